This design comes from an exercise in tuning for small area, a short achievable clock period and few clock cycles per item on the open sky130 flow, not from production work. The RTL was checked by simulation tests, not by an equivalence proof against the original design. Order is by start time. A run may have started before the one above it ended, and the first run may already hold edits. The series may have gaps, and a smaller design here may also do less where the tests do not look. Power figures rest on the tool's default switching activity, not on a simulated workload.

==> flow/constraint.sdc <==
create_clock -name core_clock -period 10.0 [get_ports {i_clk}]
set_input_delay 2.0000 -clock core_clock [delete_from_list [all_inputs] [get_ports {i_clk}]]
set_output_delay 2.0000 -clock core_clock [all_outputs]
set_load 0.01 [all_outputs]
==> flow/run.sh <==
#!/bin/bash
# synth_recipe.tcl (not shown) runs the flow's synth.tcl, then flattens the netlist and writes it again
# the make line also repeats each setting of config.mk as NAME=value (left out here)
make -C /OpenROAD-flow-scripts/flow DESIGN_CONFIG=/design/flow/config.mk WORK_HOME=/design/flow/orfs CLKGATE_MAP_FILE= SYNTH_SCRIPT=/design/flow/synth_recipe.tcl finish
==> flow/design.v <==
package fir_pkg;
  localparam int DATA_W_DEF = 18;
  localparam int COEF_W_DEF = 16;
  localparam int FRAC_W_DEF = 15;
  localparam logic [1:0] ST_IDLE = 2'd0;
  localparam logic [1:0] ST_MAC  = 2'd1;
  localparam logic [1:0] ST_OUT  = 2'd2;
  function automatic int clog2(input int n);
    integer r;
    r = 0;
    while ((1 << r) < n) r = r + 1;
    clog2 = r;
  endfunction
endpackage
module fir_round_sat #(
  parameter int ACC_W  = 38,
  parameter int FRAC_W = 15,
  parameter int DATA_W = 18
) (
  input  logic signed [ACC_W-1:0]  i_acc,
  output logic signed [DATA_W-1:0] o_data,
  output logic                     o_sat
);
  localparam int Q_W = ACC_W - FRAC_W + 1;
  localparam logic signed [Q_W-1:0] MAX_Q = Q_W'((64'sd1 <<< (DATA_W - 1)) - 64'sd1);
  localparam logic signed [Q_W-1:0] MIN_Q = Q_W'(-(64'sd1 <<< (DATA_W - 1)));
  logic signed [Q_W-1:0] q;
  logic signed [Q_W-1:0] r;
  logic                  g;
  logic                  s;
  logic                  inc;
  assign q   = Q_W'(i_acc >>> FRAC_W);
  assign g   = i_acc[FRAC_W-1];
  assign s   = |i_acc[FRAC_W-2:0];
  assign inc = g && (s || q[0]);
  assign r   = q + {{(Q_W-1){1'b0}}, inc};
  always_comb begin
    o_data = r[DATA_W-1:0];
    o_sat  = 1'b0;
    if (r > MAX_Q) begin
      o_data = MAX_Q[DATA_W-1:0];
      o_sat  = 1'b1;
    end else if (r < MIN_Q) begin
      o_data = MIN_Q[DATA_W-1:0];
      o_sat  = 1'b1;
    end
  end
endmodule
module fir_serial_mac #(
  parameter int DATA_W = fir_pkg::DATA_W_DEF,
  parameter int COEF_W = fir_pkg::COEF_W_DEF,
  parameter int TAPS   = 11,
  parameter int FRAC_W = fir_pkg::FRAC_W_DEF,
  parameter int ADDR_W = fir_pkg::clog2(TAPS)
) (
  input  logic                     i_clk,
  input  logic                     i_rst,
  input  logic                     i_valid,
  output logic                     o_ready,
  input  logic signed [DATA_W-1:0] i_data,
  input  logic                     i_coef_we,
  input  logic [ADDR_W-1:0]        i_coef_addr,
  input  logic signed [COEF_W-1:0] i_coef_data,
  output logic                     o_valid,
  output logic signed [DATA_W-1:0] o_data,
  output logic                     o_sat
);
  localparam int PROD_W = DATA_W + COEF_W;
  localparam int ACC_W  = DATA_W + COEF_W + fir_pkg::clog2(TAPS);
  localparam logic [ADDR_W-1:0] LAST_TAP = ADDR_W'(TAPS - 1);
  localparam logic [ADDR_W:0]   TAPS_L   = (ADDR_W + 1)'(TAPS);
  logic [1:0]               state;
  logic signed [DATA_W-1:0] delay [TAPS];
  logic signed [COEF_W-1:0] coef  [TAPS];
  logic [ADDR_W-1:0]        cnt;
  logic signed [ACC_W-1:0]  acc;
  logic signed [PROD_W-1:0] prod;
  logic signed [DATA_W-1:0] rs_data;
  logic                     rs_sat;
  logic                     accept;
  logic                     coef_wr;
  assign o_ready = (state == fir_pkg::ST_IDLE);
  assign accept  = i_valid && o_ready;
  assign coef_wr = i_coef_we && (state == fir_pkg::ST_IDLE) && ({1'b0, i_coef_addr} < TAPS_L);
  assign prod    = delay[cnt] * coef[cnt];
  fir_round_sat #(
    .ACC_W  (ACC_W),
    .FRAC_W (FRAC_W),
    .DATA_W (DATA_W)
  ) u_round_sat (
    .i_acc  (acc),
    .o_data (rs_data),
    .o_sat  (rs_sat)
  );
  always_ff @(posedge i_clk) begin
    if (i_rst) begin
      state   <= fir_pkg::ST_IDLE;
      cnt     <= '0;
      acc     <= '0;
      o_valid <= 1'b0;
      o_data  <= '0;
      o_sat   <= 1'b0;
      for (int k = 0; k < TAPS; k++) begin
        delay[k] <= '0;
        coef[k]  <= '0;
      end
    end else begin
      o_valid <= 1'b0;
      if (coef_wr) coef[i_coef_addr] <= i_coef_data;
      case (state)
        fir_pkg::ST_IDLE: begin
          if (accept) begin
            delay[0] <= i_data;
            for (int k = 1; k < TAPS; k++) delay[k] <= delay[k-1];
            acc   <= '0;
            cnt   <= '0;
            state <= fir_pkg::ST_MAC;
          end
        end
        fir_pkg::ST_MAC: begin
          acc <= acc + ACC_W'(prod);
          if (cnt == LAST_TAP) state <= fir_pkg::ST_OUT;
          else                 cnt   <= cnt + ADDR_W'(1);
        end
        fir_pkg::ST_OUT: begin
          o_data  <= rs_data;
          o_sat   <= rs_sat;
          o_valid <= 1'b1;
          state   <= fir_pkg::ST_IDLE;
        end
        default: state <= fir_pkg::ST_IDLE;
      endcase
    end
  end
endmodule
==> flow/config.mk <==
export PLATFORM = sky130hd
export DESIGN_NAME = fir_serial_mac
export DESIGN_NICKNAME = fir_serial_mac
export VERILOG_FILES = /design/flow/design.v
export SDC_FILE = /design/flow/constraint.sdc
export NUM_CORES = 4
export LEC_CHECK = 0
export CAP_MARGIN = 20
export CORE_MARGIN = 2
export CORE_UTILIZATION = 40
export PLACE_DENSITY = 0.6
export SLEW_MARGIN = 20
==> results of run 1 <==
-- worst paths after layout --
kind / startpoint / endpoint / depth (start not counted)
max reg2reg: cnt[0] / acc[35] / 30
min: delay[4][3] / delay[5][3] / 2
max: cnt[0] / acc[35] / 30
min reg2reg: delay[4][3] / delay[5][3] / 2
-- synthesized netlist by cell type (all sizes together) (43+ instances only) --
| cell type | count | area share |
|---|---|---|
| clkbuf | 150 | 0.017 |
| dfxtp | 282 | 0.17 |
| nand2 | 587 | 0.065 |
| nand3 | 52 | 0.0078 |
| ha | 115 | 0.042 |
| nand2b | 43 | 0.0079 |
| nor2 | 358 | 0.040 |
| mux4 | 70 | 0.046 |
| fa | 345 | 0.20 |
| edfxtp | 240 | 0.21 |
| a22oi | 75 | 0.017 |
| inv | 393 | 0.043 |
| a21oi | 285 | 0.043 |
-- area by class of cell --
class | instances | area (µm²)
Fill cell | 8009 | 46540
Multi-Input combinational cell | 2368 | 19340
Sequential cell | 522 | 12860
Clock buffer | 75 | 1545
Inverter | 393 | 1475
Tap cell | 1144 | 1431
Timing Repair Buffer | 122 | 1109
Clock inverter | 32 | 447.9
-- power by group through the flow --
stage | logic [mW] | clock network [mW] | registers (mW)
global placement | 2.51 | 0 | 2.50
global route | 2.90 | 2.36 | 2.46
detailed placement | 2.53 | 0 | 2.50
CTS | 2.54 | 2.28 | 2.45
finish | 2.52 | 2.23 | 2.45
floorplan | 1.98 | 0 | 2.44
-- worst max-delay path: cells and delay by family, from the launching register on --
kind	cells	cell delay (ns)
adder cells (fa/ha/maj)	8	3.39
buffers and inverters	7	0.93
XOR/XNOR	1	0.14
AO/OA/AOI/OAI	9	2.47
AND/OR/NAND/NOR	5	1.07
flip-flops	1	0.39
-- sequential cells by signal, summed over array words and instances (netlist names), named ones only --
register,count
coef,256
delay,198
acc,38
o_data,18
cnt,4
state,2
o_sat,1
o_valid,1
-- metrics by stage --
step | util | area [µm²] | hold slack (ns) | std cells
finish | 0.4508 | 38210 | 0.4309 | 4656
detailed placement | 0.4271 | 36200 | 0.4406 | 4548
floorplan | - | 34370 | 0.4208 | 3472
CTS | 0.4506 | 38190 | 0.4382 | 4655
global placement | 0.4271 | 36200 | 0.4324 | 4548
global route | 0.4508 | 38210 | 0.4634 | 4656
-- cells by family after synthesis --
kind of cell | after synthesis | synth area share
muxes | 92 | 0.05310
other | 1 | 0.0001101
xor gates and xnor gates | 57 | 0.01487
DFF | 522 | 0.3772
adders and majority gates | 460 | 0.2449
AOI/OAI and AO/OA | 513 | 0.09900
buffers and inverters | 582 | 0.06632
and+or+nand+nor | 1166 | 0.1444
-- layer usage --
layer  global-route usage  wire (µm)
met1               0.2688      36880
met3              0.02308       4146
met5                    0          0
met4              0.05336       2107
met2               0.3436      42030
==> summary.txt, run 1 <==
* Result of the run: no timing/DRC/antenna violations
* Data required time at the worst endpoint at about 11 ns
* Starting utilization of the core area at 0.4020
* Most common cell after layout, fill and taps aside: nand2_1
* DIE AREA at roughly 0.088 mm²
* CP Capture Type: flip-flop
* DRC violation count after routing at 0
* Detailed-router iteration count before antenna repair at 8
* Die X-Extent at 295.9 µm
* Global-route usage over all layers at 0.2002
* Switching fraction of total power at 0.3493
* Placeable core region at ~0.085 mm²
* Count of yosys warnings during synthesis at 3
* Synth-to-layout area growth at 12.14%
* Pin count of the biggest net entering global routing at 95
* Row count at 107
* Wire length of the first global-routing pass at 137500 µm
* Most frequent CP cell: fa_1
* Count of inserted antenna diode cells at 0
* Avg Cell Area, Syn at roughly 10 µm²
* Clock tree root driver cell: clkbuf_16
* Clock edge transition at the registers on the reported setup and hold paths at 0.06 ns
* Post-Synthesis Cell Area at 0.03407 mm²
* Buffer count from post-CTS setup fixing at 0
* Net switching power at between 2 and 3 mW
* Post-placement setup slack at between 1.5 and 2 ns
* Category of the worst setup path launch point: flip-flop
* Sequential share of the synthesized area at 0.3772
* Unrepaired setup endpoints after global routing: no
* TritonCTS buffer count at 58
* CTS Buffer Depth at 3
* Via density per instance at slightly above 5
* Sequential power share at 0.340
* Number of gates given a new drive strength after cts at 0
* Share of cells above drive strength 1 at 0.08542
* Final min period at around 8.5 ns
* Count of boundary I/O pins at 63
* Maximum resistive drop on vdd at between 0.15 and 0.2 mV
* Yosys cell types at between 70 and 80
* Antenna violations before repair at 0
* Mapped Cells at around 3400
* Areal power density over the cells at 188.5 mW/mm²
* Routed wire per std cell at 18.29 µm
* Type of the tightest min-delay check: reg -> reg
* Slew Limit Headroom at 0.2431
* Placed wire-length estimate after detailed placement at 59430 µm
* Vertical die dimension at just under 300 µm
* Global route total overflow at 0
* Commonest cells after routing, fill and taps aside: nand2_1, inv_1, nor2_1
* CTS H-tree depth at 2
* Total wire length after detailed routing at 85170 µm
* Minimum setup slack in the final design at ~1.5 ns
* Static power due to leakage at between 15 and 20 nW
* Worst setup skew after layout at 0.04678 ns
* Max FO, Critical Path at 13
* Data arrival time of the critical path at approximately 9.0 ns
* Count of buffers from port buffering at 62
* Layout Nets at between 3000 and 4000
* Count of clock tree sinks at roughly 520
* Post-route fraction of the period consumed by the critical path at 0.8525
* Setup violations, final at 0
* Hold Violations, Final at 0
* Register-to-register setup slack at between 1 and 1.5 ns
* Sum of internal, switching and leakage power at 7.200 mW
* Part of the power in combinational logic at 0.351
* Power Internal at 4.685 mW
* Total count of max-transition violations in the final report at 0
* Flop and latch count out of synthesis at ~520
* Post-route ant nets at 0
* Critical path class: reg -> reg
* Max Freq at about 120 MHz
* Fraction of power consumed by the clock network at 0.309
* Share of flip-flops with an asynchronous set or reset at 0
* # hold bufs at CTS at 0
* Reported max-cap violation count at 0
* Number of enable flip-flop cells after synthesis at 240
* Iter 0 DRT Violations at approximately 1900
* Placer Congestion at around 0.84
* Slowest stage delay, CP at 0.66 ns
* Via count of the first global-routing pass at 24601
* Total negative slack at 0 ns
* Critical path's slowest cell: a21oi_1
* Transition time at the pin with the least slew margin at around 1.1 ns
* CTS tree: built
* Primary FF master, synth: dfxtp_1
* Clock latency at the later pin of the worst-skew pair at 0.65 ns
* Total number of vias at 24128
Testbench counts, summed over its fixed seeds: cycles 24,976, items 1,920.
--- run 2: outline of the changes from run 1 ---
flow/design.v: 135 -> 5651 lines; modules unchanged: 0
  fir_round_sat: edited, 34 -> 24 lines
  fir_serial_mac: edited, 87 -> 5613 lines, shown in part
==> module fir_round_sat as of run 2 <==
module fir_round_sat #(
  parameter int ACC_W  = 37,
  parameter int FRAC_W = 15,
  parameter int DATA_W = 18
) (
  input  logic [ACC_W-1:0]         i_acc,
  output logic signed [DATA_W-1:0] o_data,
  output logic                     o_sat
);
  localparam int Q_W = ACC_W - FRAC_W;
  logic [Q_W-1:0] q;
  logic           tie;
  logic           hi_ones;
  logic           hi_zeros;
  assign q        = i_acc[ACC_W-1:FRAC_W];
  assign tie      = ~|i_acc[FRAC_W-1:0];
  assign hi_ones  = &q[Q_W-1:DATA_W-1];
  assign hi_zeros = ~|q[Q_W-1:DATA_W-1];
  always_comb begin
    o_sat  = ~(hi_ones | hi_zeros);
    o_data = {q[DATA_W-1:1], q[0] & ~tie};
    if (o_sat) o_data = {q[Q_W-1], {(DATA_W-1){~q[Q_W-1]}}};
  end
endmodule
==> module fir_serial_mac, changes in run 2, first 68 of 5655 lines <==
@@ -19,67 +19,5593 @@
 );
-  localparam int PROD_W = DATA_W + COEF_W;
-  localparam int ACC_W  = DATA_W + COEF_W + fir_pkg::clog2(TAPS);
-  localparam logic [ADDR_W-1:0] LAST_TAP = ADDR_W'(TAPS - 1);
-  localparam logic [ADDR_W:0]   TAPS_L   = (ADDR_W + 1)'(TAPS);
-  logic [1:0]               state;
-  logic signed [DATA_W-1:0] delay [TAPS];
-  logic signed [COEF_W-1:0] coef  [TAPS];
-  logic [ADDR_W-1:0]        cnt;
-  logic signed [ACC_W-1:0]  acc;
-  logic signed [PROD_W-1:0] prod;
-  logic signed [DATA_W-1:0] rs_data;
-  logic                     rs_sat;
-  logic                     accept;
-  logic                     coef_wr;
-  assign o_ready = (state == fir_pkg::ST_IDLE);
-  assign accept  = i_valid && o_ready;
-  assign coef_wr = i_coef_we && (state == fir_pkg::ST_IDLE) && ({1'b0, i_coef_addr} < TAPS_L);
-  assign prod    = delay[cnt] * coef[cnt];
-  fir_round_sat #(
-    .ACC_W  (ACC_W),
-    .FRAC_W (FRAC_W),
-    .DATA_W (DATA_W)
-  ) u_round_sat (
-    .i_acc  (acc),
-    .o_data (rs_data),
-    .o_sat  (rs_sat)
-  );
+  logic [17:0] h1;
+  logic [17:0] h2;
+  logic [17:0] h3;
+  logic [17:0] h4;
+  logic [17:0] h5;
+  logic [17:0] h6;
+  logic [17:0] h7;
+  logic [17:0] h8;
+  logic [17:0] h9;
+  logic [17:0] h10;
+  logic [23:0] ce0;
+  logic [23:0] ce1;
+  logic [23:0] ce2;
+  logic [23:0] ce3;
+  logic [23:0] ce4;
+  logic [23:0] ce5;
+  logic [23:0] ce6;
+  logic [23:0] ce7;
+  logic [23:0] ce8;
+  logic [23:0] ce9;
+  logic [23:0] ce10;
+  logic [17:0] x_pend;
+  logic redo, vb, vc;
+  logic pa_0_0;
+  logic pa_0_1;
+  logic pa_0_2;
+  logic pa_0_3;
+  logic pa_1_0;
+  logic pa_1_1;
+  logic pa_1_2;
+  logic pa_1_3;
+  logic pa_2_0;
+  logic pa_2_1;
+  logic pa_2_2;
+  logic pa_2_3;
+  logic pa_3_0;
+  logic pa_3_1;
+  logic pa_3_2;
+  logic pa_3_3;
==> run 2 against run 1 <==
Still clean; register-to-register slack gained 2.0 ns; core utilization down 2.2 points; sequential share of layout area down 19 points; flip-flop and latch count is 174 higher; clock power up 62%; clock skew is 0.056 ns higher; critical endpoint is now pa_23_3; largest power group unchanged.
==> summary.txt, run 2 <==
* Result of the run: no timing/DRC/antenna violations
* Count of yosys warnings during synthesis at 2
* Clock latency at the later pin of the worst-skew pair at roughly 0.85 ns
* Static power due to leakage at approximately 36 nW
* Part of the power in combinational logic at 0.398
* Vertical die dimension at ~490 µm
* Layout Nets at 11148
* Synth area leaders: fa_1, dfxtp_1, a22oi_1
* Data arrival time of the critical path at between 7 and 8 ns
* Post-Synthesis Cell Area at around 0.093 mm²
* Area share of the largest cell type after synthesis at 0.3520
* Critical path class: reg -> reg
* Setup violations, final at 0
* Fraction of power consumed by the clock network at 0.308
* DIE AREA at between 0.2 and 0.25 mm²
* End point of the most critical hold path: o_valid
* Category of the worst setup path launch point: flip-flop
* Slew Limit Headroom at 0.1474
* Switching fraction of total power at 0.4190
* Mapped Cells at approximately 10000
* Iter 0 DRT Violations at ~13000
* Endpoint of the most critical register-to-register path: pa_23_3
* Sequential power share at 0.294
* Share of cells above drive strength 1 at 0.05592
* CTS Buffer Depth at 3
* # hold bufs at CTS at 0
* Buffer count from post-CTS setup fixing at 0
* Flop and latch count out of synthesis at about 700
* Reported max-cap violation count at 0
* Via count of the first global-routing pass at between 70000 and 80000
* Post-placement setup slack at 3.659 ns
* Cells on worst reg2reg path at 13
* Data required time at the worst endpoint at approximately 11 ns
* Max FO, Critical Path at 14
* Launch point of the worst hold path: vc
* Power Internal at just under 7 mW
* DRC violation count after routing at 0
* Row count at around 180
* Net switching power at roughly 4.9 mW
* Unrepaired setup endpoints after global routing: no
* Routed wire per std cell at 39.09 µm
* Synth-to-layout area growth at 6.497%
* Sequential share of the synthesized area at 0.1523
* Primary FF master, synth: dfxtp_1
* Placed wire-length estimate after detailed placement at between 300000 and 400000 µm
* Clock edge transition at the registers on the reported setup and hold paths at 0.06 ns
* Total wire length after detailed routing at roughly 490000 µm
* Met2 track demand over resource in global routing at 0.5813
* Dominant cell type by area after synthesis: fa_1
* TritonCTS buffer count at 91
* Number of enable flip-flop cells after synthesis at 18
* Yosys cell types at about 70
* Type of the tightest min-delay check: reg -> reg
* Largest regs: pb_c (36), pb_s (36)
* Wire length of the first global-routing pass at roughly 660000 µm
* Worst setup skew after layout at 0.1032 ns
* Antenna violations before repair at 32
* Most common cell after layout, fill and taps aside: fa_1
* CTS H-tree depth at 3
* Avg Cell Area, Syn at between 9 and 10 µm²
* Minimum setup slack in the final design at 3.505 ns
* Met1 GRT Util at 0.5177
* Detailed-router iteration count before antenna repair at 16
* Starting utilization of the core area at 0.4028
* Count of clock tree sinks at slightly below 700
* Non-filler cells in the finished layout at between 10000 and 15000
* Via density per instance at just over 6
* Maximum resistive drop on vdd at roughly 0.17 mV
* Top-count cell post-synth: fa_1
* Global-route layer with the greatest usage: met2
* Total count of max-transition violations in the final report at 0
* Count of buffers from port buffering at a little over 60
* Global-route usage over all layers at 0.4107
* Placer Congestion at around 1.1
* Register-to-register setup slack at around 3.5 ns
* Post-route ant nets at 0
* CTS tree: built
* Hold Path Cell Cnt at 1
* Die X-Extent at 485.4 µm
* Placeable core region at between 0.2 and 0.25 mm²
* Max Freq at ~150 MHz
* Top post-synthesis cells by count: fa_1, inv_1, a22oi_1, clkbuf_1, xor2_1
* Total number of vias at approximately 78000
* Clock tree root driver cell: clkbuf_16
* Start of the worst register-to-register path: ce2[20]
* Final min period at around 6.5 ns
* Share of flip-flops with an asynchronous set or reset at 0
* Count of boundary I/O pins at between 60 and 70
* Total negative slack at 0 ns
* Commonest cells after routing, fill and taps aside: fa_1, inv_1, a22oi_1
* Post-route fraction of the period consumed by the critical path at 0.6495
* Number of gates given a new drive strength after cts at 0
* Transition time at the pin with the least slew margin at 1.271 ns
* Areal power density over the cells at ~120 mW/mm²
* CP Capture Type: flip-flop
* Cell total after placement at around 12000
* Hold Violations, Final at 0
* Met3 routing resource usage after global routing at 0.1551
* Global route total overflow at 0
* Pin count of the biggest net entering global routing at between 150 and 200
[run 2: cell types whose count changed after synthesis, moves of 94 or more]
cell      previous run  this run
dfxtp_1            282       678
a21oi_1            274       399
edfxtp_1           240        18
xnor2_1             40       808
a22oi_1             73      1496
buf_1                7       150
fa_1               345      1630
o21ai_0             19       113
clkbuf_1           150       943
a211oi_1             7       104
xor2_1              16       890
nor2_1             355       130
nand2_1            586       838
inv_1              393      1511
[run 2: worst max-delay path by stage]
stage                  from       to  depth (start not counted)
floorplan            ce5[2]  pa_18_3                         14
global placement    ce2[20]  pa_23_3                         13
detailed placement  ce2[20]  pa_23_3                         13
CTS                 ce2[20]  pa_18_3                         13
global route        ce2[20]  pa_18_3                         13
finish              ce2[20]  pa_23_3                         13
[run 2: cell type report]
class,count,area [µm²]
Sequential cell,696,14120
Clock buffer,115,2477
Timing Repair Buffer,359,2918
Tap cell,3026,3786
Fill cell,22284,131400
Multi-Input combinational cell,6729,68880
Clock inverter,57,716.9
Inverter,1521,5709
Antenna cell,46,115.1
[run 2: cell families (layout without fill, tap and decap cells)]
group                    after synthesis  after routing  share of synthesized area
AO/OA/AOI/OAI                       2192           2192                     0.1644
XOR/XNOR                            1700           1700                     0.1609
adder cells (fa/ha/maj)             1708           1708                     0.3626
buffers and inverters               2626           2052                     0.1067
flip-flops                           696            696                     0.1523
multiplexers                          74             74                   0.008274
other                                  0             46                          0
AND/OR/NAND/NOR                     1055           1055                    0.04495
[run 2: per-stage QoR]
stage | utilization | power (mW) | area (µm²) | hold WS [ns]
final | 0.4290 | 11.71 | 98720 | 0.4378
after global routing | 0.4286 | 12.27 | 98620 | 0.4739
after CTS | 0.4283 | 11.62 | 98570 | 0.4419
after detailed placement | 0.4145 | 8.011 | 95370 | 0.4272
after global placement | 0.4144 | 7.955 | 95370 | 0.4163
after floorplan | - | 6.133 | 92700 | 0.4138
[run 2: power by group through the flow]
stage / clock (mW) / combinational, mW / sequential (mW)
detailed placement: 0 / 4.52 / 3.49
finish: 3.61 / 4.66 / 3.45
CTS: 3.64 / 4.54 / 3.43
global route: 3.75 / 5.06 / 3.46
global placement: 0 / 4.47 / 3.49
floorplan: 0 / 2.80 / 3.34
[run 2: layer usage]
metal,vias to the layer above,part of all wire,wire length [µm]
met2,6543,0.41,200900
met5,-,0.00033,161
met1,39739,0.37,179700
met3,1352,0.14,67240
li1,30567,-,-
met4,26,0.087,42600
[run 2: worst max-delay path, cell delays in order (launching register included)]
cell and delay [ns]:
dfxtp_1 0.57, clkinv_1 0.89, xnor2_1 0.43, fa_1 0.43, fa_1 0.74, inv_1 0.11
fa_1 0.57, inv_1 0.07, fa_1 0.40, fa_1 0.47, fa_1 0.54, fa_1 0.57
inv_1 0.07, fa_1 0.46
Testbench counts for the RTL of run 2, summed over its fixed seeds: cycles 1,968, items 1,920.
==> run 3: too many edits to list; what changed since run 2 <==
flow/design.v: 5651 -> 5670 lines; modules unchanged: 1
  fir_serial_mac: edited, 5613 -> 5613 lines, shown in part
  fir_fa: new, 10 lines
  fir_ha: new, 9 lines
==> module fir_serial_mac as of run 3, first 80 of 5613 lines <==
module fir_serial_mac #(
  parameter int DATA_W = fir_pkg::DATA_W_DEF,
  parameter int COEF_W = fir_pkg::COEF_W_DEF,
  parameter int TAPS   = 11,
  parameter int FRAC_W = fir_pkg::FRAC_W_DEF,
  parameter int ADDR_W = fir_pkg::clog2(TAPS)
) (
  input  logic                     i_clk,
  input  logic                     i_rst,
  input  logic                     i_valid,
  output logic                     o_ready,
  input  logic signed [DATA_W-1:0] i_data,
  input  logic                     i_coef_we,
  input  logic [ADDR_W-1:0]        i_coef_addr,
  input  logic signed [COEF_W-1:0] i_coef_data,
  output logic                     o_valid,
  output logic signed [DATA_W-1:0] o_data,
  output logic                     o_sat
);
  logic [17:0] h1;
  logic [17:0] h2;
  logic [17:0] h3;
  logic [17:0] h4;
  logic [17:0] h5;
  logic [17:0] h6;
  logic [17:0] h7;
  logic [17:0] h8;
  logic [17:0] h9;
  logic [17:0] h10;
  logic [23:0] ce0;
  logic [23:0] ce1;
  logic [23:0] ce2;
  logic [23:0] ce3;
  logic [23:0] ce4;
  logic [23:0] ce5;
  logic [23:0] ce6;
  logic [23:0] ce7;
  logic [23:0] ce8;
  logic [23:0] ce9;
  logic [23:0] ce10;
  logic [17:0] x_pend;
  logic redo, vb, vc;
  logic pa_0_0;
  logic pa_0_1;
  logic pa_0_2;
  logic pa_0_3;
  logic pa_1_0;
  logic pa_1_1;
  logic pa_1_2;
  logic pa_1_3;
  logic pa_2_0;
  logic pa_2_1;
  logic pa_2_2;
  logic pa_2_3;
  logic pa_3_0;
  logic pa_3_1;
  logic pa_3_2;
  logic pa_3_3;
  logic pa_4_0;
  logic pa_4_1;
  logic pa_4_2;
  logic pa_4_3;
  logic pa_5_0;
  logic pa_5_1;
  logic pa_5_2;
  logic pa_5_3;
  logic pa_6_0;
  logic pa_6_1;
  logic pa_6_2;
  logic pa_6_3;
  logic pa_7_0;
  logic pa_7_1;
  logic pa_7_2;
  logic pa_7_3;
  logic pa_8_0;
  logic pa_8_1;
  logic pa_8_2;
  logic pa_8_3;
  logic pa_9_0;
  logic pa_9_1;
==> module fir_fa as of run 3 <==
module fir_fa (
  input  logic i_a,
  input  logic i_b,
  input  logic i_c,
  output logic o_s,
  output logic o_c
);
  assign o_s = i_a ^ i_b ^ i_c;
  assign o_c = (i_a & i_b) | (i_a & i_c) | (i_b & i_c);
endmodule
==> module fir_ha as of run 3 <==
module fir_ha (
  input  logic i_a,
  input  logic i_b,
  output logic o_s,
  output logic o_c
);
  assign o_s = i_a ^ i_b;
  assign o_c = i_a & i_b;
endmodule
--- a/flow/config.mk
+++ b/flow/config.mk
@@ -12 +12,3 @@
 export SLEW_MARGIN = 20
+export SYNTH_HIERARCHICAL = 1
+export SYNTH_MINIMUM_KEEP_SIZE = 0
==> run 3 against run 2 <==
Flip-flop and latch count stayed put; register-to-register slack better by 0.45 ns; global-route usage up 1.9 points; cell count decreased by 14%; via count down 7.9%; count of clock-buffer cells in the layout increased by 2; sequential share of layout area grew 0.81 points.
==> summary.txt, run 3 <==
* Count of buffers from port buffering at 62
* Flop and latch count out of synthesis at ~700
* Result of the run: no timing/DRC/antenna violations
* Clock latency at the later pin of the worst-skew pair at slightly above 0.8 ns
* Routed wire per std cell at approximately 45 µm
* Cells on worst reg2reg path at 10
* Iter 0 DRT Violations at ~12000
* Starting utilization of the core area at 0.4034
* Data required time at the worst endpoint at 10.62 ns
* Total number of vias at 72032
* Total negative slack at 0 ns
* Pin count of the biggest net entering global routing at approximately 150
* Clock edge transition at the registers on the reported setup and hold paths at 0.06 ns
* # hold bufs at CTS at 0
* Minimum setup slack in the final design at 3.956 ns
* Primary FF master, synth: dfxtp_1
* Adder and majority cell fraction of the synthesized area at 0.3962
* Yosys cell types at ~70
* End point of the most critical hold path: vc
* Global-route usage over all layers at 0.4294
* Layout Nets at 9694
* Antenna violations before repair at 27
* Max FO, Critical Path at 18
* Final min period at between 6 and 7 ns
* Dominant cell type by area after synthesis: fa_1
* Share of the synthesized netlist area taken by xor and xnor gates at 0.1696
* Number of gates given a new drive strength after cts at 0
* Commonest cells after routing, fill and taps aside: fa_1, xnor2_1, a22oi_1
* Slew Limit Headroom at 0.1788
* Post-route ant nets at 0
* Via density per instance at 6.644
* Setup violations, final at 0
* Multi-input logic area at around 0.07 mm²
* Share of flip-flops with an asynchronous set or reset at 0
* Max Freq at between 150 and 200 MHz
* Hold Path Cell Cnt at 1
* Start of the worst register-to-register path: h3[7]
* Reported max-cap violation count at 0
* Static power due to leakage at around 35 nW
* CP Capture Type: flip-flop
* Total of fill cells in the finished design at 20613
* Vertical die dimension at between 400 and 500 µm
* Synth-to-layout area growth at 6.428%
* DIE AREA at roughly 0.22 mm²
* Areal power density over the cells at ~130 mW/mm²
* Layout Utilization at 0.4294
* Row count at roughly 170
* Global-route layer with the greatest usage: met2
* Multiplexer area fraction after synthesis at 0.004333
* Met1 GRT Util at 0.5537
* Launch point of the worst hold path: vb
* Unrepaired setup endpoints after global routing: no
* DRC violation count after routing at 0
* Total count of max-transition violations in the final report at 0
* Fraction of the mapped netlist area in simple logic gates at 0.04808
* Count of clock tree sinks at 696
* Detailed-router iteration count before antenna repair at 6
* Sequential share of the synthesized area at 0.1608
* Buffer count from post-CTS setup fixing at 0
* Top-count cell post-synth: fa_1
* Placer Congestion at between 1 and 1.5
* Clock tree root driver cell: clkbuf_16
* Largest regs: pb_c (36), pb_s (36)
* Mapped Cells at ~8600
* Total wire length after detailed routing at 485700 µm
* Post-placement setup slack at 4.091 ns
* Main combinational cell family by area after synthesis: adder cells
* Hold Violations, Final at 0
* Top post-synthesis cells by count: fa_1, xnor2_1, a22oi_1, clkbuf_1, nand2_1
* Most common cell after layout, fill and taps aside: fa_1
* TritonCTS buffer count at 90
* Area share of the largest cell type after synthesis at 0.3852
* Wire length of the first global-routing pass at 646900 µm
* Met2 track demand over resource in global routing at 0.6029
* Category of the worst setup path launch point: flip-flop
* Count of boundary I/O pins at 63
* Type of the tightest min-delay check: reg -> reg
* Placeable core region at between 0.2 and 0.25 mm²
* Footprint of the flip-flops and latches at roughly 0.014 mm²
* Share of cells above drive strength 1 at 0.06141
* Via count of the first global-routing pass at ~70000
* Avg Cell Area, Syn at just over 10 µm²
* Post-Synthesis Cell Area at a little under 0.09 mm²
* Synth area leaders: fa_1, xnor2_1, dfxtp_1
* Fraction of the mapped netlist area in compound gates at 0.1707
* Transition time at the pin with the least slew margin at around 1.2 ns
* Met3 routing resource usage after global routing at 0.1395
* Data arrival time of the critical path at between 6 and 7 ns
* Maximum resistive drop on vdd at 0.1484 mV
* Post-route fraction of the period consumed by the critical path at 0.6044
* Endpoint of the most critical register-to-register path: pa_14_3
* Number of enable flip-flop cells after synthesis at 18
* Die X-Extent at between 400 and 500 µm
* CTS H-tree depth at 3
* CTS tree: built
* Worst setup skew after layout at slightly below 0.07 ns
* Count of yosys warnings during synthesis at 8
* CTS Buffer Depth at 3
* Placed wire-length estimate after detailed placement at ~380000 µm
* Register-to-register setup slack at 3.96 ns
* Critical path class: reg -> reg
* Global route total overflow at 0
[run 3: how the worst max path moves through the flow]
| stage | from | to | slack (ns) | cells past startpoint |
|---|---|---|---|---|
| global route | h3[8] | pa_14_3 | 3.98 | 10 |
| floorplan | ce1[18] | pa_20_3 | 4.89 | 12 |
| finish | h3[7] | pa_14_3 | 3.96 | 10 |
| CTS | h3[7] | pa_14_3 | 4.08 | 10 |
| detailed placement | h3[7] | pa_14_3 | 4.09 | 10 |
| global placement | h3[8] | pa_14_3 | 4.11 | 10 |
[run 3: cell type report]
class,instances,area share
multi-input cells,6713,0.7437
flip-flops and latches,696,0.1511
well taps,2854,0.03822
repair buffers,336,0.02920
clock buffers,117,0.02715
clock inverters,52,0.008049
inverters,49,0.001969
diodes,25,0.0006696
[run 3: cells by family (layout without fill, tap and decap cells)]
logic type | Yosys count | in the layout
flip-flops | 696 | 696
adder cells (fa/ha/maj) | 1766 | 1766
AO/OA/AOI/OAI | 2156 | 2156
multiplexers | 38 | 38
AND/OR/NAND/NOR | 1053 | 1053
XOR/XNOR | 1700 | 1700
other | 0 | 25
buffers and inverters | 1151 | 554
[run 3: metal layers]
layer / up-vias / wire length (µm)
met5: - / 221
met4: 32 / 43960
met3: 1093 / 59230
met2: 5366 / 199000
met1: 38105 / 183300
li1: 27436 / -
[run 3: critical path: stages, from the launching register on]
cell	delay [ns]
dfxtp_1	0.99
a22oi_1	0.24
xnor2_1	0.23
fa_1	0.64
fa_1	0.69
fa_1	0.65
fa_1	0.51
fa_1	0.43
fa_1	0.46
fa_1	0.43
fa_1	0.59
[run 3: through the flow]
stage	std cells	area, µm²	hold WS [ns]	power (mW)
final	10842	93430	0.4490	11.85
after global routing	10824	93380	0.4625	12.29
after CTS	10816	93340	0.4546	11.75
after detailed placement	10647	90050	0.4265	8.054
after global placement	10647	90030	0.4353	7.991
after floorplan	8560	87780	0.4138	6.062
[run 3: where the power goes]
group / internal [mW] / switching (mW) / total (mW)
clock network: 2.14 / 1.57 / 3.71
registers: 3.17 / 0.342 / 3.51
logic: 1.74 / 2.89 / 4.63
[run 3: modules after synthesis, one instance, submodules excluded, a selection]
| module | times used | flip-flops and latches | cell area (µm²) | cells |
|---|---|---|---|---|
| fir_ha | 25 | 0 | 12.51 | 1 |
| fir_serial_mac | 1 | 696 | 53330 | 6799 |
| fir_fa | 1688 | 0 | 20.02 | 1 |
Testbench counts for the RTL of run 3, summed over its fixed seeds: cycles 1,968, items 1,920.
## Run 4: large edit since run 3, in outline
flow/design.v: 5670 -> 6470 lines; modules unchanged: 3
  fir_serial_mac: edited, 5613 -> 6413 lines, shown in part
==> module fir_serial_mac, changes in run 4, first 103 of 6909 lines <==
@@ -46,2 +46,11 @@
   logic pa_0_3;
+  logic pa_0_4;
+  logic pa_0_5;
+  logic pa_0_6;
+  logic pa_0_7;
+  logic pa_0_8;
+  logic pa_0_9;
+  logic pa_0_10;
+  logic pa_0_11;
+  logic pa_0_12;
   logic pa_1_0;
@@ -50,2 +59,11 @@
   logic pa_1_3;
+  logic pa_1_4;
+  logic pa_1_5;
+  logic pa_1_6;
+  logic pa_1_7;
+  logic pa_1_8;
+  logic pa_1_9;
+  logic pa_1_10;
+  logic pa_1_11;
+  logic pa_1_12;
   logic pa_2_0;
@@ -54,2 +72,11 @@
   logic pa_2_3;
+  logic pa_2_4;
+  logic pa_2_5;
+  logic pa_2_6;
+  logic pa_2_7;
+  logic pa_2_8;
+  logic pa_2_9;
+  logic pa_2_10;
+  logic pa_2_11;
+  logic pa_2_12;
   logic pa_3_0;
@@ -58,2 +85,11 @@
   logic pa_3_3;
+  logic pa_3_4;
+  logic pa_3_5;
+  logic pa_3_6;
+  logic pa_3_7;
+  logic pa_3_8;
+  logic pa_3_9;
+  logic pa_3_10;
+  logic pa_3_11;
+  logic pa_3_12;
   logic pa_4_0;
@@ -62,2 +98,11 @@
   logic pa_4_3;
+  logic pa_4_4;
+  logic pa_4_5;
+  logic pa_4_6;
+  logic pa_4_7;
+  logic pa_4_8;
+  logic pa_4_9;
+  logic pa_4_10;
+  logic pa_4_11;
+  logic pa_4_12;
   logic pa_5_0;
@@ -66,2 +111,11 @@
   logic pa_5_3;
+  logic pa_5_4;
+  logic pa_5_5;
+  logic pa_5_6;
+  logic pa_5_7;
+  logic pa_5_8;
+  logic pa_5_9;
+  logic pa_5_10;
+  logic pa_5_11;
+  logic pa_5_12;
   logic pa_6_0;
@@ -70,2 +124,11 @@
   logic pa_6_3;
+  logic pa_6_4;
+  logic pa_6_5;
+  logic pa_6_6;
+  logic pa_6_7;
+  logic pa_6_8;
+  logic pa_6_9;
+  logic pa_6_10;
+  logic pa_6_11;
+  logic pa_6_12;
   logic pa_7_0;
@@ -74,2 +137,11 @@
   logic pa_7_3;
+  logic pa_7_4;
+  logic pa_7_5;
+  logic pa_7_6;
+  logic pa_7_7;
+  logic pa_7_8;
+  logic pa_7_9;
+  logic pa_7_10;
+  logic pa_7_11;
+  logic pa_7_12;
   logic pa_8_0;
@@ -78,2 +150,11 @@
   logic pa_8_3;
+  logic pa_8_4;
+  logic pa_8_5;
+  logic pa_8_6;
+  logic pa_8_7;
+  logic pa_8_8;
--- a/flow/config.mk
+++ b/flow/config.mk
@@ -9,4 +9,5 @@
 export CORE_MARGIN = 2
-export CORE_UTILIZATION = 40
-export PLACE_DENSITY = 0.6
+export CORE_UTILIZATION = 55
+export PLACE_DENSITY = 0.65
+export SETUP_SLACK_MARGIN = 5
 export SLEW_MARGIN = 20
@@ -14 +15,2 @@
 export SYNTH_MINIMUM_KEEP_SIZE = 0
+export TNS_END_PERCENT = 100
==> run 4 against run 3 <==
Still clean on timing, DRC and antenna; via count up 8.5%; count of clock-buffer cells in the layout up 39; cell area up 7.9%; combinational power up 22%; critical path depth down 3; global-route usage up 12 points; clock power up 32%; hold slack worse by 0.0022 ns; synthesized cell count up 3.9%; cell count down 1.1%; largest cell class unchanged.
==> summary.txt, run 4 <==
* Critical path's slowest cell: dfxtp_1
* Hold Path Cell Cnt at 1
* Data arrival time of the critical path at ~5.7 ns
* Commonest cells after routing, fill and taps aside: fa_1, xnor2_1, a22oi_1
* CTS H-tree depth at 3
* Register-to-register setup slack at approximately 5.0 ns
* Routed wire per std cell at 44.91 µm
* Pin count of the biggest net entering global routing at 98
* Slew Limit Headroom at 0.06511
* Met2 track demand over resource in global routing at 0.7347
* Met3 routing resource usage after global routing at 0.3007
* # hold bufs at CTS at 0
* Avg Cell Area, Syn at 10.61 µm²
* Static power due to leakage at 38.54 nW
* Transition time at the pin with the least slew margin at around 1.4 ns
* Synth area leaders: fa_1, dfxtp_1, xnor2_1
* Clock latency at the later pin of the worst-skew pair at 0.85 ns
* Die X-Extent at 418.2 µm
* Row count at between 150 and 200
* Global-route usage over all layers at 0.5456
* Detailed-router iteration count before antenna repair at 14
* TritonCTS buffer count at between 100 and 150
* Max FO, Critical Path at 18
* Top post-synthesis cells by count: fa_1, xnor2_1, a22oi_1, dfxtp_1, clkbuf_1
* Global route total overflow at 0
* Final min period at roughly 5.0 ns
* Mapped Cells at approximately 8900
* Placed wire-length estimate after detailed placement at roughly 360000 µm
* Total count of max-transition violations in the final report at 0
* Category of the worst setup path launch point: flip-flop
* Share of cells above drive strength 1 at 0.07150
* DRC violation count after routing at 0
* Type of the tightest min-delay check: reg -> reg
* Total negative slack at 0 ns
* Endpoint of the most critical register-to-register path: pa_21_12
* Via density per instance at between 7 and 8
* Count of boundary I/O pins at 63
* Met1 GRT Util at 0.6388
* Synth-to-layout area growth at 6.820%
* Vertical die dimension at about 420 µm
* Iter 0 DRT Violations at ~14000
* Cell total after placement at around 10000
* CTS Buffer Depth at 3
* Worst setup skew after layout at approximately 0.055 ns
* Critical path cell sequence: a22oi_1 > xnor2_1 > fa_1 > fa_1 > fa_1 > fa_1 > fa_1
* Via count of the first global-routing pass at roughly 75000
* Wire length of the first global-routing pass at between 600000 and 700000 µm
* Kind of cell adding the most delay to the critical path: adder cells
* Yosys cell types at 70
* Count of buffers from port buffering at between 60 and 70
* Cells on worst reg2reg path at 7
* CP Capture Type: flip-flop
* Start of the worst register-to-register path: h5[10]
* Result of the run: no timing/DRC/antenna violations
* Maximum resistive drop on vdd at 0.1711 mV
* Most frequent CP cell: fa_1
* Data required time at the worst endpoint at roughly 11 ns
* Total wire length after detailed routing at slightly below 500000 µm
* Clock tree root driver cell: clkbuf_16
* Global-route layer with the greatest usage: met2
* CTS tree: built
* DIE AREA at 0.1749 mm²
* Buffer and inverter count on the worst path at 0
* Post-route fraction of the period consumed by the critical path at 0.5009
* Dominant cell type by area after synthesis: fa_1
* Critical path class: reg -> reg
* Sequential share of the synthesized area at 0.2185
* Number of enable flip-flop cells after synthesis at 18
* Most common cell after layout, fill and taps aside: fa_1
* Max Freq at 199.6 MHz
* Hold Violations, Final at 0
* Layout Nets at 10103
* Area share of the largest cell type after synthesis at 0.3583
* End point of the most critical hold path: vc
* Clock edge transition at the registers on the reported setup and hold paths at about 0.060 ns
* Post-placement setup slack at ~4.6 ns
* Launch point of the worst hold path: vb
* Count of clock tree sinks at 1021
* Non-filler cells in the finished layout at 10728
* Flop and latch count out of synthesis at a little over 1000
* Slowest stage delay, CP at about 1.2 ns
* Unrepaired setup endpoints after global routing: no
* Setup violations, final at 0
* Antenna violations before repair at between 50 and 60
* Top-count cell post-synth: fa_1
* Post-Synthesis Cell Area at 0.09437 mm²
* Primary FF master, synth: dfxtp_1
* Total number of vias at 78167
* Starting utilization of the core area at 0.5520
* Final-layout worst hold slack at approximately 0.45 ns
* Share of flip-flops with an asynchronous set or reset at 0
* Areal power density over the cells at 151.0 mW/mm²
* Placeable core region at around 0.17 mm²
* Minimum setup slack in the final design at ~5 ns
* Reported max-cap violation count at 0
* Placer Congestion at 1.097
* Post-route ant nets at 0
* Count of yosys warnings during synthesis at 8
## run 4: cell types whose count changed in the layout (fill, tap and decap cells not counted), sizes merged, moves of 7 or more
cell	change
dfxtp	+325
diode	+78
buf	+58
clkbuf	+39
clkinv	+14
nor2	-10
inv	-9
and2	+7
## run 4: how the worst max path moves through the flow
stage	startpoint	cells after the start	slack (ns)	end
after detailed placement	pb_1_0	13	4.58	o_data[3]
after CTS	pb_10_0	13	5.21	o_data[3]
after global routing	h5[10]	7	5.10	pa_21_12
after global placement	i_coef_we	6	4.70	ce9[16]
after floorplan	pb_1_0	15	6.23	o_data[10]
final	h5[10]	7	4.99	pa_21_12
## run 4: kinds of logic after synthesis
family | Yosys count | share of synthesized area
AO/OA/AOI/OAI | 2157 | 0.1589
XOR/XNOR | 1700 | 0.1578
adder cells (fa/ha/maj) | 1768 | 0.3688
buffers and inverters | 1163 | 0.04746
flip-flops | 1021 | 0.2185
multiplexers | 38 | 0.004030
AND/OR/NAND/NOR | 1045 | 0.04461
## run 4: metrics by stage
stage / power (mW) / utilization / cell area, µm²
2_1_floorplan: 8.024 / - / 94370
3_3_place_gp: 10.01 / 0.5626 / 96190
3_5_place_dp: 10.12 / 0.5630 / 96250
4_1_cts: 14.95 / 0.5881 / 100500
5_1_grt: 15.63 / 0.5884 / 100600
6_report: 15.22 / 0.5896 / 100800
## run 4: power breakdown
part / internal, mW / total, mW / switching [mW]
registers: 4.47 / 4.71 / 0.239
clock network: 2.81 / 4.88 / 2.06
logic: 2.05 / 5.63 / 3.59
## run 4: metal layers
layer / up-vias / share of wire
met2: 7748 / 0.39
met1: 39692 / 0.33
met3: 2005 / 0.17
met5: - / 0.00050
met4: 30 / 0.10
li1: 28692 / -
## run 4: modules after synthesis (local to each module, per instance), excerpt
| module | cells inside | copies in the design | cell area [µm²] |
|---|---|---|---|
| fir_serial_mac | 7129 | 1 | 59890 |
| fir_fa | 1 | 1688 | 20.02 |
| fir_ha | 1 | 27 | 12.51 |
## run 4: cell type report
cell class,count,area (µm²)
antenna,103,257.7
clock buffer,156,3319
clock inverter,64,948.4
fill,14291,70160
inverter,49,183.9
multi-input combinational,6708,69490
sequential,1021,20640
tap,2233,2794
timing repair buffer,394,3176
## run 4: timing repair
action,4_1_cts,5_1_grt
gates resized for setup,1,1
setup buffers,1,0
endpoints found under the setup margin,18,1
Testbench counts for the RTL of run 4, summed over its fixed seeds: cycles 1,968, items 1,920.
==> run 5: too many edits to list; what changed since run 4 <==
flow/design.v: 6470 -> 6405 lines; modules unchanged: 2
  fir_round_sat: edited, 24 -> 27 lines
  fir_serial_mac: edited, 6413 -> 6345 lines, shown in part
==> module fir_round_sat as of run 5 <==
module fir_round_sat #(
  parameter int ACC_W  = 37,
  parameter int FRAC_W = 15,
  parameter int DATA_W = 18
) (
  input  logic [ACC_W-1:0]         i_sum,
  input  logic [ACC_W-1:0]         i_carry,
  output logic signed [DATA_W-1:0] o_data,
  output logic                     o_sat
);
  localparam int Q_W = ACC_W - FRAC_W;
  logic [ACC_W-1:0] acc;
  logic [Q_W-1:0]   q;
  logic             tie;
  logic             hi_ones;
  logic             hi_zeros;
  assign acc      = i_sum + i_carry;
  assign q        = acc[ACC_W-1:FRAC_W];
  assign tie      = ~|acc[FRAC_W-1:0];
  assign hi_ones  = &q[Q_W-1:DATA_W-1];
  assign hi_zeros = ~|q[Q_W-1:DATA_W-1];
  always_comb begin
    o_sat  = ~(hi_ones | hi_zeros);
    o_data = {q[DATA_W-1:1], q[0] & ~tie};
    if (o_sat) o_data = {q[Q_W-1], {(DATA_W-1){~q[Q_W-1]}}};
  end
endmodule
==> module fir_serial_mac as of run 5, first 79 of 6345 lines <==
module fir_serial_mac #(
  parameter int DATA_W = fir_pkg::DATA_W_DEF,
  parameter int COEF_W = fir_pkg::COEF_W_DEF,
  parameter int TAPS   = 11,
  parameter int FRAC_W = fir_pkg::FRAC_W_DEF,
  parameter int ADDR_W = fir_pkg::clog2(TAPS)
) (
  input  logic                     i_clk,
  input  logic                     i_rst,
  input  logic                     i_valid,
  output logic                     o_ready,
  input  logic signed [DATA_W-1:0] i_data,
  input  logic                     i_coef_we,
  input  logic [ADDR_W-1:0]        i_coef_addr,
  input  logic signed [COEF_W-1:0] i_coef_data,
  output logic                     o_valid,
  output logic signed [DATA_W-1:0] o_data,
  output logic                     o_sat
);
  logic [17:0] h1;
  logic [17:0] h2;
  logic [17:0] h3;
  logic [17:0] h4;
  logic [17:0] h5;
  logic [17:0] h6;
  logic [17:0] h7;
  logic [17:0] h8;
  logic [17:0] h9;
  logic [17:0] h10;
  logic [23:0] ce0;
  logic [23:0] ce1;
  logic [23:0] ce2;
  logic [23:0] ce3;
  logic [23:0] ce4;
  logic [23:0] ce5;
  logic [23:0] ce6;
  logic [23:0] ce7;
  logic [23:0] ce8;
  logic [23:0] ce9;
  logic [23:0] ce10;
  logic [17:0] x_pend;
  logic redo, vb, vc;
  logic pa_0_0;
  logic pa_0_1;
  logic pa_0_2;
  logic pa_0_3;
  logic pa_0_4;
  logic pa_0_5;
  logic pa_0_6;
  logic pa_0_7;
  logic pa_0_8;
  logic pa_0_9;
  logic pa_0_10;
  logic pa_0_11;
  logic pa_1_0;
  logic pa_1_1;
  logic pa_1_2;
  logic pa_1_3;
  logic pa_1_4;
  logic pa_1_5;
  logic pa_1_6;
  logic pa_1_7;
  logic pa_1_8;
  logic pa_1_9;
  logic pa_1_10;
  logic pa_1_11;
  logic pa_2_0;
  logic pa_2_1;
  logic pa_2_2;
  logic pa_2_3;
  logic pa_2_4;
  logic pa_2_5;
  logic pa_2_6;
  logic pa_2_7;
  logic pa_2_8;
  logic pa_2_9;
  logic pa_2_10;
  logic pa_2_11;
  logic pa_3_0;
removed: flow/run.sh
==> flow/flow/run.sh (new file) <==
#!/bin/bash
set -e
export SETUP_SLACK_MARGIN=6.3
bash standard.sh > standard_flow.log 2>&1
==> flow/standard.sh (new file) <==
#!/bin/bash
# synth_recipe.tcl (not shown) runs the flow's synth.tcl, then flattens the netlist and writes it again
# the make line also repeats each setting of config.mk as NAME=value (left out here)
make -C /OpenROAD-flow-scripts/flow DESIGN_CONFIG=/design/flow/config.mk WORK_HOME=/design/flow/orfs CLKGATE_MAP_FILE= SYNTH_SCRIPT=/design/flow/synth_recipe.tcl "${@:-finish}"
--- a/flow/config.mk
+++ b/flow/config.mk
@@ -11,3 +11,2 @@
 export PLACE_DENSITY = 0.65
-export SETUP_SLACK_MARGIN = 5
 export SLEW_MARGIN = 20
==> run 5 against run 4 <==
First-iteration DRC count decreased by 11%; via count decreased by 1.6%; highest routed layer unchanged; critical path depth increased by 7; core utilization increased by 3.3 points; critical endpoint is now o_data[3]; sequential power decreased by 3%; non-clock buffer count increased by 215; cell count decreased by 0.44%; still clean; sequential share of layout area decreased by 0.82 points.
==> summary.txt, run 5 <==
* Result of the run: no timing/DRC/antenna violations
* Final min period at between 3 and 4 ns
* Via density per instance at between 7 and 8
* Total wire length after detailed routing at a little under 500000 µm
* Yosys cell types at between 60 and 70
* CTS Buffer Depth at 3
* Layout Nets at approximately 10000
* Clock latency at the later pin of the worst-skew pair at 0.85 ns
* Antenna violations before repair at 50
* Share of flip-flops with an asynchronous set or reset at 0
* Sequential share of the synthesized area at 0.2117
* Via count of the first global-routing pass at ~74000
* Starting utilization of the core area at 0.5520
* Cell total after placement at between 10000 and 15000
* Metal1 wirelength at roughly 160000 µm
* Wire length of the first global-routing pass at 640400 µm
* Areal power density over the cells at roughly 150 mW/mm²
* Synth-to-layout area growth at 12.70%
* Synth area leaders: fa_1, dfxtp_1, xnor2_1
* Die X-Extent at 418.2 µm
* DRC violation count after routing at 0
* Type of the tightest min-delay check: reg -> reg
* Pin count of the biggest net entering global routing at between 150 and 200
* CP Capture Type: flip-flop
* Most common cell after layout, fill and taps aside: xnor2_1
* Hold Path Cell Cnt at 1
* Worst setup skew after layout at 0.06682 ns
* Total count of max-transition violations in the final report at 0
* Max Freq at 256.7 MHz
* Mapped Cells at a little under 9000
* Vertical die dimension at ~420 µm
* Count of buffers from port buffering at 62
* Met3 wire length at ~86000 µm
* Maximum resistive drop on vdd at 0.3046 mV
* Placer Congestion at 1.142
* Total negative slack at 0 ns
* Transition time at the pin with the least slew margin at ~1.3 ns
* Count of clock tree sinks at 989
* Primary FF master, synth: dfxtp_1
* Clock tree root driver cell: clkbuf_16
* Top-count cell post-synth: fa_1
* Non-filler cells in the finished layout at between 10000 and 15000
* Category of the worst setup path launch point: flip-flop
* Max FO, Critical Path at 8
* CTS H-tree depth at 3
* Unrepaired setup endpoints after global routing: yes
* Avg Cell Area, Syn at 10.89 µm²
* DIE AREA at between 0.15 and 0.2 mm²
* Iter 0 DRT Violations at roughly 12000
* Slew Limit Headroom at 0.1171
* Global route total overflow at 0
* Placeable core region at ~0.17 mm²
* Global-route usage over all layers at 0.5424
* Top routing layer used: met5
* Total number of vias at between 70000 and 80000
* Number of enable flip-flop cells after synthesis at 18
* Top post-synthesis cells by count: fa_1, xnor2_1, a22oi_1, dfxtp_1, clkbuf_1
* Cells on worst reg2reg path at 14
* Dominant cell type by area after synthesis: fa_1
* Met2 routed WL at around 190000 µm
* Flop and latch count out of synthesis at a little under 1000
* Post-route fraction of the period consumed by the critical path at 0.3896
* Row count at roughly 150
* Area share of the largest cell type after synthesis at 0.3583
* Placed wire-length estimate after detailed placement at between 300000 and 400000 µm
* Routed wire per std cell at 45.66 µm
* Post-route ant nets at 0
* Final-layout worst hold slack at roughly 0.45 ns
* Count of yosys warnings during synthesis at 8
* Static power due to leakage at 40.71 nW
* Data required time at the worst endpoint at about 11 ns
* Data arrival time of the critical path at about 4.6 ns
* Count of boundary I/O pins at 63
* Detailed-router iteration count before antenna repair at 7
* Hold Violations, Final at 0
* CTS tree: built
* # hold bufs at CTS at 0
* Critical path class: reg -> reg
* Post-Synthesis Cell Area at 0.09438 mm²
* Share of cells above drive strength 1 at 0.1697
* Setup violations, final at 0
* TritonCTS buffer count at between 100 and 150
* Reported max-cap violation count at 0
* Clock edge transition at the registers on the reported setup and hold paths at around 0.060 ns
* Commonest cells after routing, fill and taps aside: xnor2_1, fa_1, a22oi_1
[run 5: cell count changes in the layout (fill, tap and decap cells not counted), moves of 119 or more]
cell | before | now
dfxtp_4 | 0 | 238
mux2i_1 | 37 | 199
dfxtp_1 | 988 | 705
buf_6 | 0 | 119
a21oi_1 | 386 | 211
nand2b_1 | 7 | 185
fa_1 | 1689 | 1475
nand2_1 | 818 | 494
fa_2 | 0 | 214
[run 5: logic make-up after synthesis]
family	after synthesis	synth area share
compound gates	1997	0.1507
xor+xnor	1697	0.1575
fa+ha+maj	1767	0.3686
buf+inv	1125	0.04639
flops	989	0.2117
mux	199	0.02111
other cells	2	0.00007957
simple gates	892	0.04397
[run 5: report_power, final]
part | switching [mW] | leakage, nW | total, mW | internal, mW
clock | 1.98 | 1.95 | 4.57 | 2.58
sequential | 0.262 | 8.27 | 4.55 | 4.29
combinational | 3.75 | 30.5 | 6.42 | 2.67
[run 5: final timing paths]
kind,slack [ns],endpoint,from
min reg2reg,0.45,o_valid,vc
min,0.45,o_valid,vc
max,6.10,o_data[3],pb_4_2
max reg2reg,6.10,o_data[3],pb_4_2
[run 5: what timing repair did]
action,CTS,global route
cloned,14,11
gates resized for setup,811,372
pin swaps,66,195
setup buffers,63,202
endpoints found under the setup margin,581,426
[run 5: critical path, cell delays in order, from the launching register on]
cell       delay (ns)
dfxtp_2          0.32
fa_1             0.60
ha_4             0.24
buf_6            0.12
o211ai_1         0.15
a21oi_4          0.07
o21ai_1          0.15
buf_4            0.24
a21boi_4         0.11
buf_6            0.14
o311a_4          0.37
o2111ai_4        0.21
o311ai_4         0.16
o41a_4           0.60
o41ai_2          0.30
[run 5: layout make-up]
cell class / count / area (µm²)
antenna: 46 / 115.1
clock buffer: 154 / 3257
clock inverter: 62 / 734.5
fill: 13697 / 64610
inverter: 30 / 112.6
multi-input combinational: 6558 / 71720
sequential: 989 / 20910
tap: 2233 / 2794
timing repair buffer: 609 / 6731
[run 5: routing by layer]
metal	up-vias	global-route usage
met5	-	0.01278
met4	48	0.4270
met3	1867	0.3037
met2	7318	0.7155
met1	39140	0.6432
li1	28535	-
[run 5: Yosys stat by module, one instance, submodules excluded, a selection]
| module | flip-flops and latches | cells inside |
|---|---|---|
| fir_fa | 0 | 1 |
| fir_ha | 0 | 1 |
| fir_serial_mac | 989 | 6631 |
[run 5: per-stage QoR]
stage	total power, mW	utilization	instance area [µm²]	setup slack, ns
after global placement	9.362	0.5595	95670	4.779
after CTS	14.81	0.6017	102900	6.070
after global routing	15.99	0.6216	106300	6.088
after floorplan	7.709	-	94380	6.302
after detailed placement	9.475	0.5596	95680	5.215
final	15.54	0.6221	106400	6.104
Testbench counts for the RTL of run 5, summed over its fixed seeds: cycles 1,968, items 1,920.
==> inputs of run 6 (changes only) <==
--- a/flow/design.v
+++ b/flow/design.v
@@ -81,4 +81,2 @@
   logic [23:0] ce10;
-  logic [17:0] x_pend;
-  logic redo, vb, vc;
   logic pa_0_0;
@@ -590,33 +588,42 @@
   logic [36:0] sum_s, sum_c;
-  logic accept, wr, wr_ok, stale;
-  assign o_ready = ~redo;
-  assign accept  = i_valid & ~redo;
-  assign wr      = i_coef_we & ~redo;
-  assign wr_ok   = wr & (i_coef_addr < 4'd11);
+  logic [17:0] xin_q;       
+  logic [15:0] wdata_q;     
+  logic [10:0] we_q;        
+  logic        acc_q;       
+  logic        stale_q;     
+  logic        pend;        
+  logic        rst_q;       
+  logic        ready_q;     
+  logic        shift, vb, vc;
+  logic        accept, wr_ok, stale;
+  assign o_ready = ready_q;
+  assign accept  = i_valid & ready_q;
+  assign wr_ok   = i_coef_we & ready_q & (i_coef_addr < 4'd11);
   assign stale   = accept & wr_ok & (i_coef_addr != 4'd0);
+  assign shift   = (acc_q & ~stale_q) | pend;
   logic [23:0] wenc;
-  assign wenc[2] = (i_coef_data[1] & ~(i_coef_data[0] & 1'b0));
-  assign wenc[1] = (i_coef_data[0] ^ 1'b0);
-  assign wenc[0] = ((i_coef_data[1] & ~i_coef_data[0] & ~1'b0) | (~i_coef_data[1] & i_coef_data[0] & 1'b0));
-  assign wenc[5] = (i_coef_data[3] & ~(i_coef_data[2] & i_coef_data[1]));
-  assign wenc[4] = (i_coef_data[2] ^ i_coef_data[1]);
-  assign wenc[3] = ((i_coef_data[3] & ~i_coef_data[2] & ~i_coef_data[1]) | (~i_coef_data[3] & i_coef_data[2] & i_coef_data[1]));
-  assign wenc[8] = (i_coef_data[5] & ~(i_coef_data[4] & i_coef_data[3]));
-  assign wenc[7] = (i_coef_data[4] ^ i_coef_data[3]);
-  assign wenc[6] = ((i_coef_data[5] & ~i_coef_data[4] & ~i_coef_data[3]) | (~i_coef_data[5] & i_coef_data[4] & i_coef_data[3]));
-  assign wenc[11] = (i_coef_data[7] & ~(i_coef_data[6] & i_coef_data[5]));
-  assign wenc[10] = (i_coef_data[6] ^ i_coef_data[5]);
-  assign wenc[9] = ((i_coef_data[7] & ~i_coef_data[6] & ~i_coef_data[5]) | (~i_coef_data[7] & i_coef_data[6] & i_coef_data[5]));
-  assign wenc[14] = (i_coef_data[9] & ~(i_coef_data[8] & i_coef_data[7]));
-  assign wenc[13] = (i_coef_data[8] ^ i_coef_data[7]);
-  assign wenc[12] = ((i_coef_data[9] & ~i_coef_data[8] & ~i_coef_data[7]) | (~i_coef_data[9] & i_coef_data[8] & i_coef_data[7]));
-  assign wenc[17] = (i_coef_data[11] & ~(i_coef_data[10] & i_coef_data[9]));
-  assign wenc[16] = (i_coef_data[10] ^ i_coef_data[9]);
-  assign wenc[15] = ((i_coef_data[11] & ~i_coef_data[10] & ~i_coef_data[9]) | (~i_coef_data[11] & i_coef_data[10] & i_coef_data[9]));
-  assign wenc[20] = (i_coef_data[13] & ~(i_coef_data[12] & i_coef_data[11]));
-  assign wenc[19] = (i_coef_data[12] ^ i_coef_data[11]);
-  assign wenc[18] = ((i_coef_data[13] & ~i_coef_data[12] & ~i_coef_data[11]) | (~i_coef_data[13] & i_coef_data[12] & i_coef_data[11]));
-  assign wenc[23] = (i_coef_data[15] & ~(i_coef_data[14] & i_coef_data[13]));
-  assign wenc[22] = (i_coef_data[14] ^ i_coef_data[13]);
-  assign wenc[21] = ((i_coef_data[15] & ~i_coef_data[14] & ~i_coef_data[13]) | (~i_coef_data[15] & i_coef_data[14] & i_coef_data[13]));
+  assign wenc[2] = (wdata_q[1] & ~(wdata_q[0] & 1'b0));
+  assign wenc[1] = (wdata_q[0] ^ 1'b0);
+  assign wenc[0] = ((wdata_q[1] & ~wdata_q[0] & ~1'b0) | (~wdata_q[1] & wdata_q[0] & 1'b0));
+  assign wenc[5] = (wdata_q[3] & ~(wdata_q[2] & wdata_q[1]));
+  assign wenc[4] = (wdata_q[2] ^ wdata_q[1]);
+  assign wenc[3] = ((wdata_q[3] & ~wdata_q[2] & ~wdata_q[1]) | (~wdata_q[3] & wdata_q[2] & wdata_q[1]));
+  assign wenc[8] = (wdata_q[5] & ~(wdata_q[4] & wdata_q[3]));
+  assign wenc[7] = (wdata_q[4] ^ wdata_q[3]);
+  assign wenc[6] = ((wdata_q[5] & ~wdata_q[4] & ~wdata_q[3]) | (~wdata_q[5] & wdata_q[4] & wdata_q[3]));
+  assign wenc[11] = (wdata_q[7] & ~(wdata_q[6] & wdata_q[5]));
+  assign wenc[10] = (wdata_q[6] ^ wdata_q[5]);
+  assign wenc[9] = ((wdata_q[7] & ~wdata_q[6] & ~wdata_q[5]) | (~wdata_q[7] & wdata_q[6] & wdata_q[5]));
+  assign wenc[14] = (wdata_q[9] & ~(wdata_q[8] & wdata_q[7]));
+  assign wenc[13] = (wdata_q[8] ^ wdata_q[7]);
+  assign wenc[12] = ((wdata_q[9] & ~wdata_q[8] & ~wdata_q[7]) | (~wdata_q[9] & wdata_q[8] & wdata_q[7]));
+  assign wenc[17] = (wdata_q[11] & ~(wdata_q[10] & wdata_q[9]));
+  assign wenc[16] = (wdata_q[10] ^ wdata_q[9]);
+  assign wenc[15] = ((wdata_q[11] & ~wdata_q[10] & ~wdata_q[9]) | (~wdata_q[11] & wdata_q[10] & wdata_q[9]));
+  assign wenc[20] = (wdata_q[13] & ~(wdata_q[12] & wdata_q[11]));
+  assign wenc[19] = (wdata_q[12] ^ wdata_q[11]);
+  assign wenc[18] = ((wdata_q[13] & ~wdata_q[12] & ~wdata_q[11]) | (~wdata_q[13] & wdata_q[12] & wdata_q[11]));
+  assign wenc[23] = (wdata_q[15] & ~(wdata_q[14] & wdata_q[13]));
+  assign wenc[22] = (wdata_q[14] ^ wdata_q[13]);
+  assign wenc[21] = ((wdata_q[15] & ~wdata_q[14] & ~wdata_q[13]) | (~wdata_q[15] & wdata_q[14] & wdata_q[13]));
   wire p1 = (ce1[1] & h1[0]) ^ ce1[2];
@@ -6324,5 +6331,7 @@
     pb_36_0 <= pa_36_0;
-    o_data <= rs_data;
-    o_sat  <= rs_sat;
-    if (accept) x_pend <= i_data;
+    o_data  <= rs_data;
+    o_sat   <= rs_sat;
+    rst_q   <= i_rst;
+    wdata_q <= i_coef_data;
+    if (ready_q) xin_q <= i_data;
   end
@@ -6330,3 +6339,7 @@
     if (i_rst) begin
-      redo    <= 1'b0;
+      ready_q <= 1'b1;
+      acc_q   <= 1'b0;
+      stale_q <= 1'b0;
+      pend    <= 1'b0;
+      we_q    <= '0;
       vb      <= 1'b0;
@@ -6334,2 +6347,15 @@
       o_valid <= 1'b0;
+    end else begin
+      ready_q <= ~stale;
+      acc_q   <= accept;
+      stale_q <= stale;
+      pend    <= acc_q & stale_q;
+      for (int k = 0; k < 11; k++) we_q[k] <= wr_ok && i_coef_addr == 4'(k);
+      vb      <= shift;
+      vc      <= vb;
+      o_valid <= vc;
+    end
+  end
+  always_ff @(posedge i_clk) begin
+    if (rst_q) begin
       h1 <= '0;
@@ -6356,8 +6382,4 @@
     end else begin
-      redo    <= stale;
-      vb      <= (accept & ~stale) | redo;
-      vc      <= vb;
-      o_valid <= vc;
-      if ((accept & ~stale) | redo) begin
-        h1 <= redo ? x_pend : i_data;
+      if (shift) begin
+        h1 <= xin_q;
         h2 <= h1;
@@ -6372,13 +6394,13 @@
       end
-      if (wr_ok && i_coef_addr == 4'd0) ce0 <= wenc;
-      if (wr_ok && i_coef_addr == 4'd1) ce1 <= wenc;
-      if (wr_ok && i_coef_addr == 4'd2) ce2 <= wenc;
-      if (wr_ok && i_coef_addr == 4'd3) ce3 <= wenc;
-      if (wr_ok && i_coef_addr == 4'd4) ce4 <= wenc;
-      if (wr_ok && i_coef_addr == 4'd5) ce5 <= wenc;
-      if (wr_ok && i_coef_addr == 4'd6) ce6 <= wenc;
-      if (wr_ok && i_coef_addr == 4'd7) ce7 <= wenc;
-      if (wr_ok && i_coef_addr == 4'd8) ce8 <= wenc;
-      if (wr_ok && i_coef_addr == 4'd9) ce9 <= wenc;
-      if (wr_ok && i_coef_addr == 4'd10) ce10 <= wenc;
+      if (we_q[0]) ce0 <= wenc;
+      if (we_q[1]) ce1 <= wenc;
+      if (we_q[2]) ce2 <= wenc;
+      if (we_q[3]) ce3 <= wenc;
+      if (we_q[4]) ce4 <= wenc;
+      if (we_q[5]) ce5 <= wenc;
+      if (we_q[6]) ce6 <= wenc;
+      if (we_q[7]) ce7 <= wenc;
+      if (we_q[8]) ce8 <= wenc;
+      if (we_q[9]) ce9 <= wenc;
+      if (we_q[10]) ce10 <= wenc;
     end
--- a/flow/config.mk
+++ b/flow/config.mk
@@ -11,3 +11,3 @@
 export PLACE_DENSITY = 0.65
-export SLEW_MARGIN = 20
+export SLEW_MARGIN = 30
 export SYNTH_HIERARCHICAL = 1
==> run 6 against run 5 <==
Count of clock-buffer cells in the layout rose by 19; cell area shrank 1.0%; highest routed layer unchanged; synthesized cell count down 2.4%; critical path type unchanged; non-clock buffer count is 126 lower; routed wire length decreased by 2.9%; sequential share of layout area rose by 0.93 points; critical endpoint unchanged; register-to-register slack gained 0.13 ns; clock skew is 0.031 ns lower; setup slack improved by 0.13 ns; core utilization fell by 1.7 points.
==> summary.txt, run 6 <==
* Result of the run: no timing/DRC/antenna violations
* Category of the worst setup path launch point: flip-flop
* Commonest cells after routing, fill and taps aside: fa_1, xnor2_1, a22oi_1
* Total number of vias at approximately 75000
* Primary FF master, synth: dfxtp_1
* Static power due to leakage at between 40 and 50 nW
* Share of flip-flops with an asynchronous set or reset at 0
* CP Capture Type: flip-flop
* Antenna violations before repair at 31
* Post-route ant nets at 0
* Dominant cell type by area after synthesis: fa_1
* Critical path class: reg -> reg
* Maximum resistive drop on vdd at 0.2179 mV
* Data arrival time of the critical path at roughly 4.5 ns
* CTS Buffer Depth at 3
* Count of buffers from port buffering at 62
* Worst setup skew after layout at 0.03538 ns
* Post-route fraction of the period consumed by the critical path at 0.3763
* Data required time at the worst endpoint at between 10 and 15 ns
* Top-count cell post-synth: fa_1
* Post-placement cell area at between 0.09 and 0.1 mm²
* Placer Congestion at 1.123
* Synth-to-layout area growth at 9.539%
* Total wire length after detailed routing at 473800 µm
* Pin count of the biggest net entering global routing at 210
* Detailed-router iteration count before antenna repair at 7
* Total of fill cells in the finished design at around 14000
* Clock latency at the later pin of the worst-skew pair at 0.82 ns
* Via density per instance at ~7.1
* Global-route usage over all layers at 0.5192
* Hold Violations, Final at 0
* CTS tree: built
* Layout Utilization at 0.6056
* Clock tree root driver cell: clkbuf_16
* Area share of the largest cell type after synthesis at 0.3518
* Count of clock tree sinks at 1020
* Starting utilization of the core area at 0.5529
* Placed wire-length estimate after detailed placement at between 300000 and 400000 µm
* Final min period at between 3 and 4 ns
* Share of cells above drive strength 1 at 0.1435
* Vertical die dimension at between 400 and 500 µm
* Max FO, Critical Path at 7
* Routed wire per std cell at around 45 µm
* Wire length of the first global-routing pass at approximately 630000 µm
* Yosys cell types at 68
* Top post-synthesis cells by count: fa_1, xnor2_1, a22oi_1, dfxtp_1, buf_2
* Sequential share of the synthesized area at 0.2144
* TritonCTS buffer count at ~120
* Total negative slack at 0 ns
* Synth area leaders: fa_1, dfxtp_1, xnor2_1
* Count of yosys warnings during synthesis at 8
* Clock edge transition at the registers on the reported setup and hold paths at around 0.06 ns
* Count of boundary I/O pins at 63
* Flop and latch count out of synthesis at about 1000
* Avg Cell Area, Syn at 11.36 µm²
* Die X-Extent at about 420 µm
* DRC violation count after routing at 0
* Via count of the first global-routing pass at ~72000
* Transition time at the pin with the least slew margin at about 1.2 ns
* DIE AREA at between 0.15 and 0.2 mm²
* Iter 0 DRT Violations at about 12000
* Slew Limit Headroom at 0.1911
* Unrepaired setup endpoints after global routing: yes
* Setup violations, final at 0
* CTS H-tree depth at 3
* Mapped Cells at ~8500
* Layout Nets at a little under 10000
* Global route total overflow at 0
* Post-Synthesis Cell Area at around 0.096 mm²
* Row count at about 150
* Areal power density over the cells at ~130 mW/mm²
* Number of enable flip-flop cells after synthesis at 18
* Max Freq at between 200 and 300 MHz
* Type of the tightest min-delay check: reg -> reg
* Reported max-cap violation count at 0
* Placeable core region at between 0.15 and 0.2 mm²
* Total count of max-transition violations in the final report at 0
* Most common cell after layout, fill and taps aside: fa_1
* Layout Cell Area excl Fill at 0.1053 mm²
-- run 6: cell count changes after synthesis, sizes merged, moves of 9 or more --
cell and delta:
dfxtp +31, a21oi -187, mux2i +169, clkbuf -702, and2 -9, buf +670, nand2 -379, nand2b +22
nor2 +197, or2 -18
-- run 6: cells by family (layout without fill, tap and decap cells) --
kind of cell,after synthesis,count (layout),synth area share
other,2,39,0.00007815
and+or+nand+nor,701,701,0.03521
AOI/OAI and AO/OA,1811,1814,0.1385
muxes,368,368,0.03833
buffers and inverters,1092,728,0.05691
DFF,1020,1020,0.2144
adders and majority gates,1767,1767,0.3620
xor gates and xnor gates,1697,1697,0.1547
-- run 6: layout make-up --
| class | instances | area, µm² | area share |
|---|---|---|---|
| multi-input combinational | 6349 | 71180 | 0.6762 |
| sequential | 1020 | 21670 | 0.2058 |
| timing repair buffer | 483 | 5248 | 0.04985 |
| clock buffer | 173 | 3472 | 0.03298 |
| tap | 2325 | 2909 | 0.02763 |
| clock inverter | 43 | 584.3 | 0.005551 |
| inverter | 29 | 108.9 | 0.001034 |
| antenna | 37 | 92.59 | 0.0008796 |
-- run 6: path summary, 6_finish.rpt --
kind | from | cells past startpoint | endpoint | slack (ns)
min reg2reg | vc | 1 | o_valid | 0.44
max | pb_4_1 | 12 | o_data[3] | 6.24
min | vc | 1 | o_valid | 0.44
max reg2reg | pb_4_1 | 12 | o_data[3] | 6.24
-- run 6: critical path, stage by stage, from the launching register on --
cell,delay [ns]
dfxtp_2,0.32
fa_1,0.53
ha_4,0.34
nand3_2,0.06
o211ai_1,0.26
o2111ai_2,0.26
a21o_4,0.33
a211oi_4,0.22
buf_6,0.16
a21oi_4,0.07
xor2_4,0.21
o41a_4,0.58
o41ai_4,0.34
-- run 6: through the flow --
step	power, mW	instances	setup WS (ns)	hold slack (ns)
final	13.72	10459	6.237	0.4410
after detailed placement	8.110	10003	5.575	0.4289
after floorplan	6.795	8458	6.500	0.3411
after global routing	14.10	10428	6.131	0.4614
after global placement	8.038	9999	5.609	0.4242
after CTS	12.95	10242	6.273	0.4428
-- run 6: timing repair --
action | in CTS | in global routing
resized for setup | 669 | 346
gates cloned | 10 | 11
hold buffers | 0 | 0
endpoints found under the setup margin | 240 | 104
setup buffers | 13 | 168
pin swaps | 19 | 94
hold endpoints to repair | 0 | 0
-- run 6: power breakdown --
| part | switching [mW] | total, mW | internal (mW) | leakage [nW] |
|---|---|---|---|---|
| combinational | 2.74 | 4.60 | 1.86 | 30.2 |
| clock | 1.96 | 4.63 | 2.68 | 1.98 |
| sequential | 0.201 | 4.49 | 4.29 | 8.55 |
| total | 4.90 | 13.7 | 8.83 | 40.8 |
-- run 6: metal layers --
metal	vias up	part of all wire	global-route usage	routed length [µm]
li1	27714	-	-	-
met1	38338	0.34	0.6330	162000
met2	6937	0.39	0.6896	183800
met3	1594	0.17	0.2817	80880
met4	34	0.097	0.3680	46010
met5	-	0.0023	0.02419	1069
-- run 6: Yosys stat by module, one instance, submodules excluded, excerpt --
module / cells inside / times used / flip-flops and latches
fir_fa: 1 / 1688 / 0
fir_ha: 1 / 26 / 0
fir_serial_mac: 6421 / 1 / 1020
Testbench counts for the RTL of run 6, summed over its fixed seeds: cycles 1,984, items 1,920.
==> inputs of run 7 (changes only) <==
==> flow/flow/run.sh (replaced) <==
#!/bin/bash
set -e
export SETUP_SLACK_MARGIN=6.2
bash standard.sh > standard_flow.log 2>&1
--- a/flow/config.mk
+++ b/flow/config.mk
@@ -10,2 +10,4 @@
 export CORE_UTILIZATION = 55
+export CTS_CLUSTER_DIAMETER = 90
+export CTS_CLUSTER_SIZE = 20
 export PLACE_DENSITY = 0.65
==> run 7 against run 6 <==
Core utilization fell by 2.4 points; fmax shrank 2.4%; register-to-register slack worse by 0.09 ns; still clean; count of clock-buffer cells in the layout is 86 lower.
==> summary.txt, run 7 <==
* # hold bufs at CTS at 0
* Power Internal at 7.408 mW
* Synth area leaders: fa_1, dfxtp_1, xnor2_1
* Top post-synthesis cells by count: fa_1, xnor2_1, a22oi_1, dfxtp_1, buf_2
* CTS H-tree depth at 3
* Placer Congestion at around 1.1
* Register-to-register setup slack at 6.15 ns
* Clock edge transition at the registers on the reported setup and hold paths at ~0.09 ns
* Area share of the largest cell type after synthesis at 0.3518
* Slowest stage delay, CP at 0.69 ns
* Pin count of the biggest net entering global routing at 210
* DIE AREA at 0.1781 mm²
* Sequential share of the synthesized area at 0.2144
* Fraction of power consumed by the clock network at 0.277
* Count of clock tree sinks at between 1000 and 1500
* Via density per instance at about 7
* Non-filler cells in the finished layout at between 10000 and 15000
* Primary FF master, synth: dfxtp_1
* CTS tree: built
* Sequential power share at 0.377
* Most frequent CP cell: fa_1
* Hold Violations, Final at 0
* Unrepaired setup endpoints after global routing: yes
* Dominant cell type by area after synthesis: fa_1
* Wire length of the first global-routing pass at between 600000 and 700000 µm
* Placed wire-length estimate after detailed placement at 351600 µm
* CTS Buffer Depth at 3
* Slew Limit Headroom at 0.2316
* Total negative slack at 0 ns
* Net switching power at around 4.5 mW
* Transition time at the pin with the least slew margin at 1.153 ns
* Via count of the first global-routing pass at approximately 70000
* Type of the tightest min-delay check: reg -> reg
* Layout Cell Area excl Fill at about 0.10 mm²
* Mapped Cells at 8458
* Count of buffers from port buffering at 62
* CP Capture Type: flip-flop
* Max FO, Critical Path at 17
* Setup violations, final at 0
* Synth-to-layout area growth at 5.230%
* Detailed-router iteration count before antenna repair at 9
* Number of enable flip-flop cells after synthesis at 18
* Worst setup skew after layout at ~0.042 ns
* Clock latency at the later pin of the worst-skew pair at 0.78 ns
* Post-route ant nets at 0
* Critical path class: reg -> reg
* Top-count cell post-synth: fa_1
* Global route total overflow at 0
* Flop and latch count out of synthesis at between 1000 and 1500
* Antenna violations before repair at 30
* Post-route fraction of the period consumed by the critical path at 0.3854
* Final min period at a little under 4 ns
* Routed wire per std cell at approximately 45 µm
* Total count of max-transition violations in the final report at 0
* Placeable core region at around 0.17 mm²
* DRC violation count after routing at 0
* Die X-Extent at roughly 420 µm
* Static power due to leakage at between 30 and 40 nW
* Row count at 153
* Reported max-cap violation count at 0
* Maximum resistive drop on vdd at about 0.16 mV
* Layout Nets at a little under 10000
* Post-placement cell area at 0.09620 mm²
* Commonest cells after routing, fill and taps aside: fa_1, xnor2_1, a22oi_1
* Total number of vias at between 70000 and 80000
* TritonCTS buffer count at 74
* Data required time at the worst endpoint at 10.65 ns
* Critical path cell sequence: buf_4 > a22oi_1 > xnor2_1 > fa_1 > fa_1 > fa_1 > fa_1 > fa_1
* Areal power density over the cells at ~120 mW/mm²
* Iter 0 DRT Violations at ~11000
* Avg Cell Area, Syn at 11.36 µm²
* Share of cells above drive strength 1 at 0.1033
* Starting utilization of the core area at 0.5529
* Total wire length after detailed routing at 463900 µm
* Yosys cell types at just under 70
* Data arrival time of the critical path at around 4.5 ns
* Count of yosys warnings during synthesis at 8
* Share of flip-flops with an asynchronous set or reset at 0
* Switching fraction of total power at 0.3784
* Max Freq at 259.5 MHz
* Clock tree root driver cell: clkbuf_16
* Cell total after placement at 10003
* Post-Synthesis Cell Area at slightly below 0.1 mm²
* Part of the power in combinational logic at 0.346
* Most common cell after layout, fill and taps aside: fa_1
* Category of the worst setup path launch point: flip-flop
* Global-route usage over all layers at 0.5106
* Count of boundary I/O pins at 63
* Critical path's slowest cell: fa_1
* Vertical die dimension at approximately 420 µm
* Result of the run: no timing/DRC/antenna violations
run 7: cell counts after synthesis:
No cell type changed its count.
run 7: metal layers:
layer	routed length, µm	vias to the layer above	share of wire	track usage
met2	179100	6390	0.39	0.6793
met1	158600	37527	0.34	0.6279
met5	468	-	0.0010	0.006452
met4	44670	26	0.096	0.3572
li1	-	27243	-	-
met3	81040	1435	0.17	0.2729
run 7: worst paths after layout:
check	from	endpoint	cells after the start
max	h8[4]	pa_14_10	8
min	vc	o_valid	1
max reg2reg	h8[4]	pa_14_10	8
min reg2reg	vc	o_valid	1
run 7: modules after synthesis, one instance, submodules excluded, a selection:
module | cells | area, µm² | flip-flops and latches
fir_fa | 1 | 20.02 | 0
fir_ha | 1 | 12.51 | 0
fir_serial_mac | 6421 | 59670 | 1020
run 7: power by group through the flow:
stage | clock (mW) | sequential (mW) | combinational (mW)
after detailed placement | 0 | 4.63 | 3.48
after floorplan | 0 | 4.56 | 2.24
after global routing | 3.44 | 4.51 | 4.30
final | 3.30 | 4.49 | 4.13
after CTS | 3.31 | 4.52 | 3.74
after global placement | 0 | 4.62 | 3.42
run 7: area by class of cell:
class / count / area, µm²
Antenna cell: 25 / 62.56
Clock buffer: 87 / 1953
Clock inverter: 32 / 429.2
Fill cell: 14528 / 72700
Inverter: 29 / 108.9
Multi-Input combinational cell: 6348 / 70680
Sequential cell: 1020 / 21570
Tap cell: 2325 / 2909
Timing Repair Buffer: 333 / 3418
run 7: cell families after synthesis:
family,synth area share
XOR/XNOR,0.1547
AND/OR/NAND/NOR,0.03521
buffers and inverters,0.05691
flip-flops,0.2144
AO/OA/AOI/OAI,0.1385
multiplexers,0.03833
adder cells (fa/ha/maj),0.3620
other,0.00007815
run 7: timing repair:
item | 4_1_cts | 5_1_grt
pin swaps | 9 | 33
setup endpoints to repair | 172 | 95
gates resized for setup | 421 | 329
cloned | 2 | 9
setup buffers | 8 | 32
run 7: critical path, delay by kind of cell, from the launching register on:
| kind | cells | cell delay (ns) |
|---|---|---|
| flip-flops | 1 | 0.32 |
| AO/OA/AOI/OAI | 1 | 0.15 |
| buffers and inverters | 1 | 0.26 |
| XOR/XNOR | 1 | 0.18 |
| adder cells (fa/ha/maj) | 5 | 2.82 |
run 7: metrics by stage:
step	hold slack, ns	utilization	power [mW]	worst slack (ns)
3_3_place_gp	0.4242	0.5526	8.038	5.609
3_5_place_dp	0.4289	0.5534	8.110	5.575
5_1_grt	0.4692	0.5814	12.26	6.088
6_report	0.4472	0.5818	11.92	6.146
2_1_floorplan	0.3411	-	6.795	6.500
4_1_cts	0.4482	0.5727	11.57	6.142
## Run 8: large edit since run 7, in outline
flow/design.v: 6427 -> 6425 lines; modules unchanged: 3
  fir_serial_mac: edited, 6367 -> 6365 lines, shown in part
==> module fir_serial_mac, changes in run 8, first 96 of 6972 lines <==
@@ -52,2 +52,3 @@
   logic pa_0_11;
+  logic pa_0_12;
   logic pa_1_0;
@@ -64,2 +65,3 @@
   logic pa_1_11;
+  logic pa_1_12;
   logic pa_2_0;
@@ -76,2 +78,3 @@
   logic pa_2_11;
+  logic pa_2_12;
   logic pa_3_0;
@@ -88,2 +91,3 @@
   logic pa_3_11;
+  logic pa_3_12;
   logic pa_4_0;
@@ -100,2 +104,3 @@
   logic pa_4_11;
+  logic pa_4_12;
   logic pa_5_0;
@@ -112,2 +117,3 @@
   logic pa_5_11;
+  logic pa_5_12;
   logic pa_6_0;
@@ -124,2 +130,3 @@
   logic pa_6_11;
+  logic pa_6_12;
   logic pa_7_0;
@@ -136,2 +143,3 @@
   logic pa_7_11;
+  logic pa_7_12;
   logic pa_8_0;
@@ -148,2 +156,3 @@
   logic pa_8_11;
+  logic pa_8_12;
   logic pa_9_0;
@@ -160,2 +169,3 @@
   logic pa_9_11;
+  logic pa_9_12;
   logic pa_10_0;
@@ -172,2 +182,3 @@
   logic pa_10_11;
+  logic pa_10_12;
   logic pa_11_0;
@@ -184,2 +195,3 @@
   logic pa_11_11;
+  logic pa_11_12;
   logic pa_12_0;
@@ -196,2 +208,3 @@
   logic pa_12_11;
+  logic pa_12_12;
   logic pa_13_0;
@@ -208,2 +221,3 @@
   logic pa_13_11;
+  logic pa_13_12;
   logic pa_14_0;
@@ -220,2 +234,3 @@
   logic pa_14_11;
+  logic pa_14_12;
   logic pa_15_0;
@@ -232,2 +247,3 @@
   logic pa_15_11;
+  logic pa_15_12;
   logic pa_16_0;
@@ -244,2 +260,3 @@
   logic pa_16_11;
+  logic pa_16_12;
   logic pa_17_0;
@@ -256,2 +273,3 @@
   logic pa_17_11;
+  logic pa_17_12;
   logic pa_18_0;
@@ -268,2 +286,3 @@
   logic pa_18_11;
+  logic pa_18_12;
   logic pa_19_0;
@@ -280,2 +299,3 @@
   logic pa_19_11;
+  logic pa_19_12;
   logic pa_20_0;
@@ -292,2 +312,3 @@
   logic pa_20_11;
+  logic pa_20_12;
   logic pa_21_0;
@@ -304,2 +325,3 @@
   logic pa_21_11;
+  logic pa_21_12;
   logic pa_22_0;
@@ -316,2 +338,3 @@
   logic pa_22_11;
+  logic pa_22_12;
   logic pa_23_0;
@@ -328,2 +351,3 @@
   logic pa_23_11;
+  logic pa_23_12;
   logic pa_24_0;
==> run 8 against run 7 <==
Clock power up 8.2%; sequential share of layout area down 0.54 points; total power down 1.7%; fmax up 1.1%; routed wire length down 10%; global-route usage down 4.6 points; setup slack better by 0.043 ns; critical path type unchanged.
==> summary.txt, run 8 <==
* Result of the run: no timing/DRC/antenna violations
* CTS Buffer Depth at 3
* Critical path's slowest cell: fa_2
* Type of the tightest min-delay check: reg -> reg
* Total count of max-transition violations in the final report at 0
* Antenna violations before repair at 28
* Sequential share of the synthesized area at 0.2139
* Global route total overflow at 0
* Maximum resistive drop on vdd at about 0.17 mV
* # hold bufs at CTS at 0
* Wire length of the first global-routing pass at between 500000 and 600000 µm
* Cell total after placement at around 10000
* Top post-synthesis cells by count: fa_1, xnor2_1, a22oi_1, dfxtp_1, buf_2
* Capture point of the worst path: pa_23_12
* Share of the synthesized netlist area taken by xor and xnor gates at 0.1543
* Slowest stage delay, CP at 0.68 ns
* Fraction of power consumed by the clock network at 0.305
* Pin count of the biggest net entering global routing at about 180
* Total of fill cells in the finished design at 14416
* Multi-input logic area at approximately 0.07 mm²
* Category of the worst setup path launch point: flip-flop
* Sequential power share at 0.384
* Post-route fraction of the period consumed by the critical path at 0.3811
* DIE AREA at 0.1785 mm²
* CP Capture Type: flip-flop
* DRC violation count after routing at 0
* Primary FF master, synth: dfxtp_1
* Critical path cell sequence: buf_4 > a22oi_1 > xnor2_1 > fa_1 > fa_1 > fa_2 > fa_1
* Commonest cells after routing, fill and taps aside: fa_1, xnor2_1, a22oi_1
* Most common cell after layout, fill and taps aside: fa_1
* Post-placement setup slack at approximately 5.6 ns
* Layout Utilization at 0.5838
* Dominant cell type by area after synthesis: fa_1
* Count of yosys warnings during synthesis at 8
* Adder and majority cell fraction of the synthesized area at 0.3610
* Via density per instance at 6.915
* Count of buffers from port buffering at 62
* Data arrival time of the critical path at about 4.5 ns
* Minimum setup slack in the final design at about 6.2 ns
* Layout Nets at between 9000 and 10000
* Row count at 153
* CTS H-tree depth at 3
* Transition time at the pin with the least slew margin at between 1 and 1.5 ns
* Synth area leaders: fa_1, dfxtp_1, xnor2_1
* Global-route usage over all layers at 0.4646
* Most frequent CP cell: fa_1
* Register-to-register setup slack at ~6.2 ns
* Die X-Extent at roughly 420 µm
* Final min period at between 3 and 4 ns
* Fraction of the mapped netlist area in compound gates at 0.1402
* Data required time at the worst endpoint at 10.64 ns
* Placed wire-length estimate after detailed placement at approximately 340000 µm
* Switching fraction of total power at 0.3714
* Max Freq at approximately 260 MHz
* Clock tree root driver cell: clkbuf_16
* Main combinational cell family by area after synthesis: adder cells
* Yosys cell types at 70
* Fraction of the mapped netlist area in simple logic gates at 0.03509
* Unrepaired setup endpoints after global routing: yes
* Clock edge transition at the registers on the reported setup and hold paths at roughly 0.090 ns
* Share of cells above drive strength 1 at 0.1051
* Total number of vias at ~71000
* Flop and latch count out of synthesis at slightly above 1000
* Placeable core region at roughly 0.17 mm²
* Post-route ant nets at 0
* Hold Violations, Final at 0
* Reported max-cap violation count at 0
* Areal power density over the cells at between 100 and 150 mW/mm²
* Mapped Cells at 8457
* Critical path startpoint: ce0[9]
* Post-placement cell area at 0.09731 mm²
* Placer Congestion at between 1 and 1.5
* Worst setup skew after layout at 0.04210 ns
* Synth-to-layout area growth at 5.463%
* Post-Synthesis Cell Area at between 0.09 and 0.1 mm²
* Part of the power in combinational logic at 0.311
* Cells on worst reg2reg path at 7
* Total wire length after detailed routing at ~420000 µm
* Sum of internal, switching and leakage power at 11.71 mW
* Routed wire per std cell at 40.57 µm
* Count of clock tree sinks at 1020
* Share of flip-flops with an asynchronous set or reset at 0
* Max FO, Critical Path at 19
* Endpoint of the most critical register-to-register path: pa_23_12
* Start of the worst register-to-register path: ce0[9]
* Vertical die dimension at approximately 420 µm
* Power Internal at about 7.4 mW
* Iter 0 DRT Violations at around 9600
* Layout Cell Area excl Fill at 0.1016 mm²
* Avg Cell Area, Syn at about 11 µm²
* CTS tree: built
* Static power due to leakage at about 40 nW
* Count of boundary I/O pins at 63
* Final-layout worst hold slack at roughly 0.45 ns
* Area share of the largest cell type after synthesis at 0.3510
* Clock latency at the later pin of the worst-skew pair at about 0.76 ns
* TritonCTS buffer count at between 70 and 80
* Via count of the first global-routing pass at 71198
* Top-count cell post-synth: fa_1
* Detailed-router iteration count before antenna repair at 7
* Starting utilization of the core area at 0.5535
* Footprint of the flip-flops and latches at around 0.021 mm²
* Multiplexer area fraction after synthesis at 0.03824
* Critical path class: reg -> reg
* Net switching power at 4.349 mW
* Non-filler cells in the finished layout at 10287
* Slew Limit Headroom at 0.1824
* Number of enable flip-flop cells after synthesis at 18
* Setup violations, final at 0
* Total negative slack at 0 ns
[run 8: critical path, delay by kind of cell, from the launching register on]
| kind | cells | cell delay, ns |
|---|---|---|
| adders and majority gates | 4 | 2.34 |
| DFF | 1 | 0.32 |
| buffers and inverters | 1 | 0.30 |
| xor gates and xnor gates | 1 | 0.54 |
| AOI/OAI and AO/OA | 1 | 0.16 |
[run 8: layout make-up]
cell class | instances | share of cell area
multi-input combinational | 6343 | 0.6960
clock buffer | 87 | 0.02016
inverter | 30 | 0.001109
timing repair buffer | 434 | 0.03976
clock inverter | 43 | 0.006331
sequential | 1020 | 0.2079
tap | 2325 | 0.02864
antenna | 5 | 0.0001232
[run 8: timing repair]
action / in CTS / in global routing
pin swaps: 5 / 37
setup buffers: 15 / 5
setup endpoints to repair: 136 / 87
gates resized for setup: 213 / 288
[run 8: modules after synthesis, one instance, submodules excluded, excerpt]
module / flip-flops and latches / cells inside / times used / cell area [µm²]
fir_serial_mac: 1020 / 6421 / 1 / 59910
fir_fa: 0 / 1 / 1688 / 20.02
fir_ha: 0 / 1 / 25 / 12.51
[run 8: logic make-up after synthesis]
group           count (synthesis)
compound gates               1812
buf+inv                      1094
mux                           368
other cells                     2
simple gates                  698
flops                        1020
xor+xnor                     1697
fa+ha+maj                    1766
[run 8: how the worst min path moves through the flow]
| stage | from | end | slack [ns] | depth (start not counted) |
|---|---|---|---|---|
| after global routing | vb | vc | 0.45 | 1 |
| after detailed placement | vb | vc | 0.43 | 1 |
| final | vb | vc | 0.45 | 1 |
| after CTS | vb | vc | 0.45 | 1 |
| after global placement | stale_q | pend | 0.43 | 2 |
| after floorplan | ce8[2] | pa_0_1 | 0.34 | 0 |
[run 8: layer usage]
layer | share of wire | GRT usage | up-vias
met5 | 0.0012 | 0.01344 | -
met4 | 0.043 | 0.1428 | 28
met3 | 0.16 | 0.2435 | 1113
met2 | 0.41 | 0.6617 | 5463
met1 | 0.38 | 0.6089 | 37135
li1 | - | - | 27394
[run 8: power by group through the flow]
stage	sequential, mW	combinational (mW)	clock [mW]
6_report	4.50	3.64	3.57
2_1_floorplan	4.54	1.76	0
3_5_place_dp	4.63	3.27	0
3_3_place_gp	4.62	3.26	0
4_1_cts	4.52	3.41	3.60
5_1_grt	4.52	3.74	3.72
Testbench counts for the RTL of run 8, summed over its fixed seeds: cycles 1,984, items 1,920.
==> inputs of run 9 (changes only) <==
==> flow/flow/run.sh (replaced) <==
#!/bin/bash
set -e
export SETUP_SLACK_MARGIN=6.1
bash standard.sh > standard_flow.log 2>&1
--- a/flow/config.mk
+++ b/flow/config.mk
@@ -10,4 +10,4 @@
 export CORE_UTILIZATION = 55
-export CTS_CLUSTER_DIAMETER = 90
-export CTS_CLUSTER_SIZE = 20
+export CTS_CLUSTER_DIAMETER = 100
+export CTS_CLUSTER_SIZE = 24
 export PLACE_DENSITY = 0.65
==> run 9 against run 8 <==
Die area unchanged; flip-flop and latch count stayed put; still clean on timing, DRC and antenna; synthesized area stayed put.
==> summary.txt, run 9 <==
* Met3 wire length at 70040 µm
* Setup violations, final at 0
* Synth area leaders: fa_1, dfxtp_1, xnor2_1
* Areal power density over the cells at roughly 110 mW/mm²
* Minimum setup slack in the final design at 6.093 ns
* DRC violation count after routing at 0
* Total negative slack at 0 ns
* Pin count of the biggest net entering global routing at 181
* Dominant cell type by area after synthesis: fa_1
* Row count at ~150
* Worst setup skew after layout at roughly 0.061 ns
* Result of the run: no timing/DRC/antenna violations
* Commonest cells after routing, fill and taps aside: fa_1, xnor2_1, a22oi_1
* Via density per instance at roughly 6.9
* Total number of vias at about 70000
* Metal1 wirelength at about 160000 µm
* Share of cells above drive strength 1 at 0.09391
* Power Internal at 6.882 mW
* Area share of the largest cell type after synthesis at 0.3510
* Final-layout worst hold slack at between 0.4 and 0.5 ns
* DIE AREA at around 0.18 mm²
* Clock latency at the later pin of the worst-skew pair at approximately 0.82 ns
* Share of flip-flops with an asynchronous set or reset at 0
* Unrepaired setup endpoints after global routing: no
* Part of the power in combinational logic at 0.340
* Category of the worst setup path launch point: flip-flop
* Die X-Extent at between 400 and 500 µm
* Post-Synthesis Cell Area at 0.09632 mm²
* Global-route usage over all layers at 0.4640
* Count of buffers from port buffering at 62
* Count of boundary I/O pins at 63
* Static power due to leakage at 39.28 nW
* Reported max-cap violation count at 0
* Most common cell after layout, fill and taps aside: fa_1
* Hold Violations, Final at 0
* Post-route ant nets at 0
* Starting utilization of the core area at 0.5535
* Routed wire per std cell at a little over 40 µm
* Max FO, Critical Path at 14
* Fraction of power consumed by the clock network at 0.259
* Top post-synthesis cells by count: fa_1, xnor2_1, a22oi_1, dfxtp_1, buf_2
* Net switching power at 4.365 mW
* Slew Limit Headroom at 0.2357
* Layout Nets at 9694
* Avg Cell Area, Syn at 11.39 µm²
* Iter 0 DRT Violations at around 10000
* CTS Buffer Depth at 3
* Placer Congestion at around 1.0
* Antenna violations before repair at 20
* Met2 routed WL at about 170000 µm
* Placed wire-length estimate after detailed placement at between 300000 and 400000 µm
* Sequential power share at 0.402
* CTS H-tree depth at 2
* Detailed-router iteration count before antenna repair at 7
* TritonCTS buffer count at between 50 and 60
* Critical path class: reg -> reg
* Final min period at around 4 ns
* Clock edge transition at the registers on the reported setup and hold paths at 0.10 ns
* Flop and latch count out of synthesis at around 1000
* Total count of max-transition violations in the final report at 0
* Wire length of the first global-routing pass at around 580000 µm
* Sequential share of the synthesized area at 0.2139
* Top routing layer used: met5
* Data required time at the worst endpoint at ~11 ns
* Total wire length after detailed routing at about 420000 µm
* Synth-to-layout area growth at 4.033%
* Top-count cell post-synth: fa_1
* Via count of the first global-routing pass at slightly above 70000
* Number of enable flip-flop cells after synthesis at 18
* Post-placement setup slack at roughly 5.6 ns
* Layout Utilization at 0.5759
* Type of the tightest min-delay check: reg -> reg
* Max Freq at between 200 and 300 MHz
* Clock tree root driver cell: clkbuf_16
* Primary FF master, synth: dfxtp_1
* Vertical die dimension at between 400 and 500 µm
* Data arrival time of the critical path at ~4.6 ns
* Placeable core region at approximately 0.17 mm²
* Switching fraction of total power at 0.3881
* Count of yosys warnings during synthesis at 8
* Mapped Cells at between 8000 and 9000
* # hold bufs at CTS at 0
* Count of clock tree sinks at ~1000
* Yosys cell types at 70
* Maximum resistive drop on vdd at roughly 0.15 mV
* CTS tree: built
* CP Capture Type: flip-flop
* Transition time at the pin with the least slew margin at 1.147 ns
* Global route total overflow at 0
* Post-route fraction of the period consumed by the critical path at 0.3907
==> run 9: cell counts after synthesis <==
No cell type changed its count.
==> run 9: kinds of logic (layout without fill, tap and decap cells) <==
kind of cell,Yosys count,in the layout,synth area share
flops,1020,1020,0.2139
compound gates,1812,1814,0.1402
xor+xnor,1697,1697,0.1543
fa+ha+maj,1766,1766,0.3610
buf+inv,1094,547,0.05715
mux,368,368,0.03824
other cells,2,15,0.00007797
simple gates,698,698,0.03509
==> run 9: area by class of cell <==
class                   instances  area (µm²)
fillers                     14609       73810
multi-input cells            6345       70640
flip-flops and latches       1020       20950
repair buffers                430        3627
well taps                    2325        2909
clock buffers                  61        1484
clock inverters                26       450.4
inverters                      30       112.6
diodes                         13       32.53
==> run 9: final timing paths <==
| path | from | endpoint | slack (ns) | cells after the start |
|---|---|---|---|---|
| setup / recovery | h5[16] | pa_20_12 | 6.09 | 8 |
| hold / removal | vb | vc | 0.45 | 1 |
| setup reg to reg | h5[16] | pa_20_12 | 6.09 | 8 |
| hold reg to reg | vb | vc | 0.45 | 1 |
==> run 9: critical path, stage by stage (launching register included) <==
cell and delay [ns]:
dfxtp_1 0.43, buf_4 0.30, a22oi_1 0.12, xnor2_1 0.41, fa_1 0.52, fa_1 0.54, fa_2 0.54, fa_1 0.47
fa_1 0.43
==> run 9: what timing repair did <==
action	CTS	global route
setup endpoints to repair	123	63
setup buffers	12	4
gates cloned	1	1
pin swaps	2	12
resized for setup	167	129
==> run 9: power groups by stage <==
stage	combinational [mW]	sequential (mW)	clock (mW)
after CTS	3.45	4.53	2.93
after floorplan	1.76	4.54	0
final	3.82	4.52	2.91
after global placement	3.26	4.62	0
after detailed placement	3.27	4.63	0
after global routing	3.94	4.54	3.06
==> run 9: per-stage QoR <==
stage	instance area (µm²)	instances	power, mW
after floorplan	96320	8457	6.293
after global placement	97200	10129	7.880
after detailed placement	97310	10132	7.896
after CTS	99680	10232	10.91
after global routing	100200	10237	11.54
final	100200	10250	11.25
==> run 9: per-layer routing <==
metal,vias up,track usage
met3,1013,0.2463
met1,36978,0.6074
met4,12,0.1436
met5,-,0
li1,27325,-
met2,5374,0.6602
==> run 9: Yosys stat by module, one instance, submodules excluded, excerpt <==
| module | cells | times used | flops+latches | area [µm²] |
|---|---|---|---|---|
| fir_fa | 1 | 1688 | 0 | 20.02 |
| fir_ha | 1 | 25 | 0 | 12.51 |
| fir_serial_mac | 6421 | 1 | 1020 | 59910 |
==> inputs of run 10 (changes only) <==
==> flow/flow/run.sh (replaced) <==
#!/bin/bash
set -e
export SETUP_SLACK_MARGIN=6.35
bash standard.sh > standard_flow.log 2>&1
--- a/flow/config.mk
+++ b/flow/config.mk
@@ -10,4 +10,4 @@
 export CORE_UTILIZATION = 55
-export CTS_CLUSTER_DIAMETER = 100
-export CTS_CLUSTER_SIZE = 24
+export CTS_CLUSTER_DIAMETER = 90
+export CTS_CLUSTER_SIZE = 20
 export PLACE_DENSITY = 0.65
==> run 10 against run 9 <==
Highest routed layer unchanged; sequential power about the same; global-route usage grew 0.26 points; fmax is 5.5% higher; total power is 6.3% higher; critical path type unchanged; clock power increased by 23%; register-to-register slack improved by 0.20 ns; critical path depth stayed put; non-clock buffer count is 59 higher.
==> summary.txt, run 10 <==
* Post-Synthesis Cell Area at around 0.096 mm²
* Clock tree root driver cell: clkbuf_16
* Final-layout worst hold slack at roughly 0.45 ns
* Result of the run: no timing/DRC/antenna violations
* TritonCTS buffer count at 78
* Share of cells above drive strength 1 at 0.1359
* Top post-synthesis cells by count: fa_1, xnor2_1, a22oi_1, dfxtp_1, buf_2
* DRC violation count after routing at 0
* Total wire length after detailed routing at approximately 420000 µm
* Critical path cell sequence: buf_8 > a22oi_1 > xnor2_1 > fa_1 > fa_2 > fa_2 > fa_2 > fa_1
* Final min period at approximately 3.7 ns
* Wire length of the first global-routing pass at just under 600000 µm
* Non-filler cells in the finished layout at 10343
* Hold Violations, Final at 0
* Static power due to leakage at approximately 40 nW
* Multi-input logic area at about 0.07 mm²
* Iter 0 DRT Violations at about 9900
* Most common cell after layout, fill and taps aside: xnor2_1
* Unrepaired setup endpoints after global routing: yes
* Pin count of the biggest net entering global routing at roughly 180
* Slew Limit Headroom at 0.2559
* Die X-Extent at about 420 µm
* Post-route fraction of the period consumed by the critical path at 0.3703
* Total number of vias at 71363
* Mapped Cells at between 8000 and 9000
* Cell total after placement at roughly 10000
* Area share of the largest cell type after synthesis at 0.3510
* Avg Cell Area, Syn at 11.39 µm²
* Layout Nets at roughly 9800
* Buffer and inverter count on the worst path at 1
* CTS H-tree depth at 3
* Total negative slack at 0 ns
* CTS Buffer Depth at 3
* CP Capture Type: flip-flop
* Total count of max-transition violations in the final report at 0
* Critical path class: reg -> reg
* Count of boundary I/O pins at 63
* Row count at around 150
* Via count of the first global-routing pass at roughly 70000
* Top-count cell post-synth: fa_1
* Starting utilization of the core area at 0.5535
* CTS tree: built
* Via density per instance at roughly 7
* Antenna violations before repair at 21
* Max FO, Critical Path at 17
* Routed wire per std cell at roughly 40 µm
* Post-route ant nets at 0
* Category of the worst setup path launch point: flip-flop
* Dominant cell type by area after synthesis: fa_1
* Worst setup skew after layout at roughly 0.049 ns
* Flop and latch count out of synthesis at 1020
* Detailed-router iteration count before antenna repair at 9
* Count of buffers from port buffering at just over 60
* Post-placement cell area at ~0.1 mm²
* Most frequent CP cell: fa_2
* Slowest stage delay, CP at around 0.67 ns
* Maximum resistive drop on vdd at around 0.22 mV
* Number of enable flip-flop cells after synthesis at 18
* Yosys cell types at 70
* Type of the tightest min-delay check: reg -> reg
* Footprint of the flip-flops and latches at 0.02119 mm²
* Share of flip-flops with an asynchronous set or reset at 0
* Areal power density over the cells at 115.0 mW/mm²
* Placer Congestion at 1.050
* Critical path's slowest cell: fa_2
* DIE AREA at between 0.15 and 0.2 mm²
* Transition time at the pin with the least slew margin at ~1.1 ns
* Synth-to-layout area growth at 7.927%
* Data arrival time of the critical path at roughly 4.3 ns
* Synth area leaders: fa_1, dfxtp_1, xnor2_1
* Primary FF master, synth: dfxtp_1
* Kind of cell adding the most delay to the critical path: adder cells
* Clock edge transition at the registers on the reported setup and hold paths at 0.08 ns
* Vertical die dimension at between 400 and 500 µm
* Count of yosys warnings during synthesis at 8
* Layout Cell Area excl Fill at 0.1040 mm²
* Clock latency at the later pin of the worst-skew pair at slightly below 0.8 ns
* Setup violations, final at 0
* Total of fill cells in the finished design at between 10000 and 15000
* Commonest cells after routing, fill and taps aside: xnor2_1, fa_1, a22oi_1
* Placed wire-length estimate after detailed placement at between 300000 and 400000 µm
* Count of clock tree sinks at just over 1000
* Global route total overflow at 0
* Placeable core region at 0.1740 mm²
* Data required time at the worst endpoint at around 11 ns
* Max Freq at about 270 MHz
* Reported max-cap violation count at 0
* Global-route usage over all layers at 0.4667
* Sequential share of the synthesized area at 0.2139
[run 10: Yosys stat by module, one instance, submodules excluded, excerpt]
module          copies in the design  flops+latches
fir_fa                          1688              0
fir_ha                            25              0
fir_serial_mac                     1           1020
[run 10: layer usage]
metal  track usage  vias up  wire (µm)
li1              -    27512          -
met1        0.6145    37170     160500
met2        0.6662     5536     173800
met3        0.2369     1117      67920
met4        0.1441       28      18340
met5       0.02016        -        671
[run 10: cells by family after synthesis]
family | count (synthesis) | share of synthesized area
compound gates | 1812 | 0.1402
fa+ha+maj | 1766 | 0.3610
xor+xnor | 1697 | 0.1543
buf+inv | 1094 | 0.05715
flops | 1020 | 0.2139
simple gates | 698 | 0.03509
mux | 368 | 0.03824
other cells | 2 | 0.00007797
[run 10: final timing paths]
kind / from / to / slack [ns] / cells past startpoint
max: h2[16] / pa_20_12 / 6.30 / 8
min reg2reg: vb / vc / 0.45 / 1
max reg2reg: h2[16] / pa_20_12 / 6.30 / 8
min: vb / vc / 0.45 / 1
[run 10: metrics by stage]
step	util	setup WS, ns	total power, mW
after floorplan	-	6.504	6.293
after detailed placement	0.5592	5.558	7.896
after global routing	0.5973	6.288	12.25
final	0.5974	6.297	11.96
after CTS	0.5866	6.322	11.75
after global placement	0.5586	5.574	7.880
[run 10: final cells by class]
class | count | share of cell area
Clock buffer | 87 | 0.01970
Tap cell | 2325 | 0.02798
Multi-Input combinational cell | 6344 | 0.6872
Sequential cell | 1020 | 0.2039
Clock inverter | 43 | 0.006186
Inverter | 30 | 0.001083
Timing Repair Buffer | 489 | 0.05391
Antenna cell | 5 | 0.0001204
[run 10: power by group]
part	switching (mW)	internal, mW	leakage, nW
Sequential	0.184	4.31	8.45
Combinational	2.46	1.43	30.4
Clock	1.84	1.73	1.31
Total	4.48	7.47	40.2
[run 10: repair_timing]
item,4_1_cts,5_1_grt
pin swaps,50,138
setup buffers,25,49
hold buffers,0,0
resized for setup,627,389
cloned,1,1
endpoints found under the setup margin,216,95
endpoints found under the hold margin,0,0
==> inputs of run 11 (changes only) <==
==> flow/flow/run.sh (replaced) <==
#!/bin/bash
set -e
export SETUP_SLACK_MARGIN=6.45
bash standard.sh > standard_flow.log 2>&1
==> run 11 against run 10 <==
Still clean on timing, DRC and antenna; die area is the same; register-to-register slack is essentially flat; sequential power is essentially flat; synthesized area is the same; clock skew shrank 0.0038 ns; core utilization grew 2.0 points; sequential share of layout area shrank 0.59 points; count of clock-buffer cells in the layout is the same; critical path type unchanged; largest cell class unchanged.
==> summary.txt, run 11 <==
* Result of the run: no timing/DRC/antenna violations
* Total number of vias at between 70000 and 80000
* Clock latency at the later pin of the worst-skew pair at between 0.7 and 0.8 ns
* Die X-Extent at about 420 µm
* Most common cell after layout, fill and taps aside: xnor2_1
* CTS tree: built
* Global-route usage over all layers at 0.4724
* Data required time at the worst endpoint at 10.71 ns
* Layout Utilization at 0.6171
* Maximum resistive drop on vdd at between 0.15 and 0.2 mV
* Avg Cell Area, Syn at between 10 and 15 µm²
* Flop and latch count out of synthesis at roughly 1000
* Total negative slack at 0 ns
* Total wire length after detailed routing at ~430000 µm
* Unrepaired setup endpoints after global routing: yes
* Post-route ant nets at 0
* Reported max-cap violation count at 0
* Synth area leaders: fa_1, dfxtp_1, xnor2_1
* Top post-synthesis cells by count: fa_1, xnor2_1, a22oi_1, dfxtp_1, buf_2
* Sequential share of the synthesized area at 0.2139
* Static power due to leakage at just over 40 nW
* Detailed-router iteration count before antenna repair at 9
* Area share of the largest cell type after synthesis at 0.3510
* Total count of max-transition violations in the final report at 0
* Dominant cell type by area after synthesis: fa_1
* Category of the worst setup path launch point: flip-flop
* Post-placement setup slack at approximately 5.6 ns
* CTS H-tree depth at 3
* Starting utilization of the core area at 0.5535
* Slew Limit Headroom at 0.2423
* TritonCTS buffer count at 78
* Share of cells above drive strength 1 at 0.1904
* Final-layout worst hold slack at about 0.45 ns
* Vertical die dimension at about 420 µm
* Layout Cell Area excl Fill at roughly 0.11 mm²
* Data arrival time of the critical path at between 4 and 5 ns
* Wire length of the first global-routing pass at roughly 580000 µm
* Layout Nets at about 10000
* DRC violation count after routing at 0
* Row count at about 150
* Antenna violations before repair at 27
* Number of enable flip-flop cells after synthesis at 18
* Placer Congestion at around 1.0
* Post-Synthesis Cell Area at about 0.096 mm²
* Routed wire per std cell at about 41 µm
* Pin count of the biggest net entering global routing at roughly 180
* Count of boundary I/O pins at 63
* Synth-to-layout area growth at 11.47%
* Multi-input logic area at 0.07256 mm²
* Critical path class: reg -> reg
* Count of clock tree sinks at 1020
* Mapped Cells at ~8500
* Setup violations, final at 0
* Final min period at ~3.7 ns
* Placeable core region at ~0.17 mm²
* Post-placement cell area at slightly below 0.1 mm²
* Via density per instance at approximately 6.9
* Transition time at the pin with the least slew margin at 1.137 ns
* Count of yosys warnings during synthesis at 8
* CP Capture Type: flip-flop
* Max Freq at between 200 and 300 MHz
* Max FO, Critical Path at 4
* Top-count cell post-synth: fa_1
* Global route total overflow at 0
* Type of the tightest min-delay check: reg -> reg
* Yosys cell types at 70
* Areal power density over the cells at 113.9 mW/mm²
* Total of fill cells in the finished design at approximately 14000
* Iter 0 DRT Violations at roughly 10000
* Count of buffers from port buffering at 62
* Hold Violations, Final at 0
* CTS Buffer Depth at 3
* Via count of the first global-routing pass at around 72000
* Clock tree root driver cell: clkbuf_16
* Primary FF master, synth: dfxtp_1
* Worst setup skew after layout at around 0.046 ns
* Placed wire-length estimate after detailed placement at between 300000 and 400000 µm
* Post-route fraction of the period consumed by the critical path at 0.3692
* Commonest cells after routing, fill and taps aside: xnor2_1, a22oi_1, fa_1
* DIE AREA at approximately 0.18 mm²
* Clock edge transition at the registers on the reported setup and hold paths at ~0.090 ns
* Minimum setup slack in the final design at approximately 6.3 ns
* Footprint of the flip-flops and latches at around 0.021 mm²
* Share of flip-flops with an asynchronous set or reset at 0
## run 11: cell families (layout without fill, tap and decap cells)
kind of cell | count (synthesis) | after routing | share of synthesized area
flip-flops | 1020 | 1020 | 0.2139
AND/OR/NAND/NOR | 698 | 698 | 0.03509
adder cells (fa/ha/maj) | 1766 | 1766 | 0.3610
buffers and inverters | 1094 | 791 | 0.05715
other | 2 | 5 | 0.00007797
AO/OA/AOI/OAI | 1812 | 1813 | 0.1402
XOR/XNOR | 1697 | 1697 | 0.1543
multiplexers | 368 | 368 | 0.03824
## run 11: path summary, 6_finish.rpt
path,cells past startpoint,slack [ns],start,endpoint
worst max-delay path,9,6.31,xin_q[13],pa_23_12
worst min-delay path,1,0.45,vb,vc
worst max register to register,9,6.31,xin_q[13],pa_23_12
worst min register to register,1,0.45,vb,vc
## run 11: cell type report
| type | count | share of cell area |
|---|---|---|
| inverters | 30 | 0.001049 |
| well taps | 2325 | 0.02709 |
| flip-flops and latches | 1020 | 0.1980 |
| repair buffers | 631 | 0.07300 |
| clock buffers | 87 | 0.01908 |
| diodes | 3 | 0.00006992 |
| multi-input cells | 6344 | 0.6758 |
| clock inverters | 43 | 0.005989 |
## run 11: critical path: stages, from the launching register on
cell and delay, ns:
edfxtp_1 0.44, buf_12 0.18, buf_4 0.17, a22oi_2 0.19, xnor2_2 0.09, fa_1 0.60, fa_2 0.57, fa_2 0.48
fa_2 0.36, fa_2 0.53
## run 11: repair_timing
action,4_1_cts,5_1_grt
gates resized for setup,1069,510
hold buffers,0,0
gates cloned,3,5
setup buffers,98,112
pin swaps,160,282
setup endpoints to repair,248,129
## run 11: metrics by stage
stage,cells,power [mW]
after floorplan,8457,6.293
after global placement,10129,7.880
after detailed placement,10132,7.896
after CTS,10363,11.92
after global routing,10480,12.50
final,10483,12.23
## run 11: report_power, final
| part | switching [mW] | total, mW | leakage [nW] | internal [mW] |
|---|---|---|---|---|
| Clock | 1.83 | 3.57 | 1.31 | 1.73 |
| Sequential | 0.188 | 4.50 | 8.46 | 4.31 |
| Combinational | 2.54 | 4.16 | 31.2 | 1.62 |
## run 11: per-module statistics from Yosys (local to each module, per instance), a selection
module	flip-flops and latches	cells inside
fir_serial_mac	1020	6421
fir_ha	0	1
fir_fa	0	1
## run 11: layer usage
layer,up-vias,global-route usage,wire (µm)
li1,27814,-,-
met1,37680,0.6185,158900
met2,5750,0.6709,176800
met3,1283,0.2387,71260
met4,24,0.1670,22590
met5,-,0.007527,563
==> inputs of run 12 (changes only) <==
==> flow/design.v: back to that of run 6 <==
==> flow/flow/run.sh (replaced) <==
#!/bin/bash
set -e
export SETUP_SLACK_MARGIN=6.35
bash standard.sh > standard_flow.log 2>&1
==> run 12 against run 11 <==
Still clean; fmax shrank 1.5%; count of clock-buffer cells in the layout is the same; cell area shrank 1.5%; synthesized area shrank 0.23%; routed wire length grew 12%; core utilization shrank 0.85 points; hold slack is essentially flat; clock power shrank 7.6%; critical endpoint is now pa_14_11; largest cell class unchanged.
==> summary.txt, run 12 <==
* DIE AREA at roughly 0.18 mm²
* Critical path's slowest cell: xnor2_1
* Yosys cell types at a little under 70
* Layout Utilization at 0.6085
* Net switching power at between 4 and 5 mW
* Total negative slack at 0 ns
* Count of boundary I/O pins at 63
* Sum of internal, switching and leakage power at about 12 mW
* Data required time at the worst endpoint at 10.73 ns
* Most frequent CP cell: fa_1
* Post-Synthesis Cell Area at between 0.09 and 0.1 mm²
* Layout Nets at between 9000 and 10000
* Setup violations, final at 0
* Max Freq at between 200 and 300 MHz
* Clock tree root driver cell: clkbuf_16
* CTS Buffer Depth at 3
* TritonCTS buffer count at between 70 and 80
* Starting utilization of the core area at 0.5529
* Sequential power share at 0.370
* Count of yosys warnings during synthesis at 8
* Hold Violations, Final at 0
* Cells on worst reg2reg path at 8
* Areal power density over the cells at 114.3 mW/mm²
* Via count of the first global-routing pass at about 72000
* Post-route ant nets at 0
* Area share of the largest cell type after synthesis at 0.3518
* Endpoint of the most critical register-to-register path: pa_14_11
* Avg Cell Area, Syn at ~11 µm²
* Mapped Cells at 8458
* Kind of cell adding the most delay to the critical path: adder cells
* Synth-to-layout area growth at 10.07%
* Data arrival time of the critical path at around 4.5 ns
* Total number of vias at ~75000
* Slowest stage delay, CP at roughly 0.65 ns
* Final-layout worst hold slack at approximately 0.45 ns
* Result of the run: no timing/DRC/antenna violations
* Part of the power in combinational logic at 0.357
* Unrepaired setup endpoints after global routing: yes
* Primary FF master, synth: dfxtp_1
* # hold bufs at CTS at 0
* Total count of max-transition violations in the final report at 0
* Sequential share of the synthesized area at 0.2144
* Post-placement cell area at 0.09620 mm²
* Register-to-register setup slack at between 6 and 7 ns
* Most common cell after layout, fill and taps aside: xnor2_1
* Buffer and inverter count on the worst path at 1
* Minimum setup slack in the final design at about 6.3 ns
* Cell total after placement at ~10000
* Placed wire-length estimate after detailed placement at roughly 350000 µm
* End point of the most critical hold path: o_valid
* Max FO, Critical Path at 17
* Routed wire per std cell at around 46 µm
* Slew Limit Headroom at 0.2117
* Flop and latch count out of synthesis at between 1000 and 1500
* Number of enable flip-flop cells after synthesis at 18
* Row count at 153
* Power Internal at about 7.5 mW
* Total wire length after detailed routing at approximately 480000 µm
* Worst setup skew after layout at around 0.043 ns
* Critical path cell sequence: buf_6 > a22oi_1 > xnor2_1 > fa_2 > fa_1 > fa_1 > fa_1 > fa_1
* Fraction of power consumed by the clock network at 0.273
* Switching fraction of total power at 0.3791
* Placeable core region at approximately 0.17 mm²
* Top-count cell post-synth: fa_1
* Clock latency at the later pin of the worst-skew pair at 0.77 ns
* Die X-Extent at approximately 420 µm
* CTS H-tree depth at 3
* CTS tree: built
* CP Capture Type: flip-flop
* Layout Cell Area excl Fill at 0.1058 mm²
* Critical path class: reg -> reg
* Category of the worst setup path launch point: flip-flop
* Via density per instance at between 7 and 8
* Start of the worst register-to-register path: h10[1]
* Vertical die dimension at 422.0 µm
* Global route total overflow at 0
* Launch point of the worst hold path: vc
* Static power due to leakage at 40.75 nW
* Detailed-router iteration count before antenna repair at 9
* Transition time at the pin with the least slew margin at approximately 1.2 ns
* Count of clock tree sinks at 1020
* Synth area leaders: fa_1, dfxtp_1, xnor2_1
* Final min period at about 3.7 ns
* Post-route fraction of the period consumed by the critical path at 0.3750
* Placer Congestion at between 1 and 1.5
* DRC violation count after routing at 0
* Share of cells above drive strength 1 at 0.1653
* Non-filler cells in the finished layout at between 10000 and 15000
* Top post-synthesis cells by count: fa_1, xnor2_1, a22oi_1, dfxtp_1, buf_2
* Reported max-cap violation count at 0
* Type of the tightest min-delay check: reg -> reg
* Clock edge transition at the registers on the reported setup and hold paths at 0.10 ns
* Share of flip-flops with an asynchronous set or reset at 0
* Count of buffers from port buffering at 62
* Dominant cell type by area after synthesis: fa_1
* Antenna violations before repair at 35
* Maximum resistive drop on vdd at around 0.15 mV
* Post-placement setup slack at around 5.6 ns
* Pin count of the biggest net entering global routing at 210
* Iter 0 DRT Violations at approximately 12000
* Hold Path Cell Cnt at 1
* Commonest cells after routing, fill and taps aside: xnor2_1, fa_1, a22oi_1
* Global-route usage over all layers at 0.5192
* Wire length of the first global-routing pass at about 630000 µm
run 12: changes by cell type after synthesis, sizes merged, moves of 2 or more:
cell and delta:
buf -12, clkbuf +11, nand2b +4, nor2 -3, nand3 +2, nand4b -2, nor2b +2, nor3 +2
or3 -2
run 12: power by group through the flow:
stage               Clock (mW)  Combinational [mW]  Sequential (mW)
floorplan                    0                2.24             4.56
global placement             0                3.42             4.62
detailed placement           0                3.48             4.63
CTS                       3.31                3.89             4.48
global route              3.44                4.49             4.50
finish                    3.30                4.32             4.47
run 12: worst max path at each step:
stage / startpoint / endpoint / depth (start not counted)
5_1_grt: pb_4_1 / o_data[3] / 12
3_3_place_gp: pb_1_0 / o_data[1] / 12
6_report: h10[1] / pa_14_11 / 8
2_1_floorplan: pb_1_0 / o_data[0] / 13
4_1_cts: pb_15_2 / o_data[3] / 11
3_5_place_dp: pb_1_0 / o_data[2] / 12
run 12: cells by family (layout without fill, tap and decap cells):
| group | Yosys count | in the layout | share of synthesized area |
|---|---|---|---|
| flops | 1020 | 1020 | 0.2144 |
| fa+ha+maj | 1767 | 1767 | 0.3620 |
| mux | 368 | 368 | 0.03833 |
| simple gates | 701 | 701 | 0.03521 |
| compound gates | 1811 | 1813 | 0.1385 |
| xor+xnor | 1697 | 1697 | 0.1547 |
| buf+inv | 1092 | 767 | 0.05691 |
| other cells | 2 | 35 | 0.00007815 |
run 12: per-layer routing:
layer  vias up  share of wire  GRT usage
met2      6969           0.38     0.6880
li1      27858              -          -
met4        30           0.10     0.3798
met3      1721           0.18     0.2883
met1     38412           0.34     0.6272
met5         -        0.00096   0.004839
run 12: repair_timing:
action                     in CTS  in global routing
setup buffers                  31                283
pin swaps                      24                132
resized for setup             799                431
cloned                         13                 10
setup endpoints to repair     255                112
run 12: area by class of cell:
| class | count | area [µm²] |
|---|---|---|
| multi-input cells | 6348 | 71540 |
| fillers | 14073 | 68040 |
| flip-flops and latches | 1020 | 21720 |
| repair buffers | 619 | 7033 |
| well taps | 2325 | 2909 |
| clock buffers | 87 | 1953 |
| clock inverters | 32 | 429.2 |
| inverters | 29 | 108.9 |
| diodes | 33 | 82.58 |
run 12: worst reg2reg max path, cell delays in order, from the launching register on:
cell and delay (ns):
dfxtp_1 0.33, buf_6 0.25, a22oi_1 0.19, xnor2_1 0.65, fa_2 0.45, fa_1 0.46, fa_1 0.45, fa_1 0.41
fa_1 0.54
run 12: modules after synthesis, one instance, submodules excluded, excerpt:
| module | copies in the design | flops+latches | cells |
|---|---|---|---|
| fir_fa | 1688 | 0 | 1 |
| fir_serial_mac | 1 | 1020 | 6421 |
| fir_ha | 26 | 0 | 1 |
Testbench counts for the RTL of run 12, summed over its fixed seeds: cycles 1,984, items 1,920.
==> inputs of run 13 (changes only) <==
==> flow/design.v: back to that of run 8 <==
==> flow/flow/run.sh (replaced) <==
#!/bin/bash
set -e
export SETUP_SLACK_MARGIN=6.3
bash standard.sh > standard_flow.log 2>&1
==> run 13 against run 12 <==
Non-clock buffer count down 166; global-route usage down 5.3 points; clock power up 8.2%; critical path type unchanged; largest power group unchanged; synthesized cell count about the same.
==> summary.txt, run 13 <==
* Result of the run: no timing/DRC/antenna violations
* TritonCTS buffer count at slightly below 80
* Setup violations, final at 0
* Routed wire per std cell at a little over 40 µm
* Global-route usage over all layers at 0.4662
* Register-to-register setup slack at 6.29 ns
* Mapped Cells at 8457
* Synth area leaders: fa_1, dfxtp_1, xnor2_1
* Static power due to leakage at 39.94 nW
* Top post-synthesis cells by count: fa_1, xnor2_1, a22oi_1, dfxtp_1, buf_2
* CTS Buffer Depth at 3
* Endpoint of the most critical register-to-register path: pa_19_12
* Sequential power share at 0.377
* Data arrival time of the critical path at about 4.4 ns
* Flop and latch count out of synthesis at a little over 1000
* Primary FF master, synth: dfxtp_1
* Synth-to-layout area growth at 6.957%
* Transition time at the pin with the least slew margin at roughly 1.2 ns
* Placeable core region at 0.1740 mm²
* Count of boundary I/O pins at 63
* Data required time at the worst endpoint at around 11 ns
* Global route total overflow at 0
* Iter 0 DRT Violations at 9770
* Pin count of the biggest net entering global routing at 181
* Power Internal at 7.469 mW
* Critical path class: reg -> reg
* Areal power density over the cells at approximately 120 mW/mm²
* Yosys cell types at 70
* Number of enable flip-flop cells after synthesis at 18
* Share of flip-flops with an asynchronous set or reset at 0
* Via density per instance at 6.914
* Starting utilization of the core area at 0.5535
* Placer Congestion at roughly 1.0
* Clock edge transition at the registers on the reported setup and hold paths at around 0.1 ns
* DIE AREA at between 0.15 and 0.2 mm²
* Fraction of power consumed by the clock network at 0.299
* DRC violation count after routing at 0
* CTS tree: built
* Commonest cells after routing, fill and taps aside: xnor2_1, fa_1, a22oi_1
* Count of buffers from port buffering at between 60 and 70
* Max Freq at about 270 MHz
* Capture point of the worst path: pa_19_12
* Type of the tightest min-delay check: reg -> reg
* Part of the power in combinational logic at 0.324
* # hold bufs at CTS at 0
* Wire length of the first global-routing pass at 577900 µm
* Critical path startpoint: xin_q[13]
* Dominant cell type by area after synthesis: fa_1
* Worst setup skew after layout at a little under 0.05 ns
* Via count of the first global-routing pass at between 70000 and 80000
* Total negative slack at 0 ns
* Clock latency at the later pin of the worst-skew pair at 0.77 ns
* Top-count cell post-synth: fa_1
* Placed wire-length estimate after detailed placement at 337800 µm
* Post-Synthesis Cell Area at 0.09632 mm²
* Clock tree root driver cell: clkbuf_16
* Post-route ant nets at 0
* Category of the worst setup path launch point: flip-flop
* Post-route fraction of the period consumed by the critical path at 0.3706
* Die X-Extent at between 400 and 500 µm
* Layout Nets at 9735
* Row count at 153
* Detailed-router iteration count before antenna repair at 9
* Hold Violations, Final at 0
* Unrepaired setup endpoints after global routing: yes
* Slew Limit Headroom at 0.2142
* CP Capture Type: flip-flop
* Total number of vias at a little over 70000
* Total count of max-transition violations in the final report at 0
* Final min period at roughly 3.7 ns
* Count of clock tree sinks at between 1000 and 1500
* Most common cell after layout, fill and taps aside: xnor2_1
* Sequential share of the synthesized area at 0.2139
* Antenna violations before repair at 28
* Avg Cell Area, Syn at ~11 µm²
* Max FO, Critical Path at 8
* Maximum resistive drop on vdd at between 0.2 and 0.25 mV
* Start of the worst register-to-register path: xin_q[13]
* Share of cells above drive strength 1 at 0.1230
* Vertical die dimension at between 400 and 500 µm
* Switching fraction of total power at 0.3743
* CTS H-tree depth at 3
* Area share of the largest cell type after synthesis at 0.3510
* Cells on worst reg2reg path at 9
* Sum of internal, switching and leakage power at about 12 mW
* Net switching power at around 4.5 mW
* Total wire length after detailed routing at 419700 µm
* Reported max-cap violation count at 0
* Count of yosys warnings during synthesis at 8
==> run 13: through the flow <==
stage / setup slack (ns) / cells / utilization / area, µm² / hold slack, ns
finish: 6.294 / 10310 / 0.5920 / 103000 / 0.4465
global route: 6.247 / 10302 / 0.5919 / 103000 / 0.4525
CTS: 6.270 / 10284 / 0.5836 / 101600 / 0.4476
detailed placement: 5.558 / 10132 / 0.5592 / 97310 / 0.4275
global placement: 5.574 / 10129 / 0.5586 / 97200 / 0.4263
floorplan: 6.504 / 8457 / - / 96320 / 0.3411
==> run 13: cells by family after synthesis <==
kind of cell	Yosys count	share of synthesized area
flip-flops	1020	0.2139
buffers and inverters	1094	0.05715
AND/OR/NAND/NOR	698	0.03509
multiplexers	368	0.03824
other	2	0.00007797
adder cells (fa/ha/maj)	1766	0.3610
AO/OA/AOI/OAI	1812	0.1402
XOR/XNOR	1697	0.1543
==> run 13: per-layer routing <==
metal | vias up | part of all wire | GRT usage
met2 | 5443 | 0.41 | 0.6645
met4 | 30 | 0.045 | 0.1474
li1 | 27440 | - | -
met1 | 37215 | 0.38 | 0.6078
met3 | 1155 | 0.16 | 0.2459
met5 | - | 0.0014 | 0.01559
==> run 13: power by group through the flow <==
stage          Combinational (mW)  Clock [mW]  Sequential [mW]
5_1_grt                      4.00        3.71             4.52
4_1_cts                      3.62        3.60             4.50
3_3_place_gp                 3.26           0             4.62
3_5_place_dp                 3.27           0             4.63
2_1_floorplan                1.76           0             4.54
6_report                     3.87        3.57             4.50
==> run 13: what timing repair did <==
| action | 4_1_cts | 5_1_grt |
|---|---|---|
| pin swaps | 26 | 93 |
| setup buffers | 21 | 16 |
| resized for setup | 480 | 356 |
| endpoints found under the setup margin | 189 | 92 |
| gates cloned | 1 | 0 |
==> run 13: cell type report <==
type	instances	area (µm²)
Tap cell	2325	2909
Clock buffer	87	2048
Clock inverter	43	643.1
Antenna cell	8	20.02
Inverter	30	112.6
Sequential cell	1020	21170
Timing Repair Buffer	453	4913
Multi-Input combinational cell	6344	71200
Fill cell	14273	70990
==> run 13: modules after synthesis (local to each module, per instance), excerpt <==
module	copies in the design	cells	flip-flops and latches
fir_fa	1688	1	0
fir_ha	25	1	0
fir_serial_mac	1	6421	1020
==> run 13: worst min path at each step <==
stage                   to     from  slack, ns  cells past startpoint
finish                  vc       vb       0.45                      1
global route            vc       vb       0.45                      1
CTS                     vc       vb       0.45                      1
detailed placement      vc       vb       0.43                      1
global placement      pend  stale_q       0.43                      2
floorplan           pa_0_1   ce8[2]       0.34                      0
==> run 13: critical path, cell delays in order, from the launching register on <==
cell and delay (ns):
edfxtp_1 0.45, buf_12 0.18, buf_4 0.14, a22oi_2 0.19, xnor2_2 0.10, fa_2 0.70
fa_2 0.49, fa_2 0.38, fa_1 0.48, fa_1 0.48
Testbench counts for the RTL of run 13, summed over its fixed seeds: cycles 1,984, items 1,920.

## re-timing with driven ports
The flow's constraints put no driver on any port. The routed layouts listed below were extracted and timed again, unchanged, in two steps. Step 1: set_driving_cell puts a clkbuf_16 on i_clk and a buf_2 on each other input, an assumption about the parent block. Step 2 moves the port delays by t, midway between the first and last clock arrival at a register: inputs arrive t later, outputs are due t later. That takes back most of the time a late clock gives input paths. Three values: no drivers, after step 1, after step 2; two values: the first two.
| run | shift t [ns] | setup slack, ns | worst hold slack (ns) | worst setup path after step 2 |
|---|---|---|---|---|
| run 1 | 0.685 | 1.475 / 1.475 / 1.475 | 0.431 / 0.431 / 0.431 | register to register |
| run 2 | 0.895 | 3.505 / 3.505 / 3.505 | 0.438 / 0.438 / 0.438 | register to register |
| run 3 | 0.889 | 3.956 / 3.956 / 3.956 | 0.449 / 0.449 / 0.449 | register to register |
| run 4 | 0.922 | 4.991 / 4.991 / 4.913 | 0.447 / 0.447 / 0.447 | input to register |
| run 5 | 0.916 | 6.104 / 6.104 / 5.508 | 0.453 / 0.453 / 0.453 | input to register |
| run 6 | 0.899 | 6.237 / 6.222 / 6.203 | 0.441 / 0.441 / 0.441 | input to register |
| run 7 | 0.853 | 6.146 / 6.146 / 6.146 | 0.447 / 0.447 / 0.447 | register to register |
| run 8 | 0.837 | 6.189 / 6.132 / 6.189 | 0.445 / 0.445 / 0.445 | register to register |
| run 9 | 0.897 | 6.093 / 6.048 / 6.093 | 0.446 / 0.446 / 0.446 | register to register |
| run 10 | 0.843 | 6.297 / 6.267 / 6.297 | 0.446 / 0.446 / 0.446 | register to register |
| run 11 | 0.847 | 6.308 / 6.308 / 6.308 | 0.447 / 0.447 / 0.447 | register to register |
| run 12 | 0.850 | 6.250 / 6.250 / 6.250 | 0.447 / 0.447 / 0.447 | register to register |
| run 13 | 0.847 | 6.294 / 6.262 / 6.294 | 0.446 / 0.446 / 0.446 | register to register |
After both steps every run listed still meets setup and hold. The setup slack of run 5, which loses most, moves by 0.000 ns with the drivers and by -0.596 ns with both steps.
